This is an optimization exercise on Yosys and OpenROAD, whose aim is small area, not a production implementation. Function was checked by simulation only, so behaviour that the tests miss may differ from the original. Order is by start time. A run may have started before the one above it ended, and the first run may already hold edits. Some runs may be left out. An edit can pass the tests and still lose a function that they never use. Power is estimated from default activity; no workload was simulated. No driver is modelled on the clock port, so clocking that relies on it looks cheaper here than on a real chip.

[flow/run.sh]
#!/bin/bash
# synth_recipe.tcl (not shown) runs the flow's synth.tcl, then flattens the netlist and writes it again
# the make line also repeats each setting of config.mk as NAME=value (left out here)
make -C /OpenROAD-flow-scripts/flow DESIGN_CONFIG=/design/flow/config.mk WORK_HOME=/design/flow/orfs CLKGATE_MAP_FILE= SYNTH_SCRIPT=/design/flow/synth_recipe.tcl finish
[flow/config.mk]
export PLATFORM = sky130hd
export DESIGN_NAME = hash_jtree_elastic
export DESIGN_NICKNAME = hash_jtree_elastic
export VERILOG_FILES = /design/flow/design.v
export SDC_FILE = /design/flow/constraint.sdc
export NUM_CORES = 4
export LEC_CHECK = 0
export CAP_MARGIN = 20
export CORE_MARGIN = 2
export CORE_UTILIZATION = 55
export CTS_BUF_LIST = sky130_fd_sc_hd__clkbuf_4 sky130_fd_sc_hd__clkbuf_8
export CTS_CLUSTER_SIZE = 20
export PLACE_DENSITY = 0.7
export SLEW_MARGIN = 20
[flow/constraint.sdc]
create_clock -name core_clock -period 5.0 [get_ports {clk}]
set_input_delay 1.0000 -clock core_clock [delete_from_list [all_inputs] [get_ports {clk}]]
set_output_delay 1.0000 -clock core_clock [all_outputs]
set_load 0.01 [all_outputs]
[flow/design.v]
package hash_jtree_elastic_pkg;
    localparam int MASK_MAX = 32;
endpackage
module tree_hash_ab (
    input  logic [19:0] d,
    output logic [7:0]  a,
    output logic [7:0]  b
);
    logic t2, t3, t1, t4, t5, t6, t7;
    assign t1 = d[1] ^ d[8];
    assign t2 = d[2] ^ d[9] ^ d[16];
    assign t3 = d[3] ^ d[10] ^ d[17];
    assign t4 = d[11] ^ d[18];
    assign t5 = d[5] ^ d[12];
    assign t6 = d[6] ^ d[13];
    assign t7 = d[7] ^ d[14];
    assign a[0] = d[0] ^ d[15];
    assign a[1] = t1;
    assign a[2] = t2;
    assign a[3] = t3;
    assign a[4] = t4 ^ d[4];
    assign a[5] = t5 ^ d[19];
    assign a[6] = t6;
    assign a[7] = t7;
    assign b[0] = t2;
    assign b[1] = t3;
    assign b[2] = t4;
    assign b[3] = d[4] ^ d[19];
    assign b[4] = t5;
    assign b[5] = t6;
    assign b[6] = t7 ^ d[0];
    assign b[7] = t1 ^ d[15];
endmodule
module tree_hash_lane (
    input  logic [19:0] x,
    input  logic [19:0] y,
    output logic [7:0]  hx,
    output logic [7:0]  hy
);
    logic [7:0] ax, bx, ay, by;
    tree_hash_ab uX (.d(x), .a(ax), .b(bx));
    tree_hash_ab uY (.d(y), .a(ay), .b(by));
    assign hx = ax ^ by;
    assign hy = ay ^ bx;
endmodule
module hash_jtree_elastic #(
    parameter int SIGFIG     = 24,
    parameter int RADIX      = 10,
    parameter int VERTS      = 3,
    parameter int AXIS       = 3,
    parameter int COLORS     = 3,
    parameter int SAMPS      = 4,
    parameter int PIPE_DEPTH = 2
) (
    input  logic                                        clk,
    input  logic                                        rst,
    input  logic                                        in_valid,
    output logic                                        in_ready,
    input  logic signed [VERTS-1:0][AXIS-1:0][SIGFIG-1:0] tri_in,
    input  logic [COLORS-1:0][SIGFIG-1:0]               color_in,
    input  logic signed [1:0][SAMPS-1:0][SIGFIG-1:0]    sample_in,
    input  logic [SAMPS-1:0]                            validSamp_in,
    input  logic [3:0]                                  subSample,
    input  logic                                        jitter_en,
    output logic                                        out_valid,
    input  logic                                        out_ready,
    output logic signed [VERTS-1:0][AXIS-1:0][SIGFIG-1:0] tri_out,
    output logic [COLORS-1:0][SIGFIG-1:0]               color_out,
    output logic signed [1:0][SAMPS-1:0][SIGFIG-1:0]    sample_out,
    output logic [SAMPS-1:0]                            validSamp_out,
    output logic                                        cfg_err
);
    localparam int PW = VERTS*AXIS*SIGFIG + COLORS*SIGFIG + 2*SAMPS*SIGFIG + SAMPS;
    logic                              oneHot;
    logic [7:0]                        mask;
    logic [SAMPS-1:0][7:0]             hashX, hashY;
    logic [1:0][SAMPS-1:0][SIGFIG-1:0] jitSample;
    always_comb begin
        oneHot = 1'b1;
        mask   = 8'h00;
        case (subSample)
            4'b1000: mask = 8'hFF;
            4'b0100: mask = 8'h7F;
            4'b0010: mask = 8'h3F;
            4'b0001: mask = 8'h1F;
            default: oneHot = 1'b0;
        endcase
        if (!jitter_en) mask = 8'h00;
    end
    for (genvar i = 0; i < SAMPS; i++) begin : g_lane
        tree_hash_lane uHash (
            .x  (sample_in[0][i][SIGFIG-1:4]),
            .y  (sample_in[1][i][SIGFIG-1:4]),
            .hx (hashX[i]),
            .hy (hashY[i])
        );
    end
    always_comb begin
        jitSample = sample_in;
        for (int i = 0; i < SAMPS; i++) begin
            jitSample[0][i][RADIX-1:2] = sample_in[0][i][RADIX-1:2] | (hashX[i] & mask);
            jitSample[1][i][RADIX-1:2] = sample_in[1][i][RADIX-1:2] | (hashY[i] & mask);
        end
    end
    logic          v0, v1, adv, cfgErr_q;
    logic [PW-1:0] d0, d1;
    assign adv      = !v1 || out_ready;
    assign in_ready = !v0 || adv;
    always_ff @(posedge clk) begin
        if (rst) begin
            v0       <= 1'b0;
            v1       <= 1'b0;
            cfgErr_q <= 1'b0;
        end else begin
            v0       <= in_valid || !in_ready;
            v1       <= v0 || !adv;
            cfgErr_q <= cfgErr_q || (in_valid && in_ready && !oneHot);
        end
    end
    always_ff @(posedge clk) begin
        if (in_ready) d0 <= {tri_in, color_in, jitSample, validSamp_in};
        if (adv)      d1 <= d0;
    end
    assign out_valid = v1;
    assign {tri_out, color_out, sample_out, validSamp_out} = d1;
    assign cfg_err = cfgErr_q;
endmodule
==> impl_metrics.yaml, run 1 <==
yosys:
  synth-seq-cells: 971
  syn_nets: 1707
  yosys.area_share.simple_pct: 0.200
  synth_area_per_cell_sq_um: 26.2
  synth_cell_types: 29
  synthXorXnorAreaFrac_pct: 6.03
  synth_comb_area_leader: "XOR/XNOR gates"
  synth-seq-area-share_pct: 91.5
  synthAdderAreaFrac_pct: 0
  synth_top_flop_cell: "edfxtp_1"
  async_flop_share_pct: 0
  synth_compound_area_share_pct: 1.84
  syn_area_sq_um: 31800
  yosys_warnings: 1
  synthesis.instances: 1214
  synth_mux_area_share_pct: 0.0314
  synth_enable_flop_cells: 968
run_status:
  stop_stage: "I/O pin placement"
  tool.error: "[ERROR PPL-0024] Number of IO pins (980) exceeds maximum number of available positions (880). Increase the die perimeter from 978.24um to 1332.80um."
  outcome: "aborted with a tool error"
floorplanning:
  num_rows: 88
  die-height_um: 245
  die_w_um: 245
  initial_core_util_pct: 55.4
-- kinds of logic after synthesis --
logic type / after synthesis
XOR/XNOR: 139
flip-flops: 971
buffers and inverters: 22
AND/OR/NAND/NOR: 11
AO/OA/AOI/OAI: 70
multiplexers: 1
-- synth_stat cells (2+ instances only) --
library cell,number,share of area [%]
xnor2_1,36,0.99
o31ai_1,7,0.17
inv_1,10,0.12
dfxtp_1,3,0.19
xnor3_1,40,2.8
o21bai_1,16,0.38
nand2b_1,2,0.039
a31o_1,40,1.1
clkbuf_1,5,0.059
a21oi_1,2,0.031
xor3_1,8,0.60
xor2_1,51,1.4
edfxtp_1,968,91
buf_6,5,0.18
nor2_1,4,0.047
xor2_2,4,0.20
==> run 2: changes to the inputs <==
==> flow/flow/run.sh (new file) <==
#!/bin/bash
# Standard layout, with the port buffers made from the smallest buffer cell.
set -euo pipefail
export BUFFER_PORTS_ARGS="-buffer_cell sky130_fd_sc_hd__buf_1"
bash standard.sh > standard.log 2>&1
==> flow/standard.sh (new file) <==
#!/bin/bash
# synth_recipe.tcl (not shown) runs the flow's synth.tcl, then flattens the netlist and writes it again
# the make line also repeats each setting of config.mk as NAME=value (left out here)
make -C /OpenROAD-flow-scripts/flow DESIGN_CONFIG=/design/flow/config.mk WORK_HOME=/design/flow/orfs CLKGATE_MAP_FILE= SYNTH_SCRIPT=/design/flow/synth_recipe.tcl "${@:-finish}"
removed: flow/run.sh
==> impl_metrics.yaml, run 2 <==
yosys:
  synth-seq-area-share_pct: 91.5
  synth_compound_area_share_pct: 1.84
  synthAdderAreaFrac_pct: 0
  ys_top_cells_by_area: "edfxtp_1 (91%), xnor3_1 (2.8%), xor2_1 (1.4%)"
  syn_nets: 1707
  synth-seq-cells: 971
  async_flop_share_pct: 0
  synth_enable_flop_cells: 968
  synthXorXnorAreaFrac_pct: 6.03
  yosys.area_share.simple_pct: 0.200
  synth.top_cell.area_share_pct: 91.3
  synthesis.instances: 1214
  synth_mux_area_share_pct: 0.0314
  syn_area_sq_um: 31800
  yosys-top-cells-count: "edfxtp_1 (968), xor2_1 (51), a31o_1 (40), xnor3_1 (40), xnor2_1 (36)"
  synth_area_per_cell_sq_um: 26.2
  synth_top_flop_cell: "edfxtp_1"
  synth_most_common_cell: "edfxtp_1"
  yosysTopAreaCell: "edfxtp_1"
  synth_cell_types: 29
  synth_comb_area_leader: "XOR/XNOR gates"
  yosys_warnings: 1
floorplanning:
  die-height_um: 245
  initial_core_util_pct: 55.4
  die_w_um: 245
  num_rows: 88
run_status:
  tool.error: "[ERROR PPL-0024] Number of IO pins (980) exceeds maximum number of available positions (880). Increase the die perimeter from 978.24um to 1332.80um."
  outcome: "aborted with a tool error"
  stop_stage: "I/O pin placement"
[run 2: cells by family after synthesis]
family | Yosys count
AOI/OAI and AO/OA | 70
xor gates and xnor gates | 139
buffers and inverters | 22
DFF | 971
muxes | 1
and+or+nand+nor | 11
==> run 3: changes to the inputs <==
--- a/flow/config.mk
+++ b/flow/config.mk
@@ -7,8 +7,7 @@
 export LEC_CHECK = 0
 export CAP_MARGIN = 20
-export CORE_MARGIN = 2
-export CORE_UTILIZATION = 55
+export CORE_AREA = 5 5 335 335
 export CTS_BUF_LIST = sky130_fd_sc_hd__clkbuf_4 sky130_fd_sc_hd__clkbuf_8
 export CTS_CLUSTER_SIZE = 20
-export PLACE_DENSITY = 0.7
+export DIE_AREA = 0 0 340 340
 export SLEW_MARGIN = 20
==> impl_metrics.yaml, run 3 <==
yosys:
  synth-seq-area-share_pct: 91.5
  async_flop_share_pct: 0
  yosys_warnings: 1
  ys_top_cells_by_area: "edfxtp_1 (91%), xnor3_1 (2.8%), xor2_1 (1.4%)"
  synth_cell_types: 29
  yosysTopAreaCell: "edfxtp_1"
  synth_top_flop_cell: "edfxtp_1"
  synth_most_common_cell: "edfxtp_1"
  synth_area_per_cell_sq_um: 26.2
  synth-seq-cells: 971
  synth.top_cell.area_share_pct: 91.3
  yosys-top-cells-count: "edfxtp_1 (968), xor2_1 (51), a31o_1 (40), xnor3_1 (40), xnor2_1 (36)"
  syn_nets: 1707
  synth_enable_flop_cells: 968
  synthesis.instances: 1214
  syn_area_sq_um: 31800
floorplanning:
  num_rows: 121
  pin_count: 980
  dieArea_sq_um: 116000
  die-height_um: 340
  initial_core_util_pct: 29.3
  die_w_um: 340
  core_area_sq_um: 109000
sta:
  post-route-min-period_ps: 3070
  hold_viol: 0
  tightestPinTransition_ps: 985
  setup_ws_ps: 1930
  timing.final.max_slew_violations: 0
  setup_violations: 0
  finClkSkew_ps: 41.1
  fin_hold_ws_ps: 361
  fmax_mhz: 326
  rsz0062_at_grt: "false"
  finalCritPeriodShare_pct: 61.4
  slew-limit-headroom_pct: 32.4
cells_and_area:
  area_growth_pct: 27.4
  post-route-cell-area_sq_um: 40500
  fillers: 10234
  stdcell_count: 3903
  reg_top3: "d0: 484 flops, d1: 484 flops"
  mostFrequentLayoutCells: "buf_1 (978), edfxtp_1 (968), clkbuf_8 (159)"
  num-nets-final: 2860
  drive_gt1_share_pct: 11.0
  final_common_cell: "buf_1"
clock_network:
  h-tree-depth: 4
  clk_latency_ps: 790
  postCtsSetupBuffers: 0
  path_clk_slew_ps: 60
  hold_buffers: 0
  cts_sinks: 971
  cts_max_path_buffers: 3
  cts_resized: 0
  cts_tree: "done"
  cts_inserted_buffers: 158
  clockRootBuffer: "clkbuf_8"
grt:
  grt_pass1_vias: 17145
  grt_max_degree: 144
  antenna_found_initial: 22
  grt.total_usage_pct: 16.0
  grt_first_pass_wirelength_mm: 130
  gr-total-overflow: 0
run_status:
  outcome: "finished clean"
placed_design:
  place_congestion: 0.892
  numPlacedInstances: 3621
  placed_cell_area_sq_um: 37500
  place_ws_ps: 1840
  hpwl_mm: 73.2
  io_buffer_count: 979
worst_setup_path:
  r2r_end: "d0[354]"
  crit_slowest_cell: "nand3b_1"
  worst_setup_path_end_kind: "primary output"
  crit_end: "in_ready"
  r2r_start: "v1"
  crit_path_cell_trace: "nand3b_1 > buf_1"
  path_delay_family: "simple AND/OR/NAND/NOR gates"
  reg2regPathDepth: 3
  cp_max_fo: 13
  rrSetupSlack_ps: 2700
  start_kind: "register"
  cp.arrival_ps: 2070
  worstSetupPathDepth: 2
  crit_start: "v1"
  cp_slowest_stage_delay_ps: 580
  critPathBufInv: 1
  required_ps: 4000
  path_class: "reg -> out"
flow_run:
  drv_cap: 0
pwr:
  switching_share_pct: 23.1
  clkPwrFrac_pct: 37.9
  internal-power_mw: 13.5
  p_seq_share_pct: 55.4
  pwr-share-comb_pct: 6.7
  powerDensity_nw_per_um2: 435
  power.leakage_nw: 14.4
  max-vdd-ir-drop_mv: 0.241
  p_sw_mw: 4.08
route:
  vias: 16509
  drc: 0
  drt-total-wl_mm: 96.2
  ant_nets: 0
  first_pass_iters: 5
  drtIter0Drc: 1143
  wl_per_cell_um: 24.6
  vias_per_cell: 4.23
worst_hold_path:
  hp-start: "tri_in[127]"
  min_path_type: "in -> reg"
## run 3: cell counts after synthesis
Identical to the previous run, type by type.
## run 3: cell type report
class / instances / area (sq um) / area share, %
sequential: 971 / 29100 / 71.9
timing repair buffer: 1005 / 3960 / 9.77
multi-input combinational: 221 / 2580 / 6.37
clock buffer: 208 / 2560 / 6.31
tap: 1414 / 1770 / 4.36
clock inverter: 68 / 487 / 1.20
inverter: 10 / 37.5 / 0.0926
antenna: 6 / 15.0 / 0.0370
## run 3: per-layer routing
layer	share of wire (%)	routed length [um]	vias to the layer above	GRT usage [%]
li1	-	-	7228	-
met3	11	10100	152	6.80
met1	37	35600	8270	18.7
met4	3.7	3530	16	6.85
met2	49	46800	843	26.0
met5	0.10	100	-	0
## run 3: how the worst min path moves through the flow
| stage | end | slack (ps) | depth (start not counted) |
|---|---|---|---|
| 2_1_floorplan | d1[0] | 400 | 0 |
| 3_3_place_gp | d1[384] | 400 | 0 |
| 3_5_place_dp | d1[106] | 400 | 0 |
| 4_1_cts | d0[303] | 230 | 1 |
| 5_1_grt | d0[476] | 260 | 1 |
| 6_report | d0[395] | 360 | 1 |
## run 3: cell families (layout without fill, tap and decap cells)
kind of cell,after synthesis,count (layout),share of synthesized area [%]
other,0,6,0
flip-flops,971,971,91.5
XOR/XNOR,139,139,6.03
AO/OA/AOI/OAI,70,70,1.84
AND/OR/NAND/NOR,11,11,0.200
multiplexers,1,1,0.0315
buffers and inverters,22,1291,0.389
## run 3: per-stage QoR
| step | setup TNS [ps] | total power [mW] | utilization [%] |
|---|---|---|---|
| 2_1_floorplan | -9597520 | 10.5 | - |
| 3_3_place_gp | 0 | 11.1 | 34.5 |
| 3_5_place_dp | 0 | 11.1 | 34.5 |
| 4_1_cts | 0 | 17.9 | 37.3 |
| 5_1_grt | 0 | 18.4 | 37.3 |
| 6_report | 0 | 17.6 | 37.3 |
## run 3: power by group through the flow
stage,combinational [mW],clock [mW],sequential (mW)
after floorplan,0.364,0,10.1
after global routing,1.25,7.32,9.80
after detailed placement,1.20,0,9.93
final,1.18,6.69,9.76
after CTS,1.20,6.91,9.77
after global placement,1.19,0,9.91
==> run 4: changes to the inputs <==
==> flow/run.sh (new file) <==
#!/bin/bash
# synth_recipe.tcl (not shown) runs the flow's synth.tcl, then flattens the netlist and writes it again
# the make line also repeats each setting of config.mk as NAME=value (left out here)
make -C /OpenROAD-flow-scripts/flow DESIGN_CONFIG=/design/flow/config.mk WORK_HOME=/design/flow/orfs CLKGATE_MAP_FILE= SYNTH_SCRIPT=/design/flow/synth_recipe.tcl finish
removed: flow/flow/run.sh
removed: flow/standard.sh
==> impl_metrics.yaml, run 4 <==
yosys:
  yosysTopAreaCell: "edfxtp_1"
  synth_mux_area_share_pct: 0.0314
  synthXorXnorAreaFrac_pct: 6.03
  synth.top_cell.area_share_pct: 91.3
  synth_area_per_cell_sq_um: 26.2
  yosys-top-cells-count: "edfxtp_1 (968), xor2_1 (51), a31o_1 (40), xnor3_1 (40), xnor2_1 (36)"
  yosys_warnings: 1
  synth_top_flop_cell: "edfxtp_1"
  synth-seq-area-share_pct: 91.5
  synth_comb_area_leader: "XOR/XNOR gates"
  synthAdderAreaFrac_pct: 0
  ys_top_cells_by_area: "edfxtp_1 (91%), xnor3_1 (2.8%), xor2_1 (1.4%)"
  synthesis.instances: 1214
  synth_compound_area_share_pct: 1.84
  synth_enable_flop_cells: 968
  synth_most_common_cell: "edfxtp_1"
  async_flop_share_pct: 0
  synth_cell_types: 29
  synth-seq-cells: 971
  syn_area_sq_um: 31800
  syn_nets: 1707
  yosys.area_share.simple_pct: 0.200
worst_setup_path:
  crit_slowest_cell: "clkdlybuf4s50_1"
  cp_max_fo: 2
  critPathBufInv: 2
  worst_setup_path_end_kind: "primary output"
  cpMostUsedCell: "clkdlybuf4s50_1"
  start_kind: "input pin"
  crit_path_cell_trace: "clkdlybuf4s50_1 > nand3b_1 > clkdlybuf4s50_1"
  path_delay_family: "buffers and inverters"
  cp.arrival_ps: 2230
  required_ps: 4000
  cp_slowest_stage_delay_ps: 570
  path_class: "in -> out"
route:
  ant_nets: 0
  dr_wl_met3_mm: 11.2
  first_pass_iters: 5
  drtIter0Drc: 1123
  wl_met1_mm: 37.0
  route.met2.wl_mm: 49.7
  drt-total-wl_mm: 102
  highest_layer: "met5"
  drc: 0
  vias_per_cell: 4.29
  wl_per_cell_um: 26.0
  vias: 16811
cells_and_area:
  drive_gt1_share_pct: 11.3
  reg_top3: "d0: 484 flops, d1: 484 flops"
  mostFrequentLayoutCells: "clkdlybuf4s50_1 (978), edfxtp_1 (968), clkbuf_8 (164)"
  area_growth_pct: 47.1
  final_common_cell: "clkdlybuf4s50_1"
  stdcell_count: 3917
  num-nets-final: 2860
grt:
  antenna_found_initial: 22
  grt.total_usage_pct: 16.9
  grt_first_pass_wirelength_mm: 137
  grt_pass1_vias: 17730
  gr-total-overflow: 0
  grt_max_degree: 164
clock_network:
  path_clk_slew_ps: 60
  clockRootBuffer: "clkbuf_8"
  postCtsSetupBuffers: 0
  hold_buffers: 0
  cts_inserted_buffers: 159
  cts_sinks: 971
  cts_resized: 0
  cts_tree: "done"
  cts_max_path_buffers: 3
  clk_latency_ps: 790
  h-tree-depth: 4
sta:
  tightestPinTransition_ps: 1080
  fmax_mhz: 309
  finClkSkew_ps: 35.8
  fin_hold_ws_ps: 391
  finalCritPeriodShare_pct: 64.7
  timing.final.max_slew_violations: 0
  slew-limit-headroom_pct: 28.1
  post-route-min-period_ps: 3230
  setup_violations: 0
  rsz0062_at_grt: "false"
  hold_viol: 0
floorplanning:
  die_w_um: 340
  num_rows: 121
  initial_core_util_pct: 29.3
  core_area_sq_um: 109000
  pin_count: 980
  dieArea_sq_um: 116000
  die-height_um: 340
pwr:
  power.leakage_nw: 17.2
  max-vdd-ir-drop_mv: 0.209
  powerDensity_nw_per_um2: 396
placed_design:
  hpwl_mm: 76.1
  io_buffer_count: 979
  place_congestion: 0.985
  numPlacedInstances: 3620
run_status:
  outcome: "finished clean"
flow_run:
  drv_cap: 0
worst_hold_path:
  min_path_type: "reg -> reg"
-- run 4: cell counts after synthesis --
Identical to the previous run, type by type.
-- run 4: through the flow --
stage	utilization (%)	setup slack (ps)	cell area, sq um	total power [mW]	setup TNS [ps]
final	43.1	1770	46800	18.5	0
after global routing	43.1	1760	46800	19.3	0
after CTS	43.1	1780	46800	18.8	0
after detailed placement	40.2	1540	43600	11.7	0
after global placement	40.2	1570	43600	11.7	0
after floorplan	-	-11260	31800	10.5	-9597520
-- run 4: final timing paths --
kind / startpoint / end / slack, ps / cells after the start
hold / removal: d0[138] / d1[138] / 390 / 0
setup reg to reg: v1 / d0[450] / 2610 / 3
hold reg to reg: d0[138] / d1[138] / 390 / 0
setup / recovery: out_ready / in_ready / 1770 / 3
-- run 4: cell type report --
type / instances / area [sq um]
diodes: 13 / 32.5
clock buffers: 213 / 2630
clock inverters: 71 / 567
fillers: 9348 / 61700
inverters: 10 / 37.5
multi-input cells: 221 / 2590
flip-flops and latches: 971 / 29100
well taps: 1414 / 1770
repair buffers: 1004 / 10100
-- run 4: metal layers --
metal,up-vias,global-route usage [%]
li1,7240,-
met1,8506,19.2
met2,870,27.9
met3,179,7.41
met4,16,7.10
met5,-,0
-- run 4: logic make-up (layout without fill, tap and decap cells) --
kind of cell           after synthesis  after routing
flip-flops                         971            971
XOR/XNOR                           139            139
AO/OA/AOI/OAI                       70             70
buffers and inverters               22           1298
AND/OR/NAND/NOR                     11             11
multiplexers                         1              1
other                                0             13
-- run 4: power by group --
group	total [mW]	leakage, nW	internal [mW]	switching (mW)
clock	6.99	1.68	3.84	3.15
sequential	9.75	10.2	9.56	0.191
combinational	1.81	5.29	1.04	0.777
-- run 4: worst register-to-register path: stages (launching register included) --
cell	delay (ps)
dfxtp_1	370
nand3b_1	180
buf_4	510
buf_12	600
==> run 5: changes to the inputs <==
--- a/flow/design.v
+++ b/flow/design.v
@@ -2,33 +2,10 @@
     localparam int MASK_MAX = 32;
 endpackage
-module tree_hash_ab (
-    input  logic [19:0] d,
-    output logic [7:0]  a,
-    output logic [7:0]  b
+module hash_xor2 (
+    input  logic a,
+    input  logic b,
+    output logic y
 );
-    logic t2, t3, t1, t4, t5, t6, t7;
-    assign t1 = d[1] ^ d[8];
-    assign t2 = d[2] ^ d[9] ^ d[16];
-    assign t3 = d[3] ^ d[10] ^ d[17];
-    assign t4 = d[11] ^ d[18];
-    assign t5 = d[5] ^ d[12];
-    assign t6 = d[6] ^ d[13];
-    assign t7 = d[7] ^ d[14];
-    assign a[0] = d[0] ^ d[15];
-    assign a[1] = t1;
-    assign a[2] = t2;
-    assign a[3] = t3;
-    assign a[4] = t4 ^ d[4];
-    assign a[5] = t5 ^ d[19];
-    assign a[6] = t6;
-    assign a[7] = t7;
-    assign b[0] = t2;
-    assign b[1] = t3;
-    assign b[2] = t4;
-    assign b[3] = d[4] ^ d[19];
-    assign b[4] = t5;
-    assign b[5] = t6;
-    assign b[6] = t7 ^ d[0];
-    assign b[7] = t1 ^ d[15];
+    assign y = a ^ b;
 endmodule
 module tree_hash_lane (
@@ -38,9 +15,42 @@
     output logic [7:0]  hy
 );
-    logic [7:0] ax, bx, ay, by;
-    tree_hash_ab uX (.d(x), .a(ax), .b(bx));
-    tree_hash_ab uY (.d(y), .a(ay), .b(by));
-    assign hx = ax ^ by;
-    assign hy = ay ^ bx;
+    logic [19:0] c [2];
+    logic [7:0]  a [2];
+    logic [7:0]  b [2];
+    logic [1:0]  p2, p3;
+    assign c[0] = x;
+    assign c[1] = y;
+    for (genvar k = 0; k < 2; k++) begin : g_c
+        hash_xor2 uA0 (.a(c[k][0]),  .b(c[k][15]), .y(a[k][0]));
+        hash_xor2 uA1 (.a(c[k][1]),  .b(c[k][8]),  .y(a[k][1]));
+        hash_xor2 uP2 (.a(c[k][2]),  .b(c[k][9]),  .y(p2[k]));
+        hash_xor2 uA2 (.a(p2[k]),    .b(c[k][16]), .y(a[k][2]));
+        hash_xor2 uP3 (.a(c[k][3]),  .b(c[k][10]), .y(p3[k]));
+        hash_xor2 uA3 (.a(p3[k]),    .b(c[k][17]), .y(a[k][3]));
+        hash_xor2 uB2 (.a(c[k][11]), .b(c[k][18]), .y(b[k][2]));
+        hash_xor2 uA4 (.a(b[k][2]),  .b(c[k][4]),  .y(a[k][4]));
+        hash_xor2 uB4 (.a(c[k][5]),  .b(c[k][12]), .y(b[k][4]));
+        hash_xor2 uA5 (.a(b[k][4]),  .b(c[k][19]), .y(a[k][5]));
+        hash_xor2 uA6 (.a(c[k][6]),  .b(c[k][13]), .y(a[k][6]));
+        hash_xor2 uA7 (.a(c[k][7]),  .b(c[k][14]), .y(a[k][7]));
+        hash_xor2 uB3 (.a(c[k][4]),  .b(c[k][19]), .y(b[k][3]));
+        hash_xor2 uB6 (.a(a[k][7]),  .b(c[k][0]),  .y(b[k][6]));
+        hash_xor2 uB7 (.a(a[k][1]),  .b(c[k][15]), .y(b[k][7]));
+        assign b[k][0] = a[k][2];
+        assign b[k][1] = a[k][3];
+        assign b[k][5] = a[k][6];
+    end
+    for (genvar j = 0; j < 8; j++) begin : g_o
+        hash_xor2 uHx (.a(a[0][j]), .b(b[1][j]), .y(hx[j]));
+        hash_xor2 uHy (.a(a[1][j]), .b(b[0][j]), .y(hy[j]));
+    end
+endmodule
+module jitter_or (
+    input  logic s,
+    input  logic h,
+    input  logic m,
+    output logic y
+);
+    assign y = s | (h & m);
 endmodule
 module hash_jtree_elastic #(
@@ -74,5 +84,5 @@
     logic                              oneHot;
     logic [7:0]                        mask;
-    logic [SAMPS-1:0][7:0]             hashX, hashY;
+    logic [SAMPS-1:0][7:0]             hashX, hashY, jitX, jitY;
     logic [1:0][SAMPS-1:0][SIGFIG-1:0] jitSample;
     always_comb begin
@@ -96,10 +106,15 @@
         );
     end
-    always_comb begin
-        jitSample = sample_in;
-        for (int i = 0; i < SAMPS; i++) begin
-            jitSample[0][i][RADIX-1:2] = sample_in[0][i][RADIX-1:2] | (hashX[i] & mask);
-            jitSample[1][i][RADIX-1:2] = sample_in[1][i][RADIX-1:2] | (hashY[i] & mask);
+    for (genvar i = 0; i < SAMPS; i++) begin : g_jit
+        for (genvar b = 0; b < 8; b++) begin : g_bit
+            jitter_or uJx (.s(sample_in[0][i][2+b]), .h(hashX[i][b]), .m(mask[b]),
+                           .y(jitX[i][b]));
+            jitter_or uJy (.s(sample_in[1][i][2+b]), .h(hashY[i][b]), .m(mask[b]),
+                           .y(jitY[i][b]));
         end
+        assign jitSample[0][i] = {sample_in[0][i][SIGFIG-1:RADIX], jitX[i],
+                                  sample_in[0][i][1:0]};
+        assign jitSample[1][i] = {sample_in[1][i][SIGFIG-1:RADIX], jitY[i],
+                                  sample_in[1][i][1:0]};
     end
     logic          v0, v1, adv, cfgErr_q;
==> flow/flow/run.sh (new file) <==
#!/bin/bash
# Standard layout, with the port buffers made from the smallest buffer cell
# and a clock tree of fewer, larger leaf clusters without dummy loads.
set -euo pipefail
export BUFFER_PORTS_ARGS="-buffer_cell sky130_fd_sc_hd__buf_1"
export CTS_ARGS="-sink_clustering_enable -repair_clock_nets -sink_clustering_size 30 -sink_clustering_max_diameter 80 -buf_list {sky130_fd_sc_hd__clkbuf_16} -dont_use_dummy_load"
bash standard.sh > standard.log 2>&1
==> flow/standard.sh (new file) <==
#!/bin/bash
# synth_recipe.tcl (not shown) runs the flow's synth.tcl, then flattens the netlist and writes it again
# the make line also repeats each setting of config.mk as NAME=value (left out here)
make -C /OpenROAD-flow-scripts/flow DESIGN_CONFIG=/design/flow/config.mk WORK_HOME=/design/flow/orfs CLKGATE_MAP_FILE= SYNTH_SCRIPT=/design/flow/synth_recipe.tcl "${@:-finish}"
--- a/flow/config.mk
+++ b/flow/config.mk
@@ -8,6 +8,6 @@
 export CAP_MARGIN = 20
 export CORE_AREA = 5 5 335 335
-export CTS_BUF_LIST = sky130_fd_sc_hd__clkbuf_4 sky130_fd_sc_hd__clkbuf_8
-export CTS_CLUSTER_SIZE = 20
 export DIE_AREA = 0 0 340 340
 export SLEW_MARGIN = 20
+export SYNTH_HIERARCHICAL = 1
+export SYNTH_MINIMUM_KEEP_SIZE = 0
removed: flow/run.sh
==> impl_metrics.yaml, run 5 <==
pwr:
  power.leakage_nw: 13.4
  powerDensity_nw_per_um2: 386
  max-vdd-ir-drop_mv: 0.234
yosys:
  synth_top_flop_cell: "edfxtp_1"
  async_flop_share_pct: 0
  yosys_warnings: 13
  synth_area_per_cell_sq_um: 25.3
  synth_enable_flop_cells: 968
  synth_cell_types: 17
  ys_top_cells_by_area: "edfxtp_1 (93%), xor2_1 (5.2%), a21o_1 (1.5%)"
  synth_most_common_cell: "edfxtp_1"
  yosysTopAreaCell: "edfxtp_1"
  syn_area_sq_um: 31400
  syn_nets: 1735
  synth-seq-area-share_pct: 92.9
  yosys-top-cells-count: "edfxtp_1 (968), xor2_1 (185), a21o_1 (64)"
  synth-seq-cells: 971
  synthesis.instances: 1242
  synth.top_cell.area_share_pct: 92.7
sta:
  setup_violations: 0
  hold_viol: 0
  fin_hold_ws_ps: 350
  rsz0062_at_grt: "false"
  timing.final.max_slew_violations: 0
  fmax_mhz: 368
  tightestPinTransition_ps: 1040
  finalCritPeriodShare_pct: 54.4
  finClkSkew_ps: 61.9
  slew-limit-headroom_pct: 30.7
  post-route-min-period_ps: 2720
cells_and_area:
  multi_input_area_sq_um: 2250
  seqCellArea_sq_um: 29100
  post-route-cell-area_sq_um: 38300
  reg_top3: "d0: 484 flops, d1: 484 flops"
  final_common_cell: "buf_1"
  mostFrequentLayoutCells: "buf_1 (979), edfxtp_1 (968), xor2_1 (185)"
  area_growth_pct: 22.1
  drive_gt1_share_pct: 3.53
  num-nets-final: 2792
  fillers: 10293
  fin_util_pct: 35.3
placed_design:
  io_buffer_count: 979
  hpwl_mm: 71.8
  placed_cell_area_sq_um: 37100
  place_congestion: 0.910
grt:
  grt_pass1_vias: 15772
  grt_first_pass_wirelength_mm: 124
  antenna_found_initial: 21
  grt.total_usage_pct: 15.2
  gr-total-overflow: 0
  grt_max_degree: 153
floorplanning:
  die-height_um: 340
  core_area_sq_um: 109000
  die_w_um: 340
  num_rows: 121
  pin_count: 980
  initial_core_util_pct: 28.9
  dieArea_sq_um: 116000
route:
  ant_nets: 0
  vias_per_cell: 4.24
  drt-total-wl_mm: 92.4
  vias: 15746
  wl_per_cell_um: 24.9
  drtIter0Drc: 1093
  first_pass_iters: 5
  drc: 0
worst_hold_path:
  min_path_cells: 0
  min_path_type: "reg -> reg"
worst_setup_path:
  cp_slowest_stage_delay_ps: 390
  cp_max_fo: 3
  crit_slowest_cell: "nand3b_1"
  start_kind: "input pin"
  crit_path_cell_trace: "buf_1 > nand3b_1 > buf_1"
  cp.arrival_ps: 1720
  path_class: "in -> out"
  cpMostUsedCell: "buf_1"
  required_ps: 4000
  reg2regPathDepth: 3
  worst_setup_path_end_kind: "primary output"
clock_network:
  postCtsSetupBuffers: 0
  clk_latency_ps: 650
  clockRootBuffer: "clkbuf_16"
  h-tree-depth: 2
  cts_tree: "done"
  cts_inserted_buffers: 46
  cts_max_path_buffers: 3
  cts_sinks: 971
  hold_buffers: 0
  path_clk_slew_ps: 110
  cts_resized: 0
run_status:
  outcome: "finished clean"
flow_run:
  drv_cap: 0
run 5: cell types whose count changed after synthesis, sizes merged, moves of 16 or more:
cell / delta
xor2: +130
a21o: +64
a31o: -40
xnor3: -40
xnor2: -34
o21bai: -16
run 5: routing by layer:
metal	GRT usage, %	vias up	wire length, um
li1	-	6926	-
met1	18.1	7959	34500
met2	26.4	727	46500
met3	5.32	112	8850
met4	3.74	22	2400
met5	0	-	151
run 5: path summary, 6_finish.rpt:
path	slack (ps)	startpoint	endpoint
min	350	d0[275]	d1[275]
max reg2reg	2760	v1	d0[437]
min reg2reg	350	d0[275]	d1[275]
max	2280	out_ready	in_ready
run 5: logic make-up after synthesis:
group,Yosys count,synth area share [%]
buffers and inverters,3,0.0359
xor gates and xnor gates,187,5.22
AOI/OAI and AO/OA,70,1.64
DFF,971,92.9
and+or+nand+nor,11,0.235
run 5: area by class of cell:
cell class | instances | area share (%)
multi-input cells | 268 | 5.87
flip-flops and latches | 971 | 76.0
diodes | 3 | 0.0196
inverters | 3 | 0.0294
repair buffers | 1009 | 10.4
clock buffers | 46 | 3.01
well taps | 1414 | 4.62
run 5: Yosys stat by module (local to each module, per instance), excerpt:
module | cell area [sq um] | cells
jitter_or | 7.51 | 1
hash_xor2 | 8.76 | 1
hash_jtree_elastic | 29300 | 994
run 5: per-stage QoR:
| stage | total power [mW] | cells | setup slack (ps) | TNS, ps |
|---|---|---|---|---|
| floorplan | 10.4 | 1242 | -11260 | -9597450 |
| global placement | 11.0 | 3665 | 1850 | 0 |
| detailed placement | 11.0 | 3665 | 1810 | 0 |
| CTS | 15.0 | 3711 | 2280 | 0 |
| global route | 15.4 | 3711 | 2260 | 0 |
| finish | 14.8 | 3714 | 2280 | 0 |
run 5: critical path: cells and delay by family:
family        cells  cell delay [ps]
simple gates      1              390
buf+inv           2              330
run 5: where the power goes:
group | leakage, nW | total, mW | internal [mW] | switching (mW)
clock network | 0.567 | 3.99 | 1.65 | 2.34
registers | 10.2 | 9.73 | 9.54 | 0.194
logic | 2.62 | 1.07 | 0.330 | 0.743
total | 13.4 | 14.8 | 11.5 | 3.28
==> run 6: changes to the inputs <==
==> flow/flow/run.sh (replaced) <==
#!/bin/bash
# Standard layout, with the port buffers made from the smallest buffer cell
# and a clock tree of fewer, larger leaf clusters without dummy loads.
set -euo pipefail
export BUFFER_PORTS_ARGS="-buffer_cell sky130_fd_sc_hd__buf_1"
export CTS_ARGS="-sink_clustering_enable -repair_clock_nets -sink_clustering_size 18 -sink_clustering_max_diameter 60 -buf_list {sky130_fd_sc_hd__clkbuf_8} -dont_use_dummy_load"
bash standard.sh > standard.log 2>&1
==> impl_metrics.yaml, run 6 <==
pwr:
  powerDensity_nw_per_um2: 383
  max-vdd-ir-drop_mv: 0.228
  p_sw_mw: 3.34
  p_seq_share_pct: 66.5
  power.leakage_nw: 13.4
  pwr-share-comb_pct: 7.3
  switching_share_pct: 22.8
  internal-power_mw: 11.3
  p_total_mw: 14.6
  clkPwrFrac_pct: 26.2
worst_setup_path:
  cp_slowest_stage_delay_ps: 380
  crit_path_cell_trace: "buf_1 > nand3b_1 > buf_1"
  reg2regPathDepth: 3
  r2r_start: "v1"
  cp.arrival_ps: 1710
  crit_slowest_cell: "nand3b_1"
  r2r_end: "d0[333]"
  cpMostUsedCell: "buf_1"
  cp_max_fo: 3
  path_delay_family: "simple AND/OR/NAND/NOR gates"
  required_ps: 4000
  rrSetupSlack_ps: 2770
  path_class: "in -> out"
  start_kind: "input pin"
  critPathBufInv: 2
  worst_setup_path_end_kind: "primary output"
route:
  drtIter0Drc: 1019
  vias_per_cell: 4.25
  drt-total-wl_mm: 93.0
  wl_per_cell_um: 24.8
  ant_nets: 0
  vias: 15931
  drc: 0
  first_pass_iters: 6
yosys:
  ys_top_cells_by_area: "edfxtp_1 (93%), xor2_1 (5.2%), a21o_1 (1.5%)"
  synth-seq-area-share_pct: 92.9
  synth_area_per_cell_sq_um: 25.3
  async_flop_share_pct: 0
  syn_nets: 1735
  syn_area_sq_um: 31400
  synthesis.instances: 1242
  synth_cell_types: 17
  yosys-top-cells-count: "edfxtp_1 (968), xor2_1 (185), a21o_1 (64)"
  yosysTopAreaCell: "edfxtp_1"
  synth.top_cell.area_share_pct: 92.7
  synth-seq-cells: 971
  synth_most_common_cell: "edfxtp_1"
  synth_top_flop_cell: "edfxtp_1"
  yosys_warnings: 13
  synth_enable_flop_cells: 968
grt:
  grt_pass1_vias: 16080
  antenna_found_initial: 25
  grt_first_pass_wirelength_mm: 126
  grt_max_degree: 153
  gr-total-overflow: 0
  grt.total_usage_pct: 15.4
clock_network:
  clk_latency_ps: 730
  h-tree-depth: 3
  cts_tree: "done"
  path_clk_slew_ps: 100
  postCtsSetupBuffers: 0
  cts_resized: 0
  hold_buffers: 0
  clockRootBuffer: "clkbuf_8"
  cts_max_path_buffers: 3
  cts_inserted_buffers: 80
  cts_sinks: 971
sta:
  slew-limit-headroom_pct: 30.5
  tns_ps: 0
  finClkSkew_ps: 82.6
  hold_viol: 0
  post-route-min-period_ps: 2710
  timing.final.max_slew_violations: 0
  setup_violations: 0
  fmax_mhz: 369
  finalCritPeriodShare_pct: 54.2
  tightestPinTransition_ps: 1040
  rsz0062_at_grt: "false"
floorplanning:
  num_rows: 121
  dieArea_sq_um: 116000
  die-height_um: 340
  initial_core_util_pct: 28.9
  core_area_sq_um: 109000
  pin_count: 980
  die_w_um: 340
flow_run:
  drv_cap: 0
placed_design:
  hpwl_mm: 71.8
  io_buffer_count: 979
  place_congestion: 0.910
worst_hold_path:
  hp-start: "d0[78]"
  min_path_type: "reg -> reg"
  min_to: "d1[78]"
  min_path_cells: 0
cells_and_area:
  area_growth_pct: 22.0
  reg_top3: "d0: 484 flops, d1: 484 flops"
  fillers: 10311
  drive_gt1_share_pct: 4.93
  final_common_cell: "buf_1"
  num-nets-final: 2826
  mostFrequentLayoutCells: "buf_1 (979), edfxtp_1 (968), xor2_1 (185)"
run_status:
  outcome: "finished clean"
==> run 6: cell counts after synthesis <==
Identical to the previous run, type by type.
==> run 6: worst max-delay path by stage <==
| stage | depth (start not counted) | startpoint | slack [ps] | endpoint |
|---|---|---|---|---|
| final | 3 | out_ready | 2290 | in_ready |
| after global routing | 2 | v1 | 2180 | in_ready |
| after CTS | 1 | d1[335] | 2200 | tri_out[67] |
| after detailed placement | 5 | subSample[2] | 1810 | d0[151] |
| after global placement | 5 | subSample[2] | 1850 | d0[154] |
| after floorplan | 1 | out_ready | -11260 | d0[0] |
==> run 6: metal layers <==
layer	track usage (%)	part of all wire (%)	vias up
li1	-	-	6978
met4	3.67	2.3	26
met5	0	0.19	-
met3	5.79	9.8	156
met2	26.7	50	766
met1	18.1	37	8005
==> run 6: per-module statistics from Yosys, one instance, submodules excluded, a selection <==
module / flops+latches / area, sq um / cells / times used
hash_xor2: 0 / 8.76 / 1 / 184
hash_jtree_elastic: 971 / 29300 / 994 / 1
jitter_or: 0 / 7.51 / 1 / 64
==> run 6: power by group through the flow <==
stage	registers, mW	clock network [mW]	logic [mW]
finish	9.73	3.84	1.07
global route	9.78	4.32	1.16
CTS	9.74	4.01	1.11
detailed placement	9.92	0	1.10
global placement	9.91	0	1.10
floorplan	10.1	0	0.272
==> run 6: logic make-up (layout without fill, tap and decap cells) <==
group           count (synthesis)  in the layout  synth area share, %
xor+xnor                      187            187                 5.22
simple gates                   11             11                0.235
flops                         971            971                 92.9
buf+inv                         3           1092               0.0359
other cells                     0              6                    0
compound gates                 70             70                 1.64
==> run 6: cell type report <==
cell class	instances	area, sq um	share of cell area (%)
Sequential cell	971	29100	76.1
Inverter	3	11.3	0.0294
Multi-Input combinational cell	268	2250	5.88
Timing Repair Buffer	1009	3990	10.4
Tap cell	1414	1770	4.62
Clock buffer	80	1100	2.88
Antenna cell	6	15.0	0.0392
==> run 6: stage by stage <==
stage | utilization (%) | worst slack (ps) | instances | cell area [sq um] | hold WS (ps)
final | 35.2 | 2290 | 3751 | 38300 | 337
after detailed placement | 34.2 | 1810 | 3665 | 37100 | 405
after floorplan | - | -11260 | 1242 | 31400 | 400
after CTS | 35.2 | 2200 | 3745 | 38200 | 289
after global routing | 35.2 | 2180 | 3748 | 38300 | 320
after global placement | 34.2 | 1850 | 3665 | 37100 | 400
==> run 7: changes to the inputs <==
==> flow/flow/run.sh (replaced) <==
#!/bin/bash
# Standard layout, with the port buffers made from the smallest buffer cell
# and a clock tree of fewer, larger leaf clusters without dummy loads.
set -euo pipefail
export BUFFER_PORTS_ARGS="-buffer_cell sky130_fd_sc_hd__buf_1"
export CTS_ARGS="-sink_clustering_enable -repair_clock_nets -sink_clustering_size 22 -sink_clustering_max_diameter 50 -buf_list {sky130_fd_sc_hd__clkbuf_8} -dont_use_dummy_load"
bash standard.sh > standard.log 2>&1
--- a/flow/config.mk
+++ b/flow/config.mk
@@ -9,4 +9,5 @@
 export CORE_AREA = 5 5 335 335
 export DIE_AREA = 0 0 340 340
+export PLACE_DENSITY = 0.8
 export SLEW_MARGIN = 20
 export SYNTH_HIERARCHICAL = 1
==> impl_metrics.yaml, run 7 <==
run_status:
  outcome: "finished clean"
route:
  first_pass_iters: 5
  wl_per_cell_um: 24.6
  ant_nets: 0
  vias_per_cell: 4.30
  drtIter0Drc: 1314
  drc: 0
  vias: 16123
  drt-total-wl_mm: 92.4
pwr:
  max-vdd-ir-drop_mv: 0.249
  power.leakage_nw: 13.4
  powerDensity_nw_per_um2: 384
  p_total_mw: 14.7
cells_and_area:
  reg_top3: "d0: 484 flops, d1: 484 flops"
  final_common_cell: "buf_1"
  drive_gt1_share_pct: 4.97
  post-route-cell-area_sq_um: 38300
  area_growth_pct: 22.3
  num-nets-final: 2827
  mostFrequentLayoutCells: "buf_1 (979), edfxtp_1 (968), xor2_1 (185)"
flow_run:
  drv_cap: 0
yosys:
  synth_area_per_cell_sq_um: 25.3
  synth_top_flop_cell: "edfxtp_1"
  synth-seq-cells: 971
  synth.top_cell.area_share_pct: 92.7
  syn_nets: 1735
  yosysTopAreaCell: "edfxtp_1"
  synth_cell_types: 17
  ys_top_cells_by_area: "edfxtp_1 (93%), xor2_1 (5.2%), a21o_1 (1.5%)"
  yosys_warnings: 13
  synth_enable_flop_cells: 968
  syn_area_sq_um: 31400
  async_flop_share_pct: 0
  yosys-top-cells-count: "edfxtp_1 (968), xor2_1 (185), a21o_1 (64)"
  synthesis.instances: 1242
  synth_most_common_cell: "edfxtp_1"
  synth-seq-area-share_pct: 92.9
sta:
  tightestPinTransition_ps: 1140
  slew-limit-headroom_pct: 23.7
  tns_ps: 0
  fmax_mhz: 372
  setup_violations: 0
  fin_hold_ws_ps: 345
  hold_viol: 0
  post-route-min-period_ps: 2690
  timing.final.max_slew_violations: 0
  rsz0062_at_grt: "false"
  finClkSkew_ps: 91.4
  finalCritPeriodShare_pct: 53.8
grt:
  gr-total-overflow: 0
  grt.total_usage_pct: 15.2
  grt_pass1_vias: 16592
  grt_first_pass_wirelength_mm: 125
  antenna_found_initial: 24
  grt_max_degree: 152
worst_setup_path:
  start_kind: "input pin"
  cp.arrival_ps: 1690
  cp_max_fo: 4
  worst_setup_path_end_kind: "primary output"
  path_class: "in -> out"
  required_ps: 4000
floorplanning:
  core_area_sq_um: 109000
  die-height_um: 340
  initial_core_util_pct: 28.9
  pin_count: 980
  die_w_um: 340
  num_rows: 121
  dieArea_sq_um: 116000
clock_network:
  cts_resized: 0
  postCtsSetupBuffers: 0
  cts_sinks: 971
  cts_tree: "done"
  cts_inserted_buffers: 86
  path_clk_slew_ps: 60
  cts_max_path_buffers: 3
  hold_buffers: 0
  clk_latency_ps: 750
  h-tree-depth: 3
  clockRootBuffer: "clkbuf_8"
placed_design:
  io_buffer_count: 979
  place_congestion: 0.869
  placed_cell_area_sq_um: 37100
  hpwl_mm: 72.3
worst_hold_path:
  min_path_type: "reg -> reg"
[run 7: cell count changes in the layout (fill, tap and decap cells not counted), sizes merged]
cell / delta
clkbuf: +6
diode: +1
buf: -5
[run 7: final cells by class]
| class | instances | area, sq um |
|---|---|---|
| Fill cell | 10069 | 70200 |
| Antenna cell | 7 | 17.5 |
| Timing Repair Buffer | 1004 | 3990 |
| Tap cell | 1414 | 1770 |
| Multi-Input combinational cell | 268 | 2250 |
| Clock buffer | 86 | 1180 |
| Sequential cell | 971 | 29100 |
| Inverter | 3 | 11.3 |
[run 7: cell families (layout without fill, tap and decap cells)]
family / Yosys count / after routing / share of synthesized area, %
buf+inv: 3 / 1093 / 0.0359
flops: 971 / 971 / 92.9
xor+xnor: 187 / 187 / 5.22
simple gates: 11 / 11 / 0.235
other cells: 0 / 7 / 0
compound gates: 70 / 70 / 1.64
[run 7: metrics by stage]
stage	util [%]	setup slack, ps	std cells
after floorplan	-	-11260	1242
after global placement	34.2	1730	3660
after detailed placement	34.2	1690	3660
after CTS	35.3	2180	3746
after global routing	35.3	2160	3748
final	35.3	2310	3753
[run 7: path summary, 6_finish.rpt]
path         startpoint        to  slack (ps)  cells after the start
min reg2reg     d0[167]   d1[167]         340                      0
min             d0[167]   d1[167]         340                      0
max reg2reg          v1   d0[297]        2810                      3
max           out_ready  in_ready        2310                      3
[run 7: where the power goes]
part | internal, mW | total [mW] | switching [mW]
combinational | 0.331 | 1.10 | 0.768
clock | 1.53 | 3.89 | 2.36
sequential | 9.54 | 9.73 | 0.189
total | 11.4 | 14.7 | 3.32
[run 7: per-module statistics from Yosys (local to each module, per instance), a selection]
module | flops+latches | cells | area [sq um]
jitter_or | 0 | 1 | 7.51
hash_xor2 | 0 | 1 | 8.76
hash_jtree_elastic | 971 | 994 | 29300
[run 7: layer usage]
metal	global-route usage [%]	wire, um	vias to the layer above
li1	-	-	6985
met5	0	112	-
met1	17.2	32700	8112
met2	26.7	47000	873
met3	6.47	10400	135
met4	3.80	2160	18
[run 7: critical path, cell delays in order]
cell      delay [ps]
buf_1             80
nand3b_1         370
buf_1            230
==> run 8: changes to the inputs <==
==> flow/flow/run.sh (replaced) <==
#!/bin/bash
# Standard layout, with the port buffers made from the smallest buffer cell
# and a clock tree of fewer, larger leaf clusters without dummy loads.
set -euo pipefail
export BUFFER_PORTS_ARGS="-buffer_cell sky130_fd_sc_hd__buf_1"
export CTS_ARGS="-sink_clustering_enable -repair_clock_nets -sink_clustering_size 36 -sink_clustering_max_diameter 60 -buf_list {sky130_fd_sc_hd__clkbuf_16} -dont_use_dummy_load"
bash standard.sh > standard.log 2>&1
==> impl_metrics.yaml, run 8 <==
run_status:
  outcome: "finished clean"
worst_setup_path:
  required_ps: 5420
  path_class: "in -> reg"
  rrSetupSlack_ps: 2810
  worst_setup_path_end_kind: "register"
  crit_path_cell_trace: "buf_1 > or4b_1 > o311ai_1 > and2_2 > a21o_1"
  cp_slowest_stage_delay_ps: 940
  cp_max_fo: 40
  cp.arrival_ps: 3170
  start_kind: "input pin"
  crit_slowest_cell: "and2_2"
yosys:
  yosys_warnings: 13
  synth_cell_types: 17
  synthesis.instances: 1242
  yosysTopAreaCell: "edfxtp_1"
  synth_enable_flop_cells: 968
  syn_area_sq_um: 31400
  async_flop_share_pct: 0
  synth-seq-cells: 971
  syn_nets: 1735
  synth_most_common_cell: "edfxtp_1"
  yosys-top-cells-count: "edfxtp_1 (968), xor2_1 (185), a21o_1 (64)"
  synth.top_cell.area_share_pct: 92.7
  synth_area_per_cell_sq_um: 25.3
  synth_top_flop_cell: "edfxtp_1"
  synth-seq-area-share_pct: 92.9
  ys_top_cells_by_area: "edfxtp_1 (93%), xor2_1 (5.2%), a21o_1 (1.5%)"
sta:
  tns_ps: 0
  slew-limit-headroom_pct: 23.3
  fmax_mhz: 363
  setup_ws_ps: 2250
  finClkSkew_ps: 96.0
  finalCritPeriodShare_pct: 55.1
  timing.final.max_slew_violations: 0
  rsz0062_at_grt: "false"
  fin_hold_ws_ps: 349
  hold_viol: 0
  post-route-min-period_ps: 2750
  setup_violations: 0
  tightestPinTransition_ps: 1150
pwr:
  powerDensity_nw_per_um2: 409
  max-vdd-ir-drop_mv: 0.254
  power.leakage_nw: 13.7
  p_total_mw: 16.0
cells_and_area:
  mostFrequentLayoutCells: "buf_1 (979), edfxtp_1 (968), xor2_1 (185)"
  post-route-cell-area_sq_um: 39000
  drive_gt1_share_pct: 4.52
  final_common_cell: "buf_1"
  fin_util_pct: 36.0
  stdcell_count: 3744
  num-nets-final: 2816
  reg_top3: "d0: 484 flops, d1: 484 flops"
  fillers: 9975
  area_growth_pct: 24.5
clock_network:
  h-tree-depth: 3
  clk_latency_ps: 650
  postCtsSetupBuffers: 0
  cts_sinks: 971
  cts_max_path_buffers: 3
  cts_inserted_buffers: 75
  hold_buffers: 0
  cts_resized: 0
  clockRootBuffer: "clkbuf_16"
  path_clk_slew_ps: 90
  cts_tree: "done"
grt:
  grt.total_usage_pct: 15.3
  gr-total-overflow: 0
  grt_pass1_vias: 16562
  grt_max_degree: 152
  grt_first_pass_wirelength_mm: 124
  antenna_found_initial: 25
placed_design:
  numPlacedInstances: 3660
  placed_cell_area_sq_um: 37100
  io_buffer_count: 979
  place_congestion: 0.869
  place_ws_ps: 1690
  hpwl_mm: 72.3
route:
  ant_nets: 0
  first_pass_iters: 5
  vias: 16165
  drc: 0
  wl_per_cell_um: 24.7
  drt-total-wl_mm: 92.5
  drtIter0Drc: 1189
  vias_per_cell: 4.32
floorplanning:
  die_w_um: 340
  dieArea_sq_um: 116000
  pin_count: 980
  initial_core_util_pct: 28.9
  die-height_um: 340
  num_rows: 121
  core_area_sq_um: 109000
flow_run:
  drv_cap: 0
worst_hold_path:
  min_path_type: "reg -> reg"
run 8: cell counts after synthesis:
Identical to the previous run, type by type.
run 8: layout make-up:
cell class / count / area, sq um / share of cell area (%)
flip-flops and latches: 971 / 29100 / 74.6
well taps: 1414 / 1770 / 4.53
repair buffers: 1004 / 3990 / 10.2
clock buffers: 75 / 1880 / 4.81
multi-input cells: 268 / 2250 / 5.76
inverters: 3 / 11.3 / 0.0288
diodes: 9 / 22.5 / 0.0577
run 8: worst paths after layout:
check,end,from,cells past startpoint
hold reg to reg,d1[281],d0[281],0
setup / recovery,d0[126],subSample[2],5
hold / removal,d1[281],d0[281],0
setup reg to reg,d0[297],v1,3
run 8: logic make-up (layout without fill, tap and decap cells):
group           count (synthesis)  after routing  share of synthesized area [%]
compound gates                 70             70                           1.64
xor+xnor                      187            187                           5.22
buf+inv                         3           1082                         0.0359
flops                         971            971                           92.9
other cells                     0              9                              0
simple gates                   11             11                          0.235
run 8: modules after synthesis (local to each module, per instance), a selection:
| module | flops+latches | cells | copies in the design |
|---|---|---|---|
| hash_xor2 | 0 | 1 | 184 |
| jitter_or | 0 | 1 | 64 |
| hash_jtree_elastic | 971 | 994 | 1 |
run 8: critical path, delay by kind of cell:
kind	cells	cell delay, ps
buffers and inverters	1	330
AO/OA/AOI/OAI	2	350
AND/OR/NAND/NOR	2	1420
run 8: metal layers:
metal  GRT usage, %  up-vias  share of wire [%]
met4           6.91       22                4.5
li1               -     6981                  -
met2           25.4      844                 49
met1           17.1     8151                 35
met5              0        -               0.15
met3           6.55      167                 12
run 8: power by group:
part	internal [mW]	switching, mW
Combinational	0.331	0.772
Sequential	9.55	0.189
Clock	2.64	2.50
==> run 9: changes to the inputs <==
==> flow/flow/run.sh (replaced) <==
#!/bin/bash
# Standard layout, with the port buffers made from the smallest buffer cell
# and a clock tree of fewer, larger leaf clusters without dummy loads.
set -euo pipefail
export BUFFER_PORTS_ARGS="-buffer_cell sky130_fd_sc_hd__buf_1"
export CTS_ARGS="-sink_clustering_enable -repair_clock_nets -sink_clustering_size 18 -sink_clustering_max_diameter 150 -buf_list {sky130_fd_sc_hd__clkbuf_8} -dont_use_dummy_load"
bash standard.sh > standard.log 2>&1
--- a/flow/config.mk
+++ b/flow/config.mk
@@ -9,5 +9,4 @@
 export CORE_AREA = 5 5 335 335
 export DIE_AREA = 0 0 340 340
-export PLACE_DENSITY = 0.8
 export SLEW_MARGIN = 20
 export SYNTH_HIERARCHICAL = 1
==> impl_metrics.yaml, run 9 <==
yosys:
  yosys-top-cells-count: "edfxtp_1 (968), xor2_1 (185), a21o_1 (64)"
  yosysTopAreaCell: "edfxtp_1"
  syn_nets: 1735
  synthesis.instances: 1242
  synth-seq-area-share_pct: 92.9
  synth_area_per_cell_sq_um: 25.3
  syn_area_sq_um: 31400
  synth_most_common_cell: "edfxtp_1"
  ys_top_cells_by_area: "edfxtp_1 (93%), xor2_1 (5.2%), a21o_1 (1.5%)"
  synth-seq-cells: 971
  synth.top_cell.area_share_pct: 92.7
  yosys_warnings: 13
  synth_top_flop_cell: "edfxtp_1"
  synth_cell_types: 17
  synth_enable_flop_cells: 968
  async_flop_share_pct: 0
floorplanning:
  dieArea_sq_um: 116000
  die-height_um: 340
  pin_count: 980
  initial_core_util_pct: 28.9
  die_w_um: 340
  core_area_sq_um: 109000
  num_rows: 121
clock_network:
  h-tree-depth: 2
  postCtsSetupBuffers: 0
  cts_inserted_buffers: 59
  path_clk_slew_ps: 120
  cts_tree: "done"
  clk_latency_ps: 750
  clockRootBuffer: "clkbuf_8"
  hold_buffers: 0
  cts_resized: 0
  cts_max_path_buffers: 3
  cts_sinks: 971
cells_and_area:
  reg_top3: "d0: 484 flops, d1: 484 flops"
  fin_util_pct: 35.0
  fillers: 10332
  area_growth_pct: 21.0
  mostFrequentLayoutCells: "buf_1 (979), edfxtp_1 (968), xor2_1 (185)"
  num-nets-final: 2805
  drive_gt1_share_pct: 4.07
  final_common_cell: "buf_1"
grt:
  grt_max_degree: 153
  grt_pass1_vias: 15895
  grt_first_pass_wirelength_mm: 125
  antenna_found_initial: 20
  grt.total_usage_pct: 15.2
  gr-total-overflow: 0
run_status:
  outcome: "finished clean"
pwr:
  clkPwrFrac_pct: 23.8
  internal-power_mw: 10.9
  switching_share_pct: 22.9
  p_sw_mw: 3.25
  pwr-share-comb_pct: 7.6
  max-vdd-ir-drop_mv: 0.241
  p_seq_share_pct: 68.7
  power.leakage_nw: 13.2
  powerDensity_nw_per_um2: 373
worst_setup_path:
  crit_slowest_cell: "nand3b_1"
  required_ps: 4000
  cp_slowest_stage_delay_ps: 400
  cpMostUsedCell: "buf_1"
  cp.arrival_ps: 1740
  crit_path_cell_trace: "buf_1 > nand3b_1 > buf_1"
  cp_max_fo: 3
  worst_setup_path_end_kind: "primary output"
  critPathBufInv: 2
  rrSetupSlack_ps: 2790
  path_class: "in -> out"
  path_delay_family: "simple AND/OR/NAND/NOR gates"
  start_kind: "input pin"
sta:
  slew-limit-headroom_pct: 31.9
  hold_viol: 0
  fin_hold_ws_ps: 369
  timing.final.max_slew_violations: 0
  tns_ps: 0
  setup_violations: 0
  finClkSkew_ps: 81.0
  post-route-min-period_ps: 2740
  fmax_mhz: 366
  finalCritPeriodShare_pct: 54.7
  tightestPinTransition_ps: 1020
  rsz0062_at_grt: "false"
route:
  drtIter0Drc: 1075
  drc: 0
  drt-total-wl_mm: 93.0
  vias_per_cell: 4.23
  ant_nets: 0
  wl_per_cell_um: 24.9
  vias: 15784
  first_pass_iters: 4
placed_design:
  hpwl_mm: 71.8
  io_buffer_count: 979
  place_congestion: 0.910
worst_hold_path:
  min_path_type: "reg -> reg"
flow_run:
  drv_cap: 0
[run 9: cell families (layout without fill, tap and decap cells)]
family / Yosys count / count (layout) / synth area share, %
buf+inv: 3 / 1071 / 0.0359
simple gates: 11 / 11 / 0.235
flops: 971 / 971 / 92.9
compound gates: 70 / 70 / 1.64
other cells: 0 / 4 / 0
xor+xnor: 187 / 187 / 5.22
[run 9: area by class of cell]
| class | count | area, sq um | area share [%] |
|---|---|---|---|
| sequential | 971 | 29100 | 76.7 |
| timing repair buffer | 1009 | 3990 | 10.5 |
| multi-input combinational | 268 | 2250 | 5.93 |
| tap | 1414 | 1770 | 4.66 |
| clock buffer | 59 | 812 | 2.14 |
| inverter | 3 | 11.3 | 0.0297 |
| antenna | 4 | 10.0 | 0.0264 |
[run 9: per-stage QoR]
step	cells	area, sq um	power (mW)	setup WS [ps]
final	3728	38000	14.2	2260
after global routing	3725	38000	14.8	2130
after CTS	3724	38000	14.4	2130
after detailed placement	3665	37100	11.0	1810
after global placement	3665	37100	11.0	1850
after floorplan	1242	31400	10.4	-11260
[run 9: final timing paths]
| path | from | endpoint | cells past startpoint |
|---|---|---|---|
| hold / removal | d0[7] | d1[7] | 0 |
| setup / recovery | out_ready | in_ready | 3 |
| hold reg to reg | d0[7] | d1[7] | 0 |
| setup reg to reg | v1 | d0[196] | 3 |
[run 9: per-layer routing]
metal / vias up / track usage [%] / part of all wire, %
met1: 8016 / 18.2 / 38
met3: 108 / 5.27 / 9.0
met5: - / 0 / 0.13
met2: 705 / 26.8 / 51
met4: 18 / 3.13 / 2.0
li1: 6937 / - / -
[run 9: power groups by stage]
stage          Sequential [mW]  Clock, mW  Combinational [mW]
3_5_place_dp              9.92          0                1.10
2_1_floorplan             10.1          0               0.272
5_1_grt                   9.78       3.82                1.16
4_1_cts                   9.74       3.54                1.11
3_3_place_gp              9.91          0                1.10
6_report                  9.73       3.37                1.07
[run 9: Yosys stat by module, one instance, submodules excluded, a selection]
| module | copies in the design | cell area [sq um] |
|---|---|---|
| jitter_or | 64 | 7.51 |
| hash_xor2 | 184 | 8.76 |
| hash_jtree_elastic | 1 | 29300 |
==> run 10: changes to the inputs <==
==> flow/flow/run.sh (replaced) <==
#!/bin/bash
# Standard layout, with the port buffers made from the smallest buffer cell
# and a clock tree of fewer, larger leaf clusters without dummy loads.
set -euo pipefail
export BUFFER_PORTS_ARGS="-buffer_cell sky130_fd_sc_hd__buf_1"
export CTS_ARGS="-sink_clustering_enable -repair_clock_nets -sink_clustering_size 30 -sink_clustering_max_diameter 150 -buf_list {sky130_fd_sc_hd__clkbuf_16} -dont_use_dummy_load"
bash standard.sh > standard.log 2>&1
==> impl_metrics.yaml, run 10 <==
run_status:
  outcome: "finished clean"
sta:
  fmax_mhz: 367
  timing.final.max_slew_violations: 0
  setup_ws_ps: 2270
  tightestPinTransition_ps: 1060
  finalCritPeriodShare_pct: 54.6
  hold_viol: 0
  rsz0062_at_grt: "false"
  fin_hold_ws_ps: 381
  slew-limit-headroom_pct: 29.6
  setup_violations: 0
  finClkSkew_ps: 46.2
  post-route-min-period_ps: 2730
pwr:
  power.leakage_nw: 13.3
  powerDensity_nw_per_um2: 379
  max-vdd-ir-drop_mv: 0.258
flow_run:
  drv_cap: 0
clock_network:
  hold_buffers: 0
  clk_latency_ps: 630
  clockRootBuffer: "clkbuf_16"
  cts_tree: "done"
  postCtsSetupBuffers: 0
  cts_sinks: 971
  cts_resized: 0
  cts_max_path_buffers: 3
  cts_inserted_buffers: 38
  path_clk_slew_ps: 100
  h-tree-depth: 2
yosys:
  synth-seq-area-share_pct: 92.9
  synth-seq-cells: 971
  yosys_warnings: 13
  syn_area_sq_um: 31400
  yosysTopAreaCell: "edfxtp_1"
  async_flop_share_pct: 0
  syn_nets: 1735
  synth_top_flop_cell: "edfxtp_1"
  yosys-top-cells-count: "edfxtp_1 (968), xor2_1 (185), a21o_1 (64)"
  synth_enable_flop_cells: 968
  synth_most_common_cell: "edfxtp_1"
  synth.top_cell.area_share_pct: 92.7
  synth_area_per_cell_sq_um: 25.3
  synthesis.instances: 1242
  synth_cell_types: 17
  ys_top_cells_by_area: "edfxtp_1 (93%), xor2_1 (5.2%), a21o_1 (1.5%)"
floorplanning:
  core_area_sq_um: 109000
  die_w_um: 340
  initial_core_util_pct: 28.9
  dieArea_sq_um: 116000
  num_rows: 121
  pin_count: 980
  die-height_um: 340
worst_setup_path:
  cpMostUsedCell: "buf_1"
  cp.arrival_ps: 1730
  cp_max_fo: 3
  path_class: "in -> out"
  rrSetupSlack_ps: 2770
  worst_setup_path_end_kind: "primary output"
  crit_path_cell_trace: "buf_1 > nand3b_1 > buf_1"
  critPathBufInv: 2
  path_delay_family: "simple AND/OR/NAND/NOR gates"
  crit_start: "out_ready"
  reg2regPathDepth: 3
  cp_slowest_stage_delay_ps: 400
  crit_slowest_cell: "nand3b_1"
  r2r_start: "v1"
  r2r_end: "d0[265]"
  required_ps: 4000
  start_kind: "input pin"
worst_hold_path:
  hp-start: "d0[183]"
  min_path_cells: 0
  min_to: "d1[183]"
  min_path_type: "reg -> reg"
route:
  ant_nets: 0
  vias: 15673
  wl_per_cell_um: 24.9
  route.met2.wl_mm: 46.9
  dr_wl_met3_mm: 8.27
  drtIter0Drc: 1103
  highest_layer: "met5"
  wl_met1_mm: 35.0
  drc: 0
  first_pass_iters: 5
  drt-total-wl_mm: 92.3
  vias_per_cell: 4.23
grt:
  gr-total-overflow: 0
  grt_first_pass_wirelength_mm: 124
  grt_max_degree: 153
  grt_pass1_vias: 15760
  grt.total_usage_pct: 15.1
  antenna_found_initial: 18
placed_design:
  io_buffer_count: 979
  placed_cell_area_sq_um: 37100
  place_ws_ps: 1810
  hpwl_mm: 71.8
  place_congestion: 0.910
cells_and_area:
  final_common_cell: "buf_1"
  num-nets-final: 2784
  area_growth_pct: 21.5
  post-route-cell-area_sq_um: 38100
  fillers: 10298
  mostFrequentLayoutCells: "buf_1 (979), edfxtp_1 (968), xor2_1 (185)"
  fin_util_pct: 35.1
  drive_gt1_share_pct: 3.19
  reg_top3: "d0: 484 flops, d1: 484 flops"
## run 10: area by class of cell
type	instances	area (sq um)	area share, %
Sequential cell	971	29100	76.4
Inverter	3	11.3	0.0296
Tap cell	1414	1770	4.64
Timing Repair Buffer	1009	3990	10.5
Clock buffer	38	951	2.50
Antenna cell	2	5.00	0.0131
Multi-Input combinational cell	268	2250	5.90
## run 10: worst reg2reg max path, cell delays in order (launching register included)
cell and delay (ps):
dfxtp_1 370, nand3b_1 370, buf_12 270, buf_12 510
## run 10: stage by stage
step / power [mW] / setup TNS (ps) / instances
global placement: 11.0 / 0 / 3665
global route: 15.0 / 0 / 3703
finish: 14.5 / 0 / 3705
floorplan: 10.4 / -9597450 / 1242
CTS: 14.7 / 0 / 3703
detailed placement: 11.0 / 0 / 3665
## run 10: layer usage
metal,global-route usage [%],up-vias
met5,0,-
met1,18.1,7956
li1,-,6899
met4,3.15,22
met3,5.19,101
met2,26.7,695
## run 10: how the worst max path moves through the flow
stage          slack, ps        to  depth (start not counted)
3_3_place_gp        1850   d0[154]                          5
5_1_grt             2260  in_ready                          3
2_1_floorplan     -11260     d0[0]                          1
3_5_place_dp        1810   d0[151]                          5
4_1_cts             2280  in_ready                          3
6_report            2270  in_ready                          3
## run 10: logic make-up (layout without fill, tap and decap cells)
| logic type | Yosys count | in the layout | share of synthesized area [%] |
|---|---|---|---|
| buf+inv | 3 | 1050 | 0.0359 |
| simple gates | 11 | 11 | 0.235 |
| xor+xnor | 187 | 187 | 5.22 |
| other cells | 0 | 2 | 0 |
| flops | 971 | 971 | 92.9 |
| compound gates | 70 | 70 | 1.64 |
## run 10: power breakdown
group	switching, mW	internal (mW)
Clock	2.28	1.38
Sequential	0.193	9.54
Combinational	0.742	0.330
## run 10: per-module statistics from Yosys, one instance, submodules excluded, excerpt
module              cell area (sq um)  copies in the design  flops+latches
hash_jtree_elastic              29300                     1            971
hash_xor2                        8.76                   184              0
jitter_or                        7.51                    64              0
==> run 11: changes to the inputs <==
==> flow/flow/run.sh (replaced) <==
#!/bin/bash
# Standard layout, with the port buffers made from the smallest buffer cell
# and a clock tree of fewer, larger leaf clusters without dummy loads.
set -euo pipefail
export BUFFER_PORTS_ARGS="-buffer_cell sky130_fd_sc_hd__buf_1"
export CTS_ARGS="-sink_clustering_enable -repair_clock_nets -sink_clustering_size 17 -sink_clustering_max_diameter 150 -buf_list {sky130_fd_sc_hd__clkbuf_8} -dont_use_dummy_load"
bash standard.sh > standard.log 2>&1
--- a/flow/config.mk
+++ b/flow/config.mk
@@ -6,8 +6,8 @@
 export NUM_CORES = 4
 export LEC_CHECK = 0
-export CAP_MARGIN = 20
+export CAP_MARGIN = 5
 export CORE_AREA = 5 5 335 335
 export DIE_AREA = 0 0 340 340
-export SLEW_MARGIN = 20
+export SLEW_MARGIN = 5
 export SYNTH_HIERARCHICAL = 1
 export SYNTH_MINIMUM_KEEP_SIZE = 0
==> impl_metrics.yaml, run 11 <==
run_status:
  outcome: "finished clean"
pwr:
  clkPwrFrac_pct: 24.8
  pwr-share-comb_pct: 7.5
  power.leakage_nw: 13.3
  max-vdd-ir-drop_mv: 0.204
  p_sw_mw: 3.29
  p_total_mw: 14.4
  p_seq_share_pct: 67.7
  internal-power_mw: 11.1
  switching_share_pct: 22.9
  powerDensity_nw_per_um2: 377
sta:
  finClkSkew_ps: 71.1
  tightestPinTransition_ps: 1130
  fin_hold_ws_ps: 376
  tns_ps: 0
  finalCritPeriodShare_pct: 54.2
  rsz0062_at_grt: "false"
  hold_viol: 0
  setup_ws_ps: 2290
  fmax_mhz: 369
  setup_violations: 0
  post-route-min-period_ps: 2710
  slew-limit-headroom_pct: 24.8
  timing.final.max_slew_violations: 0
cells_and_area:
  reg_top3: "d0: 484 flops, d1: 484 flops"
  area_growth_pct: 21.4
  final_common_cell: "buf_1"
  num-nets-final: 2813
  drive_gt1_share_pct: 4.40
  stdcell_count: 3738
  mostFrequentLayoutCells: "buf_1 (979), edfxtp_1 (968), xor2_1 (185)"
  fillers: 10339
worst_setup_path:
  cp_max_fo: 3
  cp.arrival_ps: 1710
  start_kind: "input pin"
  rrSetupSlack_ps: 2830
  required_ps: 4000
  path_class: "in -> out"
  reg2regPathDepth: 3
  worst_setup_path_end_kind: "primary output"
floorplanning:
  die-height_um: 340
  initial_core_util_pct: 28.9
  num_rows: 121
  pin_count: 980
  dieArea_sq_um: 116000
  core_area_sq_um: 109000
  die_w_um: 340
grt:
  grt_first_pass_wirelength_mm: 125
  grt_pass1_vias: 16003
  gr-total-overflow: 0
  grt_max_degree: 153
  antenna_found_initial: 26
  grt.total_usage_pct: 15.4
yosys:
  syn_nets: 1735
  synth-seq-area-share_pct: 92.9
  synth_area_per_cell_sq_um: 25.3
  synth_cell_types: 17
  async_flop_share_pct: 0
  synth_most_common_cell: "edfxtp_1"
  syn_area_sq_um: 31400
  synth_top_flop_cell: "edfxtp_1"
  yosysTopAreaCell: "edfxtp_1"
  yosys-top-cells-count: "edfxtp_1 (968), xor2_1 (185), a21o_1 (64)"
  ys_top_cells_by_area: "edfxtp_1 (93%), xor2_1 (5.2%), a21o_1 (1.5%)"
  synth_enable_flop_cells: 968
  synth-seq-cells: 971
  synthesis.instances: 1242
  yosys_warnings: 13
  synth.top_cell.area_share_pct: 92.7
placed_design:
  place_ws_ps: 1810
  hpwl_mm: 71.8
  numPlacedInstances: 3665
  io_buffer_count: 979
  place_congestion: 0.910
route:
  vias: 15817
  drtIter0Drc: 1051
  drc: 0
  ant_nets: 0
  drt-total-wl_mm: 93.0
  wl_per_cell_um: 24.9
  vias_per_cell: 4.23
  first_pass_iters: 5
clock_network:
  h-tree-depth: 3
  postCtsSetupBuffers: 0
  cts_sinks: 971
  hold_buffers: 0
  cts_inserted_buffers: 67
  path_clk_slew_ps: 100
  cts_tree: "done"
  cts_resized: 0
  clockRootBuffer: "clkbuf_8"
  cts_max_path_buffers: 3
  clk_latency_ps: 700
worst_hold_path:
  min_path_cells: 0
  min_path_type: "reg -> reg"
flow_run:
  drv_cap: 0
## run 11: power by group through the flow
| stage | logic [mW] | clock network [mW] | registers, mW |
|---|---|---|---|
| after floorplan | 0.272 | 0 | 10.1 |
| final | 1.08 | 3.56 | 9.73 |
| after CTS | 1.11 | 3.74 | 9.74 |
| after global routing | 1.16 | 4.05 | 9.78 |
| after detailed placement | 1.10 | 0 | 9.92 |
| after global placement | 1.10 | 0 | 9.91 |
## run 11: final timing paths
path | startpoint | endpoint
worst min register to register | d0[22] | d1[22]
worst max register to register | v1 | d0[440]
worst max-delay path | out_ready | in_ready
worst min-delay path | d0[22] | d1[22]
## run 11: cells by family (layout without fill, tap and decap cells)
| group | after synthesis | in the layout | share of synthesized area, % |
|---|---|---|---|
| AO/OA/AOI/OAI | 70 | 70 | 1.64 |
| XOR/XNOR | 187 | 187 | 5.22 |
| buffers and inverters | 3 | 1079 | 0.0359 |
| flip-flops | 971 | 971 | 92.9 |
| other | 0 | 6 | 0 |
| AND/OR/NAND/NOR | 11 | 11 | 0.235 |
## run 11: layout make-up
| class | instances | area [sq um] | share of cell area, % |
|---|---|---|---|
| flip-flops and latches | 971 | 29100 | 76.5 |
| well taps | 1414 | 1770 | 4.65 |
| multi-input cells | 268 | 2250 | 5.90 |
| clock buffers | 67 | 922 | 2.42 |
| inverters | 3 | 11.3 | 0.0296 |
| repair buffers | 1009 | 3990 | 10.5 |
| diodes | 6 | 15.0 | 0.0394 |
## run 11: worst max-delay path: stages
cell,delay (ps)
buf_1,80
nand3b_1,380
buf_1,240
## run 11: Yosys stat by module (local to each module, per instance), excerpt
module | cell area (sq um) | flip-flops and latches | copies in the design | cells
hash_jtree_elastic | 29300 | 971 | 1 | 994
hash_xor2 | 8.76 | 0 | 184 | 1
jitter_or | 7.51 | 0 | 64 | 1
## run 11: stage by stage
stage | utilization [%] | area (sq um)
2_1_floorplan | - | 31400
3_3_place_gp | 34.2 | 37100
3_5_place_dp | 34.2 | 37100
4_1_cts | 35.1 | 38100
5_1_grt | 35.1 | 38100
6_report | 35.1 | 38100
## run 11: routing by layer
metal  vias up  track usage, %  routed length [um]
met3       155            6.22                9470
met5         -               0                 176
met2       738            26.2               46100
met4        28            4.75                2920
met1      7938            17.8               34400
li1       6958               -                   -
==> run 12: changes to the inputs <==
==> flow/flow/run.sh (replaced) <==
#!/bin/bash
# Standard layout, with the port buffers made from the smallest buffer cell
# and a clock tree of fewer, larger leaf clusters without dummy loads.
set -euo pipefail
export BUFFER_PORTS_ARGS="-buffer_cell sky130_fd_sc_hd__buf_1"
export CTS_ARGS="-sink_clustering_enable -repair_clock_nets -sink_clustering_size 30 -sink_clustering_max_diameter 150 -buf_list {sky130_fd_sc_hd__clkbuf_16} -dont_use_dummy_load"
bash standard.sh > standard.log 2>&1
==> impl_metrics.yaml, run 12 <==
run_status:
  outcome: "finished clean"
clock_network:
  cts_max_path_buffers: 3
  hold_buffers: 0
  postCtsSetupBuffers: 0
  h-tree-depth: 2
  clk_latency_ps: 630
  cts_inserted_buffers: 38
  cts_resized: 0
  cts_sinks: 971
  clockRootBuffer: "clkbuf_16"
  path_clk_slew_ps: 100
  cts_tree: "done"
floorplanning:
  initial_core_util_pct: 28.9
  pin_count: 980
  die-height_um: 340
  num_rows: 121
  die_w_um: 340
  core_area_sq_um: 109000
  dieArea_sq_um: 116000
route:
  route.met2.wl_mm: 46.9
  wl_per_cell_um: 24.9
  wl_met1_mm: 35.0
  drtIter0Drc: 1103
  drt-total-wl_mm: 92.3
  drc: 0
  first_pass_iters: 5
  vias: 15670
  highest_layer: "met5"
  vias_per_cell: 4.23
  dr_wl_met3_mm: 8.27
  ant_nets: 0
worst_hold_path:
  min_path_cells: 0
  min_path_type: "reg -> reg"
  hp-start: "d0[183]"
  min_to: "d1[183]"
yosys:
  syn_area_sq_um: 31400
  synth_cell_types: 17
  synthesis.instances: 1242
  syn_nets: 1735
  async_flop_share_pct: 0
  yosys-top-cells-count: "edfxtp_1 (968), xor2_1 (185), a21o_1 (64)"
  synth_top_flop_cell: "edfxtp_1"
  synth_area_per_cell_sq_um: 25.3
  ys_top_cells_by_area: "edfxtp_1 (93%), xor2_1 (5.2%), a21o_1 (1.5%)"
  yosysTopAreaCell: "edfxtp_1"
  synth-seq-cells: 971
  synth_enable_flop_cells: 968
  synth_most_common_cell: "edfxtp_1"
  synth.top_cell.area_share_pct: 92.7
  yosys_warnings: 13
  synth-seq-area-share_pct: 92.9
sta:
  timing.final.max_slew_violations: 0
  tightestPinTransition_ps: 1120
  finClkSkew_ps: 46.1
  hold_viol: 0
  setup_violations: 0
  post-route-min-period_ps: 2730
  finalCritPeriodShare_pct: 54.6
  rsz0062_at_grt: "false"
  setup_ws_ps: 2270
  tns_ps: 0
  fmax_mhz: 367
  slew-limit-headroom_pct: 25.0
worst_setup_path:
  crit_slowest_cell: "nand3b_1"
  start_kind: "input pin"
  worst_setup_path_end_kind: "primary output"
  crit_path_cell_trace: "buf_1 > nand3b_1 > buf_1"
  path_delay_family: "simple AND/OR/NAND/NOR gates"
  r2r_end: "d0[265]"
  cp.arrival_ps: 1730
  r2r_start: "v1"
  cpMostUsedCell: "buf_1"
  critPathBufInv: 2
  required_ps: 4000
  rrSetupSlack_ps: 2770
  cp_max_fo: 3
  reg2regPathDepth: 3
  path_class: "in -> out"
  cp_slowest_stage_delay_ps: 400
grt:
  grt_pass1_vias: 15760
  grt_first_pass_wirelength_mm: 124
  grt.total_usage_pct: 15.1
  gr-total-overflow: 0
  antenna_found_initial: 18
  grt_max_degree: 153
placed_design:
  hpwl_mm: 71.8
  place_congestion: 0.910
  io_buffer_count: 979
  place_ws_ps: 1810
  placed_cell_area_sq_um: 37100
cells_and_area:
  final_common_cell: "buf_1"
  post-route-cell-area_sq_um: 38100
  drive_gt1_share_pct: 3.19
  mostFrequentLayoutCells: "buf_1 (979), edfxtp_1 (968), xor2_1 (185)"
  reg_top3: "d0: 484 flops, d1: 484 flops"
  fin_util_pct: 35.1
  area_growth_pct: 21.5
  fillers: 10297
  num-nets-final: 2784
pwr:
  powerDensity_nw_per_um2: 379
  max-vdd-ir-drop_mv: 0.258
  power.leakage_nw: 13.3
flow_run:
  drv_cap: 0
run 12: cell counts after synthesis:
Identical to the previous run, type by type.
run 12: worst max path at each step:
stage | startpoint | to | slack [ps] | cells after the start
3_3_place_gp | subSample[2] | d0[154] | 1850 | 5
6_report | out_ready | in_ready | 2270 | 3
3_5_place_dp | subSample[2] | d0[151] | 1810 | 5
5_1_grt | out_ready | in_ready | 2260 | 3
4_1_cts | out_ready | in_ready | 2280 | 3
2_1_floorplan | out_ready | d0[0] | -11260 | 1
run 12: cell families after synthesis:
| logic type | synth area share (%) |
|---|---|
| xor gates and xnor gates | 5.22 |
| buffers and inverters | 0.0359 |
| and+or+nand+nor | 0.235 |
| DFF | 92.9 |
| AOI/OAI and AO/OA | 1.64 |
run 12: modules after synthesis, one instance, submodules excluded, excerpt:
module | times used | area (sq um) | flip-flops and latches | cells inside
hash_jtree_elastic | 1 | 29300 | 971 | 994
hash_xor2 | 184 | 8.76 | 0 | 1
jitter_or | 64 | 7.51 | 0 | 1
run 12: report_power, final:
group	switching, mW	internal [mW]	leakage, nW
Clock	2.28	1.38	0.468
Sequential	0.193	9.54	10.2
Combinational	0.742	0.330	2.62
Total	3.21	11.2	13.3
run 12: per-stage QoR:
stage          hold slack (ps)  total power [mW]  std cells
2_1_floorplan              400              10.4       1242
3_3_place_gp               400              11.0       3665
3_5_place_dp               405              11.0       3665
4_1_cts                    363              14.7       3703
5_1_grt                    379              15.0       3703
6_report                   381              14.5       3705
run 12: area by class of cell:
cell class	count	area [sq um]	area share, %
Sequential cell	971	29100	76.5
Timing Repair Buffer	1009	3990	10.5
Multi-Input combinational cell	268	2250	5.90
Tap cell	1414	1770	4.64
Clock buffer	38	951	2.50
Inverter	3	11.3	0.0296
Antenna cell	2	5.00	0.0131
run 12: worst reg2reg max path, cell delays in order, from the launching register on:
cell and delay [ps]:
dfxtp_1 370, nand3b_1 370, buf_12 270, buf_12 510
run 12: per-layer routing:
metal | vias to the layer above | global-route usage [%]
met5 | - | 0
met3 | 101 | 5.19
li1 | 6900 | -
met2 | 693 | 26.7
met4 | 22 | 3.15
met1 | 7954 | 18.1
==> run 13: changes to the inputs <==
==> flow/flow/run.sh (replaced) <==
#!/bin/bash
# Standard layout, with the port buffers made from the smallest buffer cell
# and a clock tree of fewer, larger leaf clusters without dummy loads.
set -euo pipefail
export BUFFER_PORTS_ARGS="-buffer_cell sky130_fd_sc_hd__buf_1"
export CTS_ARGS="-sink_clustering_enable -repair_clock_nets -sink_clustering_size 17 -sink_clustering_max_diameter 150 -buf_list {sky130_fd_sc_hd__clkbuf_8} -dont_use_dummy_load"
bash standard.sh > standard.log 2>&1
--- a/flow/config.mk
+++ b/flow/config.mk
@@ -6,8 +6,9 @@
 export NUM_CORES = 4
 export LEC_CHECK = 0
-export CAP_MARGIN = 5
-export CORE_AREA = 5 5 335 335
-export DIE_AREA = 0 0 340 340
-export SLEW_MARGIN = 5
+export CAP_MARGIN = 20
+export CORE_AREA = 5 5 555 105
+export DIE_AREA = 0 0 560 110
+export PLACE_DENSITY = 0.72
+export SLEW_MARGIN = 20
 export SYNTH_HIERARCHICAL = 1
 export SYNTH_MINIMUM_KEEP_SIZE = 0
==> impl_metrics.yaml, run 13 <==
run_status:
  outcome: "finished clean"
sta:
  setup_ws_ps: 2350
  post-route-min-period_ps: 2650
  rsz0062_at_grt: "false"
  finalCritPeriodShare_pct: 53.1
  setup_violations: 0
  hold_viol: 0
  tns_ps: 0
  timing.final.max_slew_violations: 0
  tightestPinTransition_ps: 1120
  finClkSkew_ps: 71.6
  fmax_mhz: 377
  fin_hold_ws_ps: 346
  slew-limit-headroom_pct: 25.0
yosys:
  synth-seq-area-share_pct: 92.9
  yosys_warnings: 13
  syn_area_sq_um: 31400
  synth_enable_flop_cells: 968
  synthesis.instances: 1242
  ys_top_cells_by_area: "edfxtp_1 (93%), xor2_1 (5.2%), a21o_1 (1.5%)"
  synth.top_cell.area_share_pct: 92.7
  synth_most_common_cell: "edfxtp_1"
  synth_mux_area_share_pct: 0
  synth-seq-cells: 971
  synth_cell_types: 17
  synthAdderAreaFrac_pct: 0
  synth_area_per_cell_sq_um: 25.3
  async_flop_share_pct: 0
  syn_nets: 1735
  synth_comb_area_leader: "XOR/XNOR gates"
  yosys-top-cells-count: "edfxtp_1 (968), xor2_1 (185), a21o_1 (64)"
  synthXorXnorAreaFrac_pct: 5.22
  yosys.area_share.simple_pct: 0.235
  yosysTopAreaCell: "edfxtp_1"
  synth_top_flop_cell: "edfxtp_1"
  synth_compound_area_share_pct: 1.64
worst_setup_path:
  crit_end: "in_ready"
  r2r_start: "v1"
  rrSetupSlack_ps: 2690
  crit_start: "out_ready"
  path_class: "in -> out"
  worst_setup_path_end_kind: "primary output"
  r2r_end: "d0[110]"
  start_kind: "input pin"
  required_ps: 4000
  cp_max_fo: 2
  cp.arrival_ps: 1650
  reg2regPathDepth: 3
route:
  vias: 15661
  first_pass_iters: 5
  wl_per_cell_um: 25.6
  ant_nets: 0
  drt-total-wl_mm: 78.1
  drtIter0Drc: 1458
  drc: 0
  vias_per_cell: 5.14
grt:
  grt_max_degree: 118
  grt_first_pass_wirelength_mm: 105
  grt_pass1_vias: 15627
  antenna_found_initial: 6
  gr-total-overflow: 0
  grt.total_usage_pct: 24.3
clock_network:
  clockRootBuffer: "clkbuf_8"
  cts_inserted_buffers: 67
  hold_buffers: 0
  h-tree-depth: 3
  cts_resized: 0
  cts_max_path_buffers: 3
  path_clk_slew_ps: 110
  clk_latency_ps: 660
  cts_tree: "done"
  postCtsSetupBuffers: 0
  cts_sinks: 971
floorplanning:
  dieArea_sq_um: 61600
  num_rows: 36
  pin_count: 980
  die-height_um: 110
  core_area_sq_um: 53800
  die_w_um: 560
  initial_core_util_pct: 58.3
cells_and_area:
  area_growth_pct: 18.5
  reg_top3: "d0: 484 flops, d1: 484 flops"
  diodes: 0
  final_common_cell: "buf_1"
  mostFrequentLayoutCells: "buf_1 (979), edfxtp_1 (968), xor2_1 (185)"
  drive_gt1_share_pct: 3.94
  num-nets-final: 2803
pwr:
  max-vdd-ir-drop_mv: 0.210
  power.leakage_nw: 13.3
  p_total_mw: 14.3
  powerDensity_nw_per_um2: 384
flow_run:
  drv_cap: 0
placed_design:
  place_congestion: 0.908
  io_buffer_count: 979
  place_ws_ps: 1910
  hpwl_mm: 58.2
worst_hold_path:
  min_path_type: "reg -> reg"
==> run 13: layer usage <==
metal | routed length, um | GRT usage [%] | vias to the layer above | part of all wire (%)
met3 | 3940 | 4.88 | 97 | 5.1
met4 | 1360 | 5.35 | 0 | 1.7
met2 | 42100 | 42.8 | 439 | 54
met5 | 0 | 0 | - | 0
li1 | - | - | 6915 | -
met1 | 30700 | 32.4 | 8210 | 39
==> run 13: Yosys stat by module (local to each module, per instance), excerpt <==
module	times used	cells	cell area, sq um	flip-flops and latches
hash_jtree_elastic	1	994	29300	971
hash_xor2	184	1	8.76	0
jitter_or	64	1	7.51	0
==> run 13: logic make-up after synthesis <==
logic type | count (synthesis)
flops | 971
xor+xnor | 187
compound gates | 70
simple gates | 11
buf+inv | 3
==> run 13: report_power, final <==
part	switching (mW)	leakage (nW)	internal, mW
clock	2.34	0.482	1.21
sequential	0.173	10.2	9.53
combinational	0.697	2.59	0.329
total	3.21	13.3	11.1
==> run 13: area by class of cell <==
class,instances,area [sq um]
Sequential cell,971,29100
Tap cell,741,927
Timing Repair Buffer,999,3940
Inverter,3,11.3
Fill cell,3544,16700
Multi-Input combinational cell,268,2250
Clock buffer,67,922
==> run 13: how the worst min path moves through the flow <==
stage	to	depth (start not counted)	from
final	d1[122]	0	d0[122]
after global routing	d1[122]	0	d0[122]
after CTS	d1[122]	0	d0[122]
after detailed placement	d1[100]	0	d0[100]
after global placement	d1[395]	0	d0[395]
after floorplan	d1[0]	0	d0[0]
==> run 13: critical path, stage by stage <==
cell and delay, ps:
buf_1 90, nand3b_1 190, buf_1 360
==> run 13: through the flow <==
step                utilization (%)  area [sq um]  instances
global placement               67.3         36200       2982
floorplan                         -         31400       1242
CTS                            69.1         37200       3049
finish                         69.1         37200       3049
global route                   69.1         37200       3049
detailed placement             67.3         36200       2982
==> run 14: changes to the inputs <==
--- a/flow/config.mk
+++ b/flow/config.mk
@@ -7,7 +7,6 @@
 export LEC_CHECK = 0
 export CAP_MARGIN = 20
-export CORE_AREA = 5 5 555 105
-export DIE_AREA = 0 0 560 110
-export PLACE_DENSITY = 0.72
+export CORE_AREA = 5 5 475 185
+export DIE_AREA = 0 0 480 190
 export SLEW_MARGIN = 20
 export SYNTH_HIERARCHICAL = 1
==> impl_metrics.yaml, run 14 <==
sta:
  slew-limit-headroom_pct: 27.1
  setup_ws_ps: 1900
  finClkSkew_ps: 95.9
  finalCritPeriodShare_pct: 62.1
  hold_viol: 0
  fmax_mhz: 322
  post-route-min-period_ps: 3100
  setup_violations: 0
  tightestPinTransition_ps: 1090
  timing.final.max_slew_violations: 0
  rsz0062_at_grt: "false"
worst_setup_path:
  start_kind: "register"
  rrSetupSlack_ps: 2590
  cp.arrival_ps: 2100
  required_ps: 4000
  path_class: "reg -> out"
  worst_setup_path_end_kind: "primary output"
  cp_max_fo: 9
clock_network:
  cts_sinks: 971
  h-tree-depth: 3
  cts_resized: 0
  cts_inserted_buffers: 67
  cts_tree: "done"
  hold_buffers: 0
  cts_max_path_buffers: 3
  clockRootBuffer: "clkbuf_8"
  postCtsSetupBuffers: 0
  clk_latency_ps: 700
  path_clk_slew_ps: 110
floorplanning:
  core_area_sq_um: 84300
  die_w_um: 480
  die-height_um: 190
  initial_core_util_pct: 37.2
  num_rows: 66
  pin_count: 980
  dieArea_sq_um: 91200
placed_design:
  io_buffer_count: 979
  hpwl_mm: 72.0
  place_congestion: 0.934
  numPlacedInstances: 3397
  place_ws_ps: 1820
yosys:
  syn_nets: 1735
  synth_top_flop_cell: "edfxtp_1"
  synth_area_per_cell_sq_um: 25.3
  synthesis.instances: 1242
  synth_most_common_cell: "edfxtp_1"
  yosys_warnings: 13
  async_flop_share_pct: 0
  yosysTopAreaCell: "edfxtp_1"
  synth.top_cell.area_share_pct: 92.7
  yosys-top-cells-count: "edfxtp_1 (968), xor2_1 (185), a21o_1 (64)"
  synth-seq-cells: 971
  synth_enable_flop_cells: 968
  synth_cell_types: 17
  synth-seq-area-share_pct: 92.9
  syn_area_sq_um: 31400
  ys_top_cells_by_area: "edfxtp_1 (93%), xor2_1 (5.2%), a21o_1 (1.5%)"
route:
  first_pass_iters: 5
  drc: 0
  wl_per_cell_um: 26.9
  drtIter0Drc: 1385
  vias_per_cell: 4.57
  vias: 15848
  ant_nets: 0
  drt-total-wl_mm: 93.2
pwr:
  max-vdd-ir-drop_mv: 0.146
  powerDensity_nw_per_um2: 382
  power.leakage_nw: 13.3
cells_and_area:
  num-nets-final: 2803
  reg_top3: "d0: 484 flops, d1: 484 flops"
  fillers: 7405
  mostFrequentLayoutCells: "buf_1 (979), edfxtp_1 (968), xor2_1 (185)"
  seqCellArea_sq_um: 29100
  multi_input_area_sq_um: 2250
  area_growth_pct: 20.2
  drive_gt1_share_pct: 3.99
  stdcell_count: 3466
  final_common_cell: "buf_1"
grt:
  grt_pass1_vias: 15770
  grt_max_degree: 146
  grt.total_usage_pct: 19.6
  grt_first_pass_wirelength_mm: 124
  antenna_found_initial: 9
  gr-total-overflow: 0
run_status:
  outcome: "finished clean"
worst_hold_path:
  min_path_type: "reg -> reg"
flow_run:
  drv_cap: 0
run 14: where the power goes:
group | internal, mW | switching, mW
Clock | 1.21 | 2.38
Sequential | 9.54 | 0.202
Combinational | 0.328 | 0.721
Total | 11.1 | 3.30
run 14: area by class of cell:
type / count / share of cell area (%)
sequential: 971 / 77.3
timing repair buffer: 999 / 10.4
multi-input combinational: 268 / 5.98
tap: 1156 / 3.84
clock buffer: 67 / 2.45
inverter: 3 / 0.0299
antenna: 2 / 0.0133
run 14: through the flow:
stage          instance area [sq um]  util (%)  hold slack (ps)  TNS (ps)  power, mW
6_report                       37700      44.7              367         0       14.4
5_1_grt                        37700      44.7              352         0       15.0
4_1_cts                        37700      44.7              348         0       14.5
3_5_place_dp                   36800      43.6              405         0       11.0
3_3_place_gp                   36800      43.6              400         0       11.0
2_1_floorplan                  31400         -              400  -9597450       10.4
run 14: kinds of logic (layout without fill, tap and decap cells):
| logic type | count (synthesis) | in the layout | synth area share [%] |
|---|---|---|---|
| AO/OA/AOI/OAI | 70 | 70 | 1.64 |
| XOR/XNOR | 187 | 187 | 5.22 |
| other | 0 | 2 | 0 |
| buffers and inverters | 3 | 1069 | 0.0359 |
| AND/OR/NAND/NOR | 11 | 11 | 0.235 |
| flip-flops | 971 | 971 | 92.9 |
run 14: modules after synthesis (local to each module, per instance), excerpt:
module	flip-flops and latches	cells inside
hash_jtree_elastic	971	994
hash_xor2	0	1
jitter_or	0	1
run 14: layer usage:
layer	vias up	routed length (um)	GRT usage (%)	share of wire, %
met5	-	47	0	0.050
met4	8	1850	4.29	2.0
met3	116	4840	4.34	5.2
met2	431	49200	34.4	53
met1	8369	37300	25.3	40
li1	6924	-	-	-
run 14: final timing paths:
kind | startpoint | to | depth (start not counted)
worst min register to register | d0[9] | d1[9] | 0
worst min-delay path | d0[9] | d1[9] | 0
worst max-delay path | v1 | in_ready | 2
worst max register to register | v1 | d0[379] | 2
run 14: critical path: stages (launching register included):
cell and delay (ps):
dfxtp_1 430, nand3b_1 640, buf_1 330

==> static timing again, ports no longer ideal <==
In the flow no input, the clock included, has a driving cell. The finished layouts below were timed again as built, in two steps. Step 1 sets driving cells, clkbuf_16 on the clock port and buf_2 on the other inputs (assumed; they add their load-dependent delay and slew). Step 2 times the ports against the registers' clock, not the clock port: input delays grow and output delays shrink by t, the midpoint of the rising clock arrivals with the driver on. Slacks: no drivers / after step 1 / after step 2; pairs: no drivers / after step 1.
run | t, ns | slack for setup (ns) | clock arrival spread, ns
run 3 | 0.839 | 1.930 / 1.868 / 1.805 | 0.057 / 0.057
run 4 | 0.832 | 1.766 / 1.736 / 1.492 | 0.047 / 0.047
run 5 | 0.668 | 2.282 / 2.257 / 2.016 | 0.093 / 0.093
run 6 | 0.727 | 2.290 / 2.265 / 2.001 | 0.133 / 0.132
run 7 | 0.742 | 2.311 / 2.256 / 1.607 | 0.129 / 0.130
run 8 | 0.657 | 2.246 / 2.256 / 1.603 | 0.104 / 0.104
run 9 | 0.765 | 2.265 / 2.235 / 2.013 | 0.086 / 0.086
run 10 | 0.657 | 2.272 / 2.248 / 2.012 | 0.067 / 0.066
run 11 | 0.709 | 2.289 / 2.260 / 1.786 | 0.098 / 0.098
run 12 | 0.657 | 2.272 / 2.248 / 1.820 | 0.067 / 0.066
run 13 | 0.703 | 2.347 / 2.317 / 1.871 | 0.113 / 0.113
run 14 | 0.716 | 1.897 / 1.844 / 1.779 | 0.124 / 0.124
After both steps setup and hold are still met in every run listed. For run 7, which loses most, drivers alone change the setup slack by -0.055 ns; drivers and shift together by -0.704 ns.
